From an optimization exercise on the open Yosys and OpenROAD flow, aimed at a short achievable clock period and few clock cycles; shortcuts taken in it are not production practice. At most, simulation tests tie the RTL to the original design; equivalence was not proved. Order is by start time. A run may have started before the one above it ended, and the first run may already hold edits. Not every run is shown, and edits may drop behaviour that the tests do not exercise. Function not checked in runs 2 to 5: the RTL went through the layout flow alone. No activity file was given, so power comes from the tool's default toggle rates.

==> flow/design.v <==
`timescale 1ns/1ps
module cacheWay (
    input  logic        CLK,
    input  logic        nRST,
    input  logic [2:0]  readIndex,
    input  logic [25:0] lookupTag,
    input  logic        opWe,           
    input  logic [2:0]  opIndex,
    input  logic        opWordSel,
    input  logic [31:0] opData,
    input  logic        opSetValid,     
    input  logic        opSetDirty,
    input  logic        opClearDirty,
    input  logic [25:0] opNewTag,
    output logic        frameValid,
    output logic        frameDirty,
    output logic [25:0] frameTag,
    output logic [63:0] frameWords,     
    output logic        hit
);
    logic [7:0] valid;
    logic [7:0] dirty;
    logic [25:0] tags [8];
    logic [63:0] data [8];
    always_ff @(posedge CLK, negedge nRST) begin
        if (!nRST) begin
            valid <= '0;
            dirty <= '0;
        end else begin
            if (opSetValid) begin
                valid[opIndex] <= 1'b1;
            end
            if (opSetDirty) begin
                dirty[opIndex] <= 1'b1;
            end else if (opClearDirty) begin
                dirty[opIndex] <= 1'b0;
            end
        end
    end
    always_ff @(posedge CLK) begin
        if (opWe) begin
            if (opWordSel) begin
                data[opIndex][63:32] <= opData;
            end else begin
                data[opIndex][31:0] <= opData;
            end
        end
        if (opSetValid) begin
            tags[opIndex] <= opNewTag;
        end
    end
    assign frameValid = valid[readIndex];
    assign frameDirty = dirty[readIndex];
    assign frameTag = tags[readIndex];
    assign frameWords = data[readIndex];
    assign hit = frameValid && (frameTag == lookupTag);
endmodule
`timescale 1ns/1ps
module wayReplace (
    input  logic        CLK,
    input  logic        nRST,
    input  logic [2:0]  readIndex,
    input  logic [1:0]  frameValid,
    input  logic [1:0]  frameDirty,
    input  logic [25:0] frameTag0,
    input  logic [25:0] frameTag1,
    input  logic [63:0] frameWords0,
    input  logic [63:0] frameWords1,
    input  logic [1:0]  hits,
    input  logic        wordSel,
    input  logic        touch,
    input  logic        touchWay,
    output logic        hitWay,
    output logic [31:0] hitWord,
    output logic        victimWay,
    output logic        victimValid,
    output logic        victimDirty,
    output logic [25:0] victimTag,
    output logic [63:0] victimWords
);
    logic [7:0] lru;  
    logic [63:0] hitWords;
    always_ff @(posedge CLK, negedge nRST) begin
        if (!nRST) begin
            lru <= '0;
        end else if (touch) begin
            lru[readIndex] <= ~touchWay;  
        end
    end
    assign hitWay = hits[1] & ~hits[0];
    assign hitWords = hitWay ? frameWords1 : frameWords0;
    assign hitWord = wordSel ? hitWords[63:32] : hitWords[31:0];
    assign victimWay = lru[readIndex];
    assign victimValid = frameValid[victimWay];
    assign victimDirty = frameDirty[victimWay];
    assign victimTag = victimWay ? frameTag1 : frameTag0;
    assign victimWords = victimWay ? frameWords1 : frameWords0;
endmodule
`timescale 1ns/1ps
module cacheController (
    input  logic        CLK,
    input  logic        nRST,
    input  logic        reqReadEn,
    input  logic        reqWriteEn,
    input  logic        reqHalt,
    input  logic [31:0] reqAddr,       
    input  logic [31:0] reqStore,
    output logic        respDhit,
    output logic        respFlushed,
    output logic [31:0] respLoad,
    output logic        memDREN,
    output logic        memDWEN,
    output logic [31:0] memAddr,
    output logic [31:0] memStore,
    input  logic        memDwait,
    input  logic [31:0] memLoad,
    output logic [2:0]  readIndex,
    output logic [25:0] lookupTag,
    output logic [1:0]  opWe,
    output logic [1:0]  opWordSel,
    output logic [31:0] opData0,
    output logic [31:0] opData1,
    output logic [1:0]  opSetValid,
    output logic [1:0]  opSetDirty,
    output logic [1:0]  opClearDirty,
    output logic [25:0] opNewTag0,
    output logic [25:0] opNewTag1,
    input  logic        hitWay,
    input  logic        victimWay,
    input  logic [1:0]  hits,
    input  logic [31:0] hitWord,
    input  logic        victimValid,
    input  logic        victimDirty,
    input  logic [25:0] victimTag,
    input  logic [63:0] victimWords,
    output logic        touch,
    output logic        touchWay,
    output logic        wordSel
);
    localparam logic [2:0] IDLE   = 3'd0;
    localparam logic [2:0] WB0    = 3'd1;
    localparam logic [2:0] WB1    = 3'd2;
    localparam logic [2:0] FETCH1 = 3'd3;
    localparam logic [2:0] FETCH2 = 3'd4;
    localparam logic [2:0] FLUSH  = 3'd5;
    localparam logic [2:0] DONE   = 3'd6;
    logic [2:0] state;
    logic [2:0] nextState;
    logic [31:0] missAddr;
    logic [31:0] missStore;
    logic missWrite;
    logic latchReq;
    logic flushMode;
    logic [3:0] sweepPtr;    
    logic [3:0] nextSweep;
    logic lastFrame;
    logic wbSel;
    logic fillSel;
    logic opWay;
    logic opWeX;
    logic opWordSelX;
    logic [31:0] opDataX;
    logic opSetValidX;
    logic opSetDirtyX;
    logic opClearDirtyX;
    logic [25:0] opNewTagX;
    always_ff @(posedge CLK, negedge nRST) begin
        if (!nRST) begin
            state <= IDLE;
            flushMode <= 1'b0;
            sweepPtr <= '0;
            missWrite <= 1'b0;
        end else begin
            state <= nextState;
            sweepPtr <= nextSweep;
            if (state == IDLE && reqHalt) begin
                flushMode <= 1'b1;
            end
            if (latchReq) begin
                missWrite <= reqWriteEn;
            end
        end
    end
    always_ff @(posedge CLK) begin
        if (latchReq) begin
            missAddr <= reqAddr;
            missStore <= reqStore;
        end
    end
    assign readIndex = (state == IDLE) ? reqAddr[5:3]
                     : flushMode ? sweepPtr[2:0] : missAddr[5:3];
    assign lookupTag = (state == IDLE) ? reqAddr[31:6] : missAddr[31:6];
    assign wordSel = (state == IDLE) ? reqAddr[2] : missAddr[2];
    assign lastFrame = (sweepPtr == 4'hF);
    assign wbSel = (state == WB1);
    assign fillSel = missAddr[2] ^ (state == FETCH2);  
    assign opWe         = {opWay & opWeX, ~opWay & opWeX};
    assign opWordSel    = {opWay & opWordSelX, ~opWay & opWordSelX};
    assign opData1      = opWay ? opDataX : 32'd0;
    assign opData0      = opWay ? 32'd0 : opDataX;
    assign opSetValid   = {opWay & opSetValidX, ~opWay & opSetValidX};
    assign opSetDirty   = {opWay & opSetDirtyX, ~opWay & opSetDirtyX};
    assign opClearDirty = {opWay & opClearDirtyX, ~opWay & opClearDirtyX};
    assign opNewTag1    = opWay ? opNewTagX : 26'd0;
    assign opNewTag0    = opWay ? 26'd0 : opNewTagX;
    always_comb begin
        nextState = state;
        nextSweep = sweepPtr;
        latchReq = 1'b0;
        touch = 1'b0;
        touchWay = hitWay;
        memDREN = 1'b0;
        memDWEN = 1'b0;
        memAddr = '0;
        memStore = '0;
        opWay = 1'b0;
        opWeX = 1'b0;
        opWordSelX = 1'b0;
        opDataX = '0;
        opSetValidX = 1'b0;
        opSetDirtyX = 1'b0;
        opClearDirtyX = 1'b0;
        opNewTagX = '0;
        respDhit = 1'b0;
        respFlushed = (state == DONE);
        respLoad = (state == FETCH2) ? (missAddr[2] ? victimWords[63:32] : victimWords[31:0])
                                     : hitWord;
        case (state)
            IDLE: begin
                if (reqHalt) begin
                    nextState = FLUSH;
                end else if (reqReadEn || reqWriteEn) begin
                    if (|hits) begin
                        respDhit = 1'b1;
                        touch = 1'b1;
                        if (reqWriteEn) begin
                            opWay = hitWay;
                            opWeX = 1'b1;
                            opWordSelX = reqAddr[2];
                            opDataX = reqStore;
                            opSetDirtyX = 1'b1;
                        end
                    end else begin
                        latchReq = 1'b1;
                        nextState = (victimValid && victimDirty) ? WB0 : FETCH1;
                    end
                end
            end
            WB0, WB1: begin
                memDWEN = 1'b1;
                memAddr = {victimTag, readIndex, wbSel, 2'b00};
                memStore = wbSel ? victimWords[63:32] : victimWords[31:0];
                if (!memDwait) begin
                    if (state == WB0) begin
                        nextState = WB1;
                    end else if (flushMode) begin
                        opWay = victimWay;
                        opClearDirtyX = 1'b1;
                        nextSweep = sweepPtr + 4'd1;
                        nextState = lastFrame ? DONE : FLUSH;
                    end else begin
                        nextState = FETCH1;
                    end
                end
            end
            FETCH1, FETCH2: begin
                memDREN = 1'b1;
                memAddr = {missAddr[31:3], fillSel, 2'b00};
                if (!memDwait) begin
                    opWay = victimWay;
                    opWeX = 1'b1;
                    opWordSelX = fillSel;
                    opDataX = memLoad;
                    if (state == FETCH1) begin
                        if (missWrite) begin
                            opDataX = missStore;  
                        end
                        nextState = FETCH2;
                    end else begin
                        opSetValidX = 1'b1;
                        opNewTagX = missAddr[31:6];
                        opSetDirtyX = missWrite;
                        opClearDirtyX = ~missWrite;
                        respDhit = 1'b1;
                        touch = 1'b1;
                        touchWay = victimWay;
                        nextState = IDLE;
                    end
                end
            end
            FLUSH: begin
                if (victimWay != sweepPtr[3]) begin
                    touch = 1'b1;
                    touchWay = ~sweepPtr[3];  
                end else if (victimValid && victimDirty) begin
                    nextState = WB0;
                end else begin
                    nextSweep = sweepPtr + 4'd1;
                    nextState = lastFrame ? DONE : FLUSH;
                end
            end
            DONE: begin
                nextState = DONE;  
            end
            default: begin
                nextState = IDLE;
            end
        endcase
    end
endmodule
`timescale 1ns/1ps
module dcache (
    input  logic        CLK,
    input  logic        nRST,
    input  logic        dp_readEn,
    input  logic        dp_writeEn,
    input  logic        dp_halt,
    input  logic [31:0] dp_addr,
    input  logic [31:0] dp_store,
    output logic        dp_dhit,
    output logic        dp_flushed,
    output logic [31:0] dp_load,
    output logic        mem_dREN,
    output logic        mem_dWEN,
    output logic [31:0] mem_addr,
    output logic [31:0] mem_store,
    input  logic        mem_dwait,
    input  logic [31:0] mem_load
);
    logic [2:0]  readIndex;
    logic [25:0] lookupTag;
    logic [1:0]  opWe;
    logic [1:0]  opWordSel;
    logic [31:0] opData0;
    logic [31:0] opData1;
    logic [1:0]  opSetValid;
    logic [1:0]  opSetDirty;
    logic [1:0]  opClearDirty;
    logic [25:0] opNewTag0;
    logic [25:0] opNewTag1;
    logic [1:0]  frameValid;
    logic [1:0]  frameDirty;
    logic [25:0] frameTag0;
    logic [25:0] frameTag1;
    logic [63:0] frameWords0;
    logic [63:0] frameWords1;
    logic [1:0]  hits;
    logic        hitWay;
    logic [31:0] hitWord;
    logic        victimWay;
    logic        victimValid;
    logic        victimDirty;
    logic [25:0] victimTag;
    logic [63:0] victimWords;
    logic        touch;
    logic        touchWay;
    logic        wordSel;
    cacheController ctrl0 (
        .CLK(CLK),
        .nRST(nRST),
        .reqReadEn(dp_readEn),
        .reqWriteEn(dp_writeEn),
        .reqHalt(dp_halt),
        .reqAddr(dp_addr),
        .reqStore(dp_store),
        .respDhit(dp_dhit),
        .respFlushed(dp_flushed),
        .respLoad(dp_load),
        .memDREN(mem_dREN),
        .memDWEN(mem_dWEN),
        .memAddr(mem_addr),
        .memStore(mem_store),
        .memDwait(mem_dwait),
        .memLoad(mem_load),
        .readIndex(readIndex),
        .lookupTag(lookupTag),
        .opWe(opWe),
        .opWordSel(opWordSel),
        .opData0(opData0),
        .opData1(opData1),
        .opSetValid(opSetValid),
        .opSetDirty(opSetDirty),
        .opClearDirty(opClearDirty),
        .opNewTag0(opNewTag0),
        .opNewTag1(opNewTag1),
        .hitWay(hitWay),
        .victimWay(victimWay),
        .hits(hits),
        .hitWord(hitWord),
        .victimValid(victimValid),
        .victimDirty(victimDirty),
        .victimTag(victimTag),
        .victimWords(victimWords),
        .touch(touch),
        .touchWay(touchWay),
        .wordSel(wordSel)
    );
    cacheWay way0 (
        .CLK(CLK),
        .nRST(nRST),
        .readIndex(readIndex),
        .lookupTag(lookupTag),
        .opWe(opWe[0]),
        .opIndex(readIndex),
        .opWordSel(opWordSel[0]),
        .opData(opData0),
        .opSetValid(opSetValid[0]),
        .opSetDirty(opSetDirty[0]),
        .opClearDirty(opClearDirty[0]),
        .opNewTag(opNewTag0),
        .frameValid(frameValid[0]),
        .frameDirty(frameDirty[0]),
        .frameTag(frameTag0),
        .frameWords(frameWords0),
        .hit(hits[0])
    );
    cacheWay way1 (
        .CLK(CLK),
        .nRST(nRST),
        .readIndex(readIndex),
        .lookupTag(lookupTag),
        .opWe(opWe[1]),
        .opIndex(readIndex),
        .opWordSel(opWordSel[1]),
        .opData(opData1),
        .opSetValid(opSetValid[1]),
        .opSetDirty(opSetDirty[1]),
        .opClearDirty(opClearDirty[1]),
        .opNewTag(opNewTag1),
        .frameValid(frameValid[1]),
        .frameDirty(frameDirty[1]),
        .frameTag(frameTag1),
        .frameWords(frameWords1),
        .hit(hits[1])
    );
    wayReplace repl0 (
        .CLK(CLK),
        .nRST(nRST),
        .readIndex(readIndex),
        .frameValid(frameValid),
        .frameDirty(frameDirty),
        .frameTag0(frameTag0),
        .frameTag1(frameTag1),
        .frameWords0(frameWords0),
        .frameWords1(frameWords1),
        .hits(hits),
        .wordSel(wordSel),
        .touch(touch),
        .touchWay(touchWay),
        .hitWay(hitWay),
        .hitWord(hitWord),
        .victimWay(victimWay),
        .victimValid(victimValid),
        .victimDirty(victimDirty),
        .victimTag(victimTag),
        .victimWords(victimWords)
    );
endmodule
==> flow/run.sh <==
#!/bin/bash
# synth_recipe.tcl (not shown) runs the flow's synth.tcl, then flattens the netlist and writes it again
# the make line also repeats each setting of config.mk as NAME=value (left out here)
make -C /OpenROAD-flow-scripts/flow DESIGN_CONFIG=/design/flow/config.mk WORK_HOME=/design/flow/orfs CLKGATE_MAP_FILE= SYNTH_SCRIPT=/design/flow/synth_recipe.tcl finish
==> flow/config.mk <==
export PLATFORM = sky130hd
export DESIGN_NAME = dcache
export DESIGN_NICKNAME = dcache
export VERILOG_FILES = /design/flow/design.v
export SDC_FILE = /design/flow/constraint.sdc
export NUM_CORES = 4
export LEC_CHECK = 0
export CAP_MARGIN = 20
export CORE_MARGIN = 2
export CORE_UTILIZATION = 40
export SLEW_MARGIN = 20
==> flow/constraint.sdc <==
create_clock -name core_clock -period 8.0 [get_ports {CLK}]
set_input_delay 1.6000 -clock core_clock [delete_from_list [all_inputs] [get_ports {CLK}]]
set_output_delay 1.6000 -clock core_clock [all_outputs]
set_load 0.01 [all_outputs]
==> out/qor_table.md, run 1 <==
| Metric | This run |
|:---|:---|
| Clock sink total | 1551 |
| Worst slew margin relative to its limit | 0.228 |
| Fraction of final layout cells sized beyond drive strength 1 | 0.161 |
| Worst-Margin Slew | 1160 ps |
| Number of setup violations in the final report | 0 |
| Number of port buffers | 197 |
| Largest cells by area after synthesis | edfxtp_1, a211oi_1, mux2i_1 |
| Drt via density | 6.10 |
| Total cell area at the placement stage | 71500 sq um |
| Switching power total | 13.7 mW |
| Post-layout net count | 4747 |
| Buffer depth of the longest clock path | 3 |
| Cell family with most CP delay | buffers and inverters |
| Antenna Diode Count | 0 |
| Cells after Synth | 4201 |
| Minimum hold slack | 478 ps |
| Crit path max fanout | 6 |
| Required @ worst endpoint | 6400 ps |
| Ordered cell list for the critical path | clkdlybuf4s50_1 > inv_1 > buf_4 > nor2_1 > buf_4 > a32oi_2 > o22ai_1 > or4_1 > xor2_1 > nor3_4 > a311oi_4 > buf_12 > buf_4 > buf_12 > mux2i_1 > a21oi_1 > buf_4 > clkdlybuf4s50_1 |
| Leakage | 26.6 nW |
| Yosys Warn Count | 3 |
| Starting utilization of the core area | 0.404 |
| Mean routed wirelength per cell | 30.5 microns |
| Share of async-settable or async-resettable flops after synthesis | 0.0316 |
| CTS buffer count | 160 |
| Cell with the most instances on the worst path | buf_4 |
| Crit path largest cell delay | 570 ps |
| Switching part of the total | 0.404 |
| Startpoint type of the worst setup path | input port |
| Number of antenna violations at the first check in global routing | 7 |
| Final count of hold timing violations | 0 |
| DRC violation total after the first TritonRoute iteration | 5349 |
| Placed wire-length estimate | 127000 microns |
| Number of hold buffers added after CTS | 0 |
| Setup clock skew after layout | 59.4 ps |
| Area enclosed by the die boundary | 164000 sq um |
| Logic pwr share | 0.499 |
| Most used flip-flop cell after synthesis | edfxtp_1 |
| Worst-skew pair later-pin latency | 830 ps |
| DRC | 0 |
| Per-instance average area after synthesis | 15.3 sq um |
| Internal cell power | 20.2 mW |
| Post-synthesis cell type count | 84 |
| Number of max-cap violations | 0 |
| Peak supply drop | 377 uV |
| Post-route cell area | 77000 sq um |
| Area share of the largest cell type after synthesis | 0.703 |
| Cell area after technology mapping | 64200 sq um |
| WL final | 208000 microns |
| Core box area | 159000 sq um |
| Reg power frac | 0.283 |
| Power Density | 440 nW/um^2 |
| Remaining Overflow, GRT | 0 |
| CTS tree | done |
| Routability cong. | 0.895 |
| Via count of the first global-routing pass | 40000 |
| Number of ports placed on the die boundary | 202 |
| Element type at the critical path end | output pin |
| Routed via count | 41700 |
| Worst-path clk slew | 60 ps |
| Worst setup margin | 157 ps |
| Drt pass-1 iters | 6 |
| Data arrival time of the critical path | 6240 ps |
| Global-route wire length before repair | 295000 microns |
| Yosys reg bits | 1551 |
| Cell accounting for the most synthesized area | edfxtp_1 |
| Clock period minus final worst setup slack | 7840 ps |
| Number of synthesized flops with an enable pin | 1502 |
| Sequential cell area fraction in the yosys report | 0.722 |
| Outcome | complete, no violations |
| Setup WS pre-CTS | -268 ps |
| Largest net degree at the start of global routing | 147 |
| Worst hold-check path type | reg -> reg |
| Overall fraction of global-route tracks in use | 0.251 |
| Cell at the slowest stage of the critical path | a32oi_2 |
| Number of buffer and inverter instances along the worst setup path | 9 |
| DIE WIDTH | 404 microns |
| Clock network fraction of total power | 0.218 |
| H-tree levels | 4 |
| F_max | 128 MHz |
| Area grow syn2layout | 20.0% |
| Die height | 404 microns |
| CTS Root Buffer Type | clkbuf_16 |
| Period Utilization, post-route | 0.980 |
| Pins over their slew limit | 0 |
| Aggregate negative setup slack | 0 ps |
| Std-Cell Rows | 146 |
| RSZ-0062 raised after global routing | no |
| Count of antenna-violating nets left after detailed routing | 0 |
| Type of the setup path with the least slack | in -> out |
[power groups by stage]
stage	logic, mW	registers (mW)	clock network [mW]
after floorplan	8.54	9.72	0
after global placement	16.3	9.74	0
after detailed placement	16.4	9.75	0
after CTS	16.6	9.58	7.48
after global routing	17.7	9.61	7.80
final	16.9	9.59	7.39
[worst reg2reg max path: cells and delay by family, from the launching register on]
kind	cells	cell delay [ps]
flops	1	360
compound gates	5	1750
buf+inv	6	1620
xor+xnor	1	180
simple gates	4	2120
[flip-flops by register name, summed over array words and instances (netlist names), named ones only]
| name | count |
|---|---|
| ctrl0.flushMode | 1 |
| ctrl0.missAddr | 30 |
| ctrl0.missStore | 32 |
| ctrl0.missWrite | 1 |
| ctrl0.state | 3 |
| ctrl0.sweepPtr | 4 |
| repl0.lru | 8 |
| way0.data | 512 |
| way0.tags | 208 |
| way0.valid | 8 |
| way1.data | 512 |
| way1.tags | 208 |
| way1.valid | 8 |
[area by class of cell]
type | instances | area (sq um)
Clock buffer | 194 | 4220
Inverter | 160 | 627
Multi-Input combinational cell | 2169 | 16400
Fill cell | 13300 | 81800
Clock inverter | 99 | 1000
Timing Repair Buffer | 597 | 5730
Tap cell | 2072 | 2590
Sequential cell | 1551 | 46300
Timing Repair inverter | 1 | 8.76
[metrics by stage]
step                 util  power (mW)  cells
global route        0.485        35.1   6843
CTS                 0.484        33.7   6837
finish              0.485        33.9   6843
global placement    0.450        26.1   6540
detailed placement  0.450        26.2   6541
floorplan               -        18.3   4202
[cell usage after synthesis, drive strengths merged, types with 19 or more instances]
| master | count |
|---|---|
| edfxtp | 1502 |
| a211oi | 321 |
| nand2 | 247 |
| mux2i | 238 |
| clkbuf | 196 |
| a21oi | 177 |
| a22oi | 166 |
| inv | 159 |
| buf | 126 |
| a221oi | 114 |
| nor2 | 112 |
| a222oi | 81 |
| and3 | 77 |
| a22o | 73 |
| dfrtp | 49 |
| xnor2 | 49 |
| o21ai | 45 |
| a2111oi | 36 |
| nor3 | 36 |
| nor2b | 34 |
| and2 | 32 |
| and4 | 32 |
| o22ai | 32 |
| a21o | 25 |
| nor4 | 25 |
| o211a | 19 |
[final timing paths]
check,from,to,slack (ps),cells past startpoint
max,dp_addr[5],dp_load[20],160,18
max in group asynchronous,nRST,repl0.lru[1],6590,2
min reg2reg,way1.valid[6],way1.valid[6],480,1
max reg2reg,ctrl0.state[0],way0.data[3][47],1540,16
min,way1.valid[6],way1.valid[6],480,1
min in group asynchronous,nRST,ctrl0.state[0],930,2
[timing repair]
| item | CTS | global route |
|---|---|---|
| setup buffers | 2 | 3 |
| gates cloned | 1 | 1 |
| endpoints found under the setup margin | 32 | 35 |
| gates resized for setup | 12 | 11 |
| pin swaps | 2 | 2 |
[kinds of logic after synthesis]
logic type               Yosys count  synth area share
AO/OA/AOI/OAI                   1196             0.143
adder cells (fa/ha/maj)            5          0.000975
AND/OR/NAND/NOR                  663            0.0540
XOR/XNOR                          56           0.00765
buffers and inverters            482            0.0330
flip-flops                      1551             0.722
multiplexers                     247            0.0390
other                              1         0.0000585
[routing by layer]
layer | routed length [microns] | global-route usage | up-vias
met5 | 76 | 0 | -
met4 | 7640 | 0.0879 | 12
met3 | 20200 | 0.0536 | 307
met2 | 94900 | 0.385 | 2111
met1 | 85700 | 0.354 | 21500
li1 | - | - | 17800
[cells in the final DEF, fill, tap and decap left out, types with 83 or more instances in the layout]
cell,Yosys,layout
nor2_1,111,83
nand2_1,246,245
clkbuf_16,0,163
inv_1,157,157
a21oi_1,173,169
edfxtp_1,1502,1502
a22oi_1,166,166
a221oi_1,114,114
mux2i_1,237,235
a211oi_1,321,320
buf_4,25,336
clkdlybuf4s50_1,0,194
Testbench counts, summed over its fixed seeds: cycles 32,535.
==> inputs of run 2 (changes only) <==
==> flow/design.v (replaced) <==
`timescale 1ns/1ps
module cacheWay (
    input  logic         CLK,
    input  logic         nRST,
    input  logic         we,
    input  logic [2:0]   wIndex,
    input  logic         wWord,
    input  logic [31:0]  wData,
    input  logic         fill,
    input  logic [2:0]   fIndex,
    input  logic [25:0]  fTag,
    input  logic         setDirty,
    input  logic         clrDirty,
    input  logic [2:0]   dIndex,
    output logic [7:0]   valid,
    output logic [7:0]   dirty,
    output logic [207:0] tags,        
    output logic [511:0] words        
);
    logic [25:0] tagMem [8];
    logic [31:0] dataMem [16];
    always_ff @(posedge CLK, negedge nRST) begin
        if (!nRST) begin
            valid <= '0;
            dirty <= '0;
        end else begin
            if (fill) begin
                valid[fIndex] <= 1'b1;
            end
            if (setDirty) begin
                dirty[dIndex] <= 1'b1;
            end else if (clrDirty) begin
                dirty[dIndex] <= 1'b0;
            end
        end
    end
    always_ff @(posedge CLK) begin
        if (we) begin
            dataMem[{wIndex, wWord}] <= wData;
        end
        if (fill) begin
            tagMem[fIndex] <= fTag;
        end
    end
    always_comb begin
        for (int s = 0; s < 8; s++) begin
            tags[s*26 +: 26] = tagMem[s];
        end
        for (int k = 0; k < 16; k++) begin
            words[k*32 +: 32] = dataMem[k];
        end
    end
endmodule
`timescale 1ns/1ps
module wayReplace (
    input  logic [15:0] mask,
    output logic        found,
    output logic [3:0]  frame       
);
    always_comb begin
        found = |mask;
        frame = 4'd0;
        for (int i = 15; i >= 0; i--) begin
            if (mask[i]) begin
                frame = 4'(i);
            end
        end
    end
endmodule
`timescale 1ns/1ps
`timescale 1ns/1ps
module dcache (
    input  logic        CLK,
    input  logic        nRST,
    input  logic        dp_readEn,
    input  logic        dp_writeEn,
    input  logic        dp_halt,
    input  logic [31:0] dp_addr,
    input  logic [31:0] dp_store,
    output logic        dp_dhit,
    output logic        dp_flushed,
    output logic [31:0] dp_load,
    output logic        mem_dREN,
    output logic        mem_dWEN,
    output logic [31:0] mem_addr,
    output logic [31:0] mem_store,
    input  logic        mem_dwait,
    input  logic [31:0] mem_load
);
    localparam logic [1:0] P_WB0 = 2'd0;
    localparam logic [1:0] P_WB1 = 2'd1;
    localparam logic [1:0] P_F1  = 2'd2;
    localparam logic [1:0] P_F2  = 2'd3;
    logic [7:0]   valid0, valid1, dirty0, dirty1;
    logic [207:0] tags0, tags1;
    logic [511:0] words0, words1;
    logic         we0, we1;
    logic [2:0]   wIndex;
    logic         wWord;
    logic [31:0]  wData;
    logic         fill0, fill1;
    logic         setDirty0, setDirty1, clrDirty0, clrDirty1;
    logic [7:0]   lru;                   
    logic        idle;                   
    logic        busy;                   
    logic        flushMode;
    logic        dhitR;
    logic        flushedR;
    logic        drenR, dwenR;
    logic [1:0]  phase;
    logic [29:0] xAddr;                  
    logic [31:0] xData;
    logic [25:0] reqTag;
    logic [2:0]  idxR;
    logic        wordR;
    logic        writeR;
    logic [31:0] storeR;
    logic        hitR;
    logic        hitWayR;
    logic        vWayR;                  
    logic [25:0] vTagR;
    logic [31:0] load0R, load1R;
    logic [31:0] fData;
    logic        fDone;
    logic        fFirst;                 
    logic [2:0]  idx;
    logic [25:0] tag;
    logic [7:0]  dec;
    logic [7:0]  eq0, eq1;
    logic        h0, h1, hit, hitWay;
    logic        lruW;
    logic        vDirty;
    logic [25:0] vTag;
    logic [31:0] vWord0;
    logic [31:0] rd0, rd1;
    logic        req;
    assign req = dp_readEn | dp_writeEn;
    assign idx = dp_addr[5:3];
    assign tag = dp_addr[31:6];
    always_comb begin
        for (int s = 0; s < 8; s++) begin
            dec[s] = (idx == 3'(s));
            eq0[s] = (tags0[s*26 +: 26] == tag);
            eq1[s] = (tags1[s*26 +: 26] == tag);
        end
    end
    assign h0 = |(dec & valid0 & eq0);
    assign h1 = |(dec & valid1 & eq1);
    assign hit = h0 | h1;
    assign hitWay = h1 & ~h0;
    assign lruW = lru[idx];
    assign vDirty = lruW ? (valid1[idx] & dirty1[idx]) : (valid0[idx] & dirty0[idx]);
    assign vTag = lruW ? tags1[idx*26 +: 26] : tags0[idx*26 +: 26];
    assign vWord0 = lruW ? words1[{idx, 1'b0}*32 +: 32] : words0[{idx, 1'b0}*32 +: 32];
    assign rd0 = words0[{idx, dp_addr[2]}*32 +: 32];
    assign rd1 = words1[{idx, dp_addr[2]}*32 +: 32];
    logic [15:0] dmask;
    logic [15:0] nextMask;
    logic        fFound;
    logic [3:0]  fFrame;
    logic        curFrameBit;
    assign dmask = {valid1 & dirty1, valid0 & dirty0};
    assign nextMask = (idle) ? dmask : (dmask & ~(16'd1 << {vWayR, idxR}));
    wayReplace pick0 (
        .mask(nextMask),
        .found(fFound),
        .frame(fFrame)
    );
    logic [25:0] fTagSel;
    logic [31:0] fWord0Sel;
    assign fTagSel = fFrame[3] ? tags1[fFrame[2:0]*26 +: 26] : tags0[fFrame[2:0]*26 +: 26];
    assign fWord0Sel = fFrame[3] ? words1[{fFrame[2:0], 1'b0}*32 +: 32]
                                 : words0[{fFrame[2:0], 1'b0}*32 +: 32];
    logic [31:0] vWord1;
    assign vWord1 = vWayR ? words1[{idxR, 1'b1}*32 +: 32] : words0[{idxR, 1'b1}*32 +: 32];
    logic xDone;
    assign xDone = (drenR | dwenR) & ~mem_dwait;
    always_ff @(posedge CLK, negedge nRST) begin
        if (!nRST) begin
            idle <= 1'b1;
            busy <= 1'b0;
            flushMode <= 1'b0;
            dhitR <= 1'b0;
            flushedR <= 1'b0;
            drenR <= 1'b0;
            dwenR <= 1'b0;
            fDone <= 1'b0;
        end else begin
            fDone <= drenR & ~mem_dwait;
            if (idle) begin
                if (dp_halt) begin
                    idle <= 1'b0;
                    flushMode <= 1'b1;
                    dwenR <= fFound;
                    flushedR <= ~fFound;
                end else if (req) begin
                    idle <= 1'b0;
                    busy <= 1'b1;
                    dhitR <= hit;
                    dwenR <= ~hit & vDirty;
                    drenR <= ~hit & ~vDirty;
                end
            end else if (busy && dhitR) begin
                busy <= 1'b0;
                idle <= 1'b1;
                dhitR <= 1'b0;
            end else if (xDone) begin
                case (phase)
                    P_WB0: ;
                    P_WB1: begin
                        if (flushMode) begin
                            dwenR <= fFound;
                            flushedR <= ~fFound;
                        end else begin
                            dwenR <= 1'b0;
                            drenR <= 1'b1;
                        end
                    end
                    P_F1: ;
                    P_F2: begin
                        drenR <= 1'b0;
                        dhitR <= 1'b1;
                    end
                endcase
            end
        end
    end
    always_ff @(posedge CLK) begin
        fData <= mem_load;
        fFirst <= (phase == P_F1);
        if (idle) begin
            reqTag <= tag;
            idxR <= idx;
            wordR <= dp_addr[2];
            writeR <= dp_writeEn;
            storeR <= dp_store;
            hitR <= hit;
            hitWayR <= hitWay;
            load0R <= rd0;
            load1R <= rd1;
            if (dp_halt) begin
                vWayR <= fFrame[3];
                idxR <= fFrame[2:0];
                vTagR <= fTagSel;
                xAddr <= {fTagSel, fFrame[2:0], 1'b0};
                xData <= fWord0Sel;
                phase <= P_WB0;
            end else begin
                vWayR <= lruW;
                vTagR <= vTag;
                xAddr <= vDirty ? {vTag, idx, 1'b0} : {tag, idx, dp_addr[2]};
                xData <= vWord0;
                phase <= vDirty ? P_WB0 : P_F1;
            end
        end else if (xDone) begin
            case (phase)
                P_WB0: begin
                    xAddr <= {vTagR, idxR, 1'b1};
                    xData <= vWord1;
                    phase <= P_WB1;
                end
                P_WB1: begin
                    if (flushMode) begin
                        vWayR <= fFrame[3];
                        idxR <= fFrame[2:0];
                        vTagR <= fTagSel;
                        xAddr <= {fTagSel, fFrame[2:0], 1'b0};
                        xData <= fWord0Sel;
                        phase <= P_WB0;
                    end else begin
                        xAddr <= {reqTag, idxR, wordR};
                        phase <= P_F1;
                    end
                end
                P_F1: begin
                    xAddr <= {reqTag, idxR, ~wordR};
                    phase <= P_F2;
                end
                P_F2: ;
            endcase
        end
        if (fDone && fFirst) begin
            load0R <= fData;
            hitWayR <= 1'b0;
        end
    end
    logic storeHit;
    logic fillEnd;
    assign storeHit = busy & dhitR & hitR & writeR;
    assign fillEnd = busy & dhitR & ~hitR;
    always_comb begin
        wIndex = idxR;
        if (fDone) begin
            wWord = fFirst ? wordR : ~wordR;
            wData = (fFirst && writeR) ? storeR : fData;
            we0 = ~vWayR;
            we1 = vWayR;
        end else begin
            wWord = wordR;
            wData = storeR;
            we0 = storeHit & ~hitWayR;
            we1 = storeHit & hitWayR;
        end
        fill0 = fillEnd & ~vWayR;
        fill1 = fillEnd & vWayR;
        setDirty0 = (storeHit & ~hitWayR) | (fillEnd & writeR & ~vWayR);
        setDirty1 = (storeHit & hitWayR) | (fillEnd & writeR & vWayR);
        clrDirty0 = (fillEnd & ~writeR & ~vWayR)
                  | (flushMode & xDone & (phase == P_WB1) & ~vWayR);
        clrDirty1 = (fillEnd & ~writeR & vWayR)
                  | (flushMode & xDone & (phase == P_WB1) & vWayR);
    end
    always_ff @(posedge CLK, negedge nRST) begin
        if (!nRST) begin
            lru <= '0;
        end else if (busy && dhitR) begin
            lru[idxR] <= hitR ? ~hitWayR : ~vWayR;
        end
    end
    cacheWay way0 (
        .CLK(CLK), .nRST(nRST),
        .we(we0), .wIndex(wIndex), .wWord(wWord), .wData(wData),
        .fill(fill0), .fIndex(idxR), .fTag(reqTag),
        .setDirty(setDirty0), .clrDirty(clrDirty0), .dIndex(idxR),
        .valid(valid0), .dirty(dirty0), .tags(tags0), .words(words0)
    );
    cacheWay way1 (
        .CLK(CLK), .nRST(nRST),
        .we(we1), .wIndex(wIndex), .wWord(wWord), .wData(wData),
        .fill(fill1), .fIndex(idxR), .fTag(reqTag),
        .setDirty(setDirty1), .clrDirty(clrDirty1), .dIndex(idxR),
        .valid(valid1), .dirty(dirty1), .tags(tags1), .words(words1)
    );
    assign dp_dhit = dhitR;
    assign dp_flushed = flushedR;
    assign dp_load = hitWayR ? load1R : load0R;
    assign mem_dREN = drenR;
    assign mem_dWEN = dwenR;
    assign mem_addr = {xAddr, 2'b00};
    assign mem_store = xData;
endmodule
==> run 2 against run 1 <==
Against the previous run:
- global-route usage is 4.4 points higher
- core utilization decreased by 2.9 points
- critical endpoint is now xAddr[17]
- clock skew is 2.8 ps lower
- cell area up 31%
- worst hold slack better by 14 ps
- sequential cell count increased by 190
- largest power group unchanged
- highest routed layer unchanged
- routed wire length is 63% higher
==> out/qor_table.md, run 2 <==
| Metric | This run |
|:---|:---|
| Starting utilization of the core area | 0.402 |
| Most common cell after layout, fill and taps aside | edfxtp_1 |
| Highest routed metal layer | met5 |
| Sequential cell area fraction in the yosys report | 0.580 |
| Met2 routed WL | 150000 microns |
| Worst hold-check path type | reg -> reg |
| Number of antenna violations at the first check in global routing | 19 |
| Crit path max fanout | 68 |
| Largest net degree at the start of global routing | 137 |
| Routability cong. | 1.02 |
| Fraction of final layout cells sized beyond drive strength 1 | 0.219 |
| F_max | 157 MHz |
| Data arrival time of the critical path | 6940 ps |
| Number of ports placed on the die boundary | 202 |
| Core box area | 222000 sq um |
| Post-synthesis cell type count | 74 |
| Most used flip-flop cell after synthesis | edfxtp_1 |
| Worst-Margin Slew | 1230 ps |
| DIE WIDTH | 476 microns |
| Cell family with most CP delay | buffers and inverters |
| Global-route wire length before repair | 467000 microns |
| Detailed-routing wirelength on met1 | 128000 microns |
| CTS tree | done |
| Per-instance average area after synthesis | 15.2 sq um |
| Area share of the largest cell type after synthesis | 0.559 |
| Drt via density | 6.79 |
| Routed via count | 61500 |
| Number of setup violations in the final report | 0 |
| Yosys reg bits | 1741 |
| Number of port buffers | 197 |
| Resized cells post-CTS | 0 |
| Start of the worst register-to-register path | idxR[0] |
| WL final | 340000 microns |
| CTS Root Buffer Type | clkbuf_16 |
| Clock period minus final worst setup slack | 6350 ps |
| Pins over their slew limit | 0 |
| Count leader, synth | edfxtp_1 |
| Worst-path clk slew | 60 ps |
| Crit path capture | xAddr[17] |
| Required @ worst endpoint | 8580 ps |
| Remaining Overflow, GRT | 0 |
| Largest cells by area after synthesis | edfxtp_1, mux4_2, xnor2_1 |
| Type of the setup path with the least slack | reg -> reg |
| Aggregate negative setup slack | 0 ps |
| Cell at the slowest stage of the critical path | buf_4 |
| Leakage | 32.8 nW |
| Origin of the worst setup path | idxR[0] |
| Overall power of the completed layout | 35.8 mW |
| Post-layout net count | 6024 |
| Number of buffer and inverter instances along the worst setup path | 4 |
| Element type at the critical path end | flop |
| Number of max-cap violations | 0 |
| Number of synthesized flops with an enable pin | 1659 |
| Crit path largest cell delay | 960 ps |
| Cells after Synth | 5857 |
| Ordered cell list for the critical path | inv_1 > ha_1 > ha_1 > nor3b_1 > o22ai_1 > nor4_4 > buf_4 > nand2_4 > buf_12 > buf_4 > a221oi_1 > a311oi_1 > a311oi_1 > o31ai_1 |
| Worst setup margin | 1650 ps |
| Startpoint type of the worst setup path | flop |
| Buffer depth of the longest clock path | 3 |
| Power Density | 354 nW/um^2 |
| Commonest cells in the netlist | edfxtp_1, mux4_2, nand2_1 |
| Largest registers in the final layout | way0.dataMem x512, way1.dataMem x512 |
| Final count of hold timing violations | 0 |
| RSZ-0062 raised after global routing | no |
| Mean routed wirelength per cell | 37.5 microns |
| Setup clock skew after layout | 56.7 ps |
| Std-Cell Rows | 173 |
| Share of async-settable or async-resettable flops after synthesis | 0.0276 |
| DRC violation total after the first TritonRoute iteration | 10400 |
| Outcome | complete, no violations |
| Peak supply drop | 878 uV |
| DRC | 0 |
| Reg-to-reg slack, setup | 1650 ps |
| Count of antenna-violating nets left after detailed routing | 0 |
| Endpoint of the most critical register-to-register path | xAddr[17] |
| Buffers inserted by post-CTS timing repair | 0 |
| H-tree levels | 4 |
| Stages on the worst setup path | 14 |
| Overall fraction of global-route tracks in use | 0.295 |
| Area enclosed by the die boundary | 226000 sq um |
| Leading cell types in the layout, fill and taps excluded | edfxtp_1, mux4_2, nand2_1 |
| Clock sink total | 1741 |
| Drt pass-1 iters | 8 |
| Met3 routed wirelength | 43300 microns |
| Placed wire-length estimate | 209000 microns |
| Worst slew margin relative to its limit | 0.178 |
| CTS buffer count | 191 |
| Cell accounting for the most synthesized area | edfxtp_1 |
| Via count of the first global-routing pass | 58500 |
| Total cell area at the placement stage | 94600 sq um |
| Worst Hold Depth | 2 |
| Setup WS pre-CTS | 1840 ps |
| Cell area after technology mapping | 89100 sq um |
| Yosys Warn Count | 3 |
| Post-route cell area | 101000 sq um |
| Die height | 476 microns |
| Number of cells traversed by the worst register-to-register path | 14 |
| Area grow syn2layout | 13.5% |
| Period Utilization, post-route | 0.794 |
| Worst-skew pair later-pin latency | 870 ps |
| Number of hold buffers added after CTS | 0 |
==> run 2: cell count changes in the layout (fill, tap and decap cells not counted), sizes merged, moves of 157 or more <==
cell / change
a22oi: -160
buf: -225
a211oi: -262
nand2: +358
edfxtp: +157
mux4: +664
xnor2: +361
==> run 2: worst min-delay path, stage by stage (launching register included) <==
cell and delay, ps:
dfrtp_1 340, nand2_1 50, o21ai_0 60
==> run 2: cell type report <==
type	instances	area [sq um]
Antenna cell	3	7.51
Fill cell	19300	121000
Timing Repair Buffer	367	3480
Inverter	13	48.8
Clock inverter	123	1340
Sequential cell	1741	51700
Multi-Input combinational cell	3596	35700
Clock buffer	230	5060
Tap cell	2975	3720
==> run 2: layer usage <==
layer,GRT usage,vias to the layer above
li1,-,23900
met1,0.400,31800
met2,0.440,4872
met3,0.0800,891
met4,0.141,24
met5,0,-
==> run 2: report_power, final <==
part / total [mW] / leakage (nW) / internal (mW) / switching [mW]
sequential: 11.2 / 15.8 / 10.9 / 0.329
combinational: 15.5 / 13.9 / 5.07 / 10.4
clock: 9.06 / 3.10 / 5.21 / 3.86
==> run 2: worst min path at each step <==
stage | from | end | slack [ps]
floorplan | fFirst | hitWayR | 440
global placement | lru[5] | lru[5] | 470
detailed placement | lru[5] | lru[5] | 480
CTS | lru[5] | lru[5] | 490
global route | lru[4] | lru[4] | 520
finish | lru[5] | lru[5] | 490
==> run 2: per-stage QoR <==
stage	instances	util	hold slack [ps]
after floorplan	5858	-	441
after global placement	8690	0.426	469
after detailed placement	8691	0.427	479
after CTS	9044	0.455	493
after global routing	9046	0.456	522
final	9048	0.456	492
==> run 2: logic make-up (layout without fill, tap and decap cells) <==
kind of cell             count (synthesis)  in the layout  share of synthesized area
buffers and inverters                  521            733                     0.0249
other                                    1              5                  0.0000421
flip-flops                            1741           1741                      0.580
AND/OR/NAND/NOR                       1234           1234                     0.0646
AO/OA/AOI/OAI                          817            817                     0.0673
adder cells (fa/ha/maj)                 12             12                    0.00169
XOR/XNOR                               418            418                     0.0411
multiplexers                          1113           1113                      0.220
==> inputs of run 3 (changes only) <==
--- a/flow/config.mk
+++ b/flow/config.mk
@@ -5,7 +5,9 @@
 export SDC_FILE = /design/flow/constraint.sdc
 export NUM_CORES = 4
 export LEC_CHECK = 0
+export ABC_CLOCK_PERIOD_IN_PS = 2500
 export CAP_MARGIN = 20
 export CORE_MARGIN = 2
 export CORE_UTILIZATION = 40
+export SETUP_SLACK_MARGIN = 5
 export SLEW_MARGIN = 20
==> run 3 against run 2 <==
Against the previous run:
- fmax grew 62%
- critical path type unchanged
- synthesized cell count unchanged
- combinational power up 83%
- register-to-register slack better by 2400 ps
- first-iteration DRC count increased by 33%
==> out/qor_table.md, run 3 <==
| Metric | This run |
|:---|:---|
| Largest registers in the final layout | way0.dataMem x512, way1.dataMem x512 |
| Via count of the first global-routing pass | 63500 |
| Leading cell types in the layout, fill and taps excluded | edfxtp_1, mux4_2, nand2_1 |
| Clock period minus final worst setup slack | 3920 ps |
| Routed via count | 68600 |
| Start of the worst register-to-register path | idxR[1] |
| Number of ports placed on the die boundary | 202 |
| Sequential cell area fraction in the yosys report | 0.580 |
| Worst slew margin relative to its limit | 0.335 |
| Cells after Synth | 5857 |
| Number of setup violations in the final report | 0 |
| Core box area | 222000 sq um |
| Power Density | 424 nW/um^2 |
| Routability cong. | 1.00 |
| Crit path capture | xAddr[29] |
| Crit path largest cell delay | 510 ps |
| Origin of the worst setup path | idxR[1] |
| Required @ worst endpoint | 8580 ps |
| Layout Utilization | 0.518 |
| Startpoint type of the worst setup path | flop |
| RSZ-0062 raised after global routing | yes |
| Leakage | 39.7 nW |
| Cell area after technology mapping | 89100 sq um |
| Data arrival time of the critical path | 4500 ps |
| Worst-Margin Slew | 998 ps |
| Most common cell after layout, fill and taps aside | edfxtp_1 |
| Placed wire-length estimate | 210000 microns |
| Worst-path clk slew | 70 ps |
| DRC | 0 |
| Global-route wire length before repair | 536000 microns |
| Number of cells traversed by the worst register-to-register path | 12 |
| Cell at the slowest stage of the critical path | edfxtp_1 |
| Final count of hold timing violations | 0 |
| CTS tree | done |
| Count leader, synth | edfxtp_1 |
| Reg-to-reg slack, setup | 4080 ps |
| H-tree levels | 4 |
| Period Utilization, post-route | 0.490 |
| Most used flip-flop cell after synthesis | edfxtp_1 |
| Largest cells by area after synthesis | edfxtp_1, mux4_2, xnor2_1 |
| Die height | 476 microns |
| Crit path max fanout | 38 |
| Number of port buffers | 197 |
| Drt pass-1 iters | 7 |
| Pins over their slew limit | 0 |
| F_max | 255 MHz |
| Ordered cell list for the critical path | inv_2 > ha_4 > nor4b_2 > nor2_1 > o22ai_4 > buf_12 > buf_8 > a221oi_4 > a311oi_2 > a311oi_2 > buf_4 > o31ai_4 |
| Area grow syn2layout | 29.1% |
| Clock sink total | 1741 |
| Outcome | complete, no violations |
| Post-layout net count | 6560 |
| Overall fraction of global-route tracks in use | 0.346 |
| CTS buffer count | 188 |
| Per-instance average area after synthesis | 15.2 sq um |
| Area enclosed by the die boundary | 226000 sq um |
| DIE WIDTH | 476 microns |
| Buffer depth of the longest clock path | 3 |
| Drt via density | 7.14 |
| Remaining Overflow, GRT | 0 |
| Starting utilization of the core area | 0.402 |
| Peak supply drop | 557 uV |
| Count of antenna-violating nets left after detailed routing | 0 |
| Worst hold-check path type | reg -> reg |
| Yosys Warn Count | 3 |
| Std-Cell Rows | 173 |
| Aggregate negative setup slack | 0 ps |
| Fraction of final layout cells sized beyond drive strength 1 | 0.379 |
| Number of max-cap violations | 0 |
| Setup clock skew after layout | 69.4 ps |
| Type of the setup path with the least slack | reg -> reg |
| Cell with the most instances on the worst path | a311oi_2 |
| Endpoint of the most critical register-to-register path | xAddr[29] |
| CTS Root Buffer Type | clkbuf_16 |
| Largest net degree at the start of global routing | 80 |
| Element type at the critical path end | flop |
| WL final | 409000 microns |
| Worst-skew pair later-pin latency | 900 ps |
| Commonest cells in the netlist | edfxtp_1, mux4_2, nand2_1 |
| Share of async-settable or async-resettable flops after synthesis | 0.0276 |
| Post-synthesis cell type count | 74 |
| Mean routed wirelength per cell | 42.6 microns |
| DRC violation total after the first TritonRoute iteration | 13800 |
| Number of synthesized flops with an enable pin | 1659 |
| Number of antenna violations at the first check in global routing | 45 |
| Cell accounting for the most synthesized area | edfxtp_1 |
| Overall power of the completed layout | 48.7 mW |
| Area share of the largest cell type after synthesis | 0.559 |
| Yosys reg bits | 1741 |
run 3: how the worst min path moves through the flow:
| stage | start | endpoint | slack [ps] | cells past startpoint |
|---|---|---|---|---|
| after detailed placement | flushedR | flushedR | 480 | 2 |
| after global routing | lru[1] | lru[1] | 510 | 2 |
| after CTS | flushedR | flushedR | 490 | 2 |
| final | flushedR | flushedR | 480 | 2 |
| after global placement | lru[5] | lru[5] | 470 | 2 |
| after floorplan | fFirst | hitWayR | 440 | 1 |
run 3: area by class of cell:
class	instances	area (sq um)
timing repair buffer	891	12200
fill	17600	107000
inverter	13	58.8
sequential	1741	51700
clock buffer	241	5110
tap	2975	3720
antenna	23	57.6
multi-input combinational	3611	40800
clock inverter	110	1260
run 3: logic make-up (layout without fill, tap and decap cells):
group / Yosys count / in the layout / share of synthesized area
and+or+nand+nor: 1234 / 1245 / 0.0646
xor gates and xnor gates: 418 / 418 / 0.0411
other: 1 / 25 / 0.0000421
AOI/OAI and AO/OA: 817 / 820 / 0.0673
DFF: 1741 / 1741 / 0.580
adders and majority gates: 12 / 12 / 0.00169
buffers and inverters: 521 / 1255 / 0.0249
muxes: 1113 / 1114 / 0.220
run 3: power breakdown:
group          switching [mW]  total (mW)  internal (mW)
clock                    3.84        9.13           5.29
sequential              0.333        11.2           10.9
combinational            16.7        28.4           11.7
total                    20.8        48.7           27.9
run 3: layer usage:
metal	vias up	track usage	wire, microns
met3	1739	0.133	67500
met5	-	0	237
met4	36	0.227	33600
met1	34700	0.445	138000
li1	25100	-	-
met2	6984	0.488	169000
run 3: timing repair:
item / CTS / global route
resized for setup: 1416 / 305
setup buffers: 309 / 99
endpoints found under the setup margin: 1753 / 605
pin swaps: 234 / 139
gates cloned: 97 / 26
hold buffers: 0 / 0
endpoints found under the hold margin: 0 / 0
run 3: critical path, delay by kind of cell, from the launching register on:
family                     cells  cell delay [ps]
DFF                            1              510
and+or+nand+nor                2              550
buffers and inverters          4             1070
adders and majority gates      1              180
AOI/OAI and AO/OA              5             1260
run 3: stage by stage:
step,std cells,cell area (sq um),worst slack (ps),hold WS (ps)
3_5_place_dp,8700,94800,1980,477
6_report,9605,115000,4080,483
4_1_cts,9457,112000,4200,485
5_1_grt,9589,115000,4060,512
3_3_place_gp,8697,94700,2000,469
2_1_floorplan,5858,90400,4050,441
==> inputs of run 4 (changes only) <==
--- a/flow/design.v
+++ b/flow/design.v
@@ -104,12 +104,14 @@
     logic        idle;                   
     logic        busy;                   
     logic        flushMode;
+    logic        fPick;                  
     logic        dhitR;
     logic        flushedR;
     logic        drenR, dwenR;
     logic [1:0]  phase;
     logic [29:0] xAddr;                  
     logic [31:0] xData;
+    logic [31:0] vWord1R;                
     logic [25:0] reqTag;
     logic [2:0]  idxR;
     logic        wordR;
@@ -119,67 +121,86 @@
     logic        hitWayR;
     logic        vWayR;                  
     logic [25:0] vTagR;
-    logic [31:0] load0R, load1R;
+    logic [31:0] loadR;
     logic [31:0] fData;
     logic        fDone;
     logic        fFirst;                 
     logic [2:0]  idx;
     logic [25:0] tag;
+    logic        wsel;
     logic [7:0]  dec;
-    logic [7:0]  eq0, eq1;
-    logic        h0, h1, hit, hitWay;
-    logic        lruW;
-    logic        vDirty;
-    logic [25:0] vTag;
-    logic [31:0] vWord0;
-    logic [31:0] rd0, rd1;
+    logic [7:0]  e0, e1;                 
+    logic [7:0]  vd;                     
+    logic [25:0] vt [8];                 
+    logic [31:0] vw0 [8], vw1 [8];       
+    logic [31:0] ld [8];                 
     logic        req;
+    logic        hit, hitWay, vDirty;
+    logic [25:0] vTag;
+    logic [31:0] vWord0, vWord1, ldSel;
     assign req = dp_readEn | dp_writeEn;
     assign idx = dp_addr[5:3];
     assign tag = dp_addr[31:6];
+    assign wsel = dp_addr[2];
     always_comb begin
         for (int s = 0; s < 8; s++) begin
             dec[s] = (idx == 3'(s));
-            eq0[s] = (tags0[s*26 +: 26] == tag);
-            eq1[s] = (tags1[s*26 +: 26] == tag);
+            e0[s] = valid0[s] & (tags0[s*26 +: 26] == tag);
+            e1[s] = valid1[s] & (tags1[s*26 +: 26] == tag);
+            vd[s] = lru[s] ? (valid1[s] & dirty1[s]) : (valid0[s] & dirty0[s]);
+            vt[s] = lru[s] ? tags1[s*26 +: 26] : tags0[s*26 +: 26];
+            vw0[s] = lru[s] ? words1[(2*s)*32 +: 32] : words0[(2*s)*32 +: 32];
+            vw1[s] = lru[s] ? words1[(2*s+1)*32 +: 32] : words0[(2*s+1)*32 +: 32];
+            if (e1[s] & ~e0[s]) begin
+                ld[s] = wsel ? words1[(2*s+1)*32 +: 32] : words1[(2*s)*32 +: 32];
+            end else begin
+                ld[s] = wsel ? words0[(2*s+1)*32 +: 32] : words0[(2*s)*32 +: 32];
+            end
+        end
+        hit = |(dec & (e0 | e1));
+        hitWay = |(dec & e1 & ~e0);
+        vDirty = |(dec & vd);
+        vTag = '0;
+        vWord0 = '0;
+        vWord1 = '0;
+        ldSel = '0;
+        for (int s = 0; s < 8; s++) begin
+            vTag = vTag | (vt[s] & {26{dec[s]}});
+            vWord0 = vWord0 | (vw0[s] & {32{dec[s]}});
+            vWord1 = vWord1 | (vw1[s] & {32{dec[s]}});
+            ldSel = ldSel | (ld[s] & {32{dec[s]}});
         end
     end
-    assign h0 = |(dec & valid0 & eq0);
-    assign h1 = |(dec & valid1 & eq1);
-    assign hit = h0 | h1;
-    assign hitWay = h1 & ~h0;
-    assign lruW = lru[idx];
-    assign vDirty = lruW ? (valid1[idx] & dirty1[idx]) : (valid0[idx] & dirty0[idx]);
-    assign vTag = lruW ? tags1[idx*26 +: 26] : tags0[idx*26 +: 26];
-    assign vWord0 = lruW ? words1[{idx, 1'b0}*32 +: 32] : words0[{idx, 1'b0}*32 +: 32];
-    assign rd0 = words0[{idx, dp_addr[2]}*32 +: 32];
-    assign rd1 = words1[{idx, dp_addr[2]}*32 +: 32];
     logic [15:0] dmask;
-    logic [15:0] nextMask;
-    logic        fFound;
-    logic [3:0]  fFrame;
-    logic        curFrameBit;
+    logic [15:0] pickMask;
+    logic        pFound;
+    logic [3:0]  pFrame;
+    logic        nFound;
+    logic [3:0]  nFrame;
     assign dmask = {valid1 & dirty1, valid0 & dirty0};
-    assign nextMask = (idle) ? dmask : (dmask & ~(16'd1 << {vWayR, idxR}));
+    assign pickMask = dwenR ? (dmask & ~(16'd1 << {vWayR, idxR})) : dmask;
     wayReplace pick0 (
-        .mask(nextMask),
-        .found(fFound),
-        .frame(fFrame)
+        .mask(pickMask),
+        .found(pFound),
+        .frame(pFrame)
     );
-    logic [25:0] fTagSel;
-    logic [31:0] fWord0Sel;
-    assign fTagSel = fFrame[3] ? tags1[fFrame[2:0]*26 +: 26] : tags0[fFrame[2:0]*26 +: 26];
-    assign fWord0Sel = fFrame[3] ? words1[{fFrame[2:0], 1'b0}*32 +: 32]
-                                 : words0[{fFrame[2:0], 1'b0}*32 +: 32];
-    logic [31:0] vWord1;
-    assign vWord1 = vWayR ? words1[{idxR, 1'b1}*32 +: 32] : words0[{idxR, 1'b1}*32 +: 32];
+    logic [25:0] nTag;
+    logic [31:0] nWord0, nWord1;
+    assign nTag = nFrame[3] ? tags1[nFrame[2:0]*26 +: 26] : tags0[nFrame[2:0]*26 +: 26];
+    assign nWord0 = nFrame[3] ? words1[{nFrame[2:0], 1'b0}*32 +: 32]
+                              : words0[{nFrame[2:0], 1'b0}*32 +: 32];
+    assign nWord1 = nFrame[3] ? words1[{nFrame[2:0], 1'b1}*32 +: 32]
+                              : words0[{nFrame[2:0], 1'b1}*32 +: 32];
     logic xDone;
+    logic flushNext;                     
     assign xDone = (drenR | dwenR) & ~mem_dwait;
+    assign flushNext = fPick | (flushMode & xDone & (phase == P_WB1));
     always_ff @(posedge CLK, negedge nRST) begin
         if (!nRST) begin
             idle <= 1'b1;
             busy <= 1'b0;
             flushMode <= 1'b0;
+            fPick <= 1'b0;
             dhitR <= 1'b0;
             flushedR <= 1'b0;
             drenR <= 1'b0;
@@ -187,12 +208,12 @@
             fDone <= 1'b0;
         end else begin
             fDone <= drenR & ~mem_dwait;
+            fPick <= 1'b0;
             if (idle) begin
                 if (dp_halt) begin
                     idle <= 1'b0;
                     flushMode <= 1'b1;
-                    dwenR <= fFound;
-                    flushedR <= ~fFound;
+                    fPick <= 1'b1;
                 end else if (req) begin
                     idle <= 1'b0;
                     busy <= 1'b1;
@@ -204,23 +225,20 @@
                 busy <= 1'b0;
                 idle <= 1'b1;
                 dhitR <= 1'b0;
+            end else if (flushNext) begin
+                dwenR <= nFound;
+                flushedR <= ~nFound;
             end else if (xDone) begin
                 case (phase)
-                    P_WB0: ;
                     P_WB1: begin
-                        if (flushMode) begin
-                            dwenR <= fFound;
-                            flushedR <= ~fFound;
-                        end else begin
-                            dwenR <= 1'b0;
-                            drenR <= 1'b1;
-                        end
+                        dwenR <= 1'b0;
+                        drenR <= 1'b1;
                     end
-                    P_F1: ;
                     P_F2: begin
                         drenR <= 1'b0;
                         dhitR <= 1'b1;
                     end
+                    default: ;
                 endcase
             end
         end
@@ -228,66 +246,59 @@
     always_ff @(posedge CLK) begin
         fData <= mem_load;
         fFirst <= (phase == P_F1);
+        nFound <= pFound;
+        nFrame <= pFrame;
         if (idle) begin
             reqTag <= tag;
             idxR <= idx;
-            wordR <= dp_addr[2];
+            wordR <= wsel;
             writeR <= dp_writeEn;
             storeR <= dp_store;
             hitR <= hit;
             hitWayR <= hitWay;
-            load0R <= rd0;
-            load1R <= rd1;
-            if (dp_halt) begin
-                vWayR <= fFrame[3];
-                idxR <= fFrame[2:0];
-                vTagR <= fTagSel;
-                xAddr <= {fTagSel, fFrame[2:0], 1'b0};
-                xData <= fWord0Sel;
-                phase <= P_WB0;
-            end else begin
-                vWayR <= lruW;
-                vTagR <= vTag;
-                xAddr <= vDirty ? {vTag, idx, 1'b0} : {tag, idx, dp_addr[2]};
-                xData <= vWord0;
-                phase <= vDirty ? P_WB0 : P_F1;
-            end
+            loadR <= ldSel;
+            vWayR <= lru[idx];
+            vTagR <= vTag;
+            xAddr <= vDirty ? {vTag, idx, 1'b0} : {tag, idx, wsel};
+            xData <= vWord0;
+            vWord1R <= vWord1;
+            phase <= vDirty ? P_WB0 : P_F1;
+        end else if (flushNext) begin
+            vWayR <= nFrame[3];
+            idxR <= nFrame[2:0];
+            vTagR <= nTag;
+            xAddr <= {nTag, nFrame[2:0], 1'b0};
+            xData <= nWord0;
+            vWord1R <= nWord1;
+            phase <= P_WB0;
         end else if (xDone) begin
             case (phase)
                 P_WB0: begin
                     xAddr <= {vTagR, idxR, 1'b1};
-                    xData <= vWord1;
+                    xData <= vWord1R;
                     phase <= P_WB1;
                 end
                 P_WB1: begin
-                    if (flushMode) begin
-                        vWayR <= fFrame[3];
-                        idxR <= fFrame[2:0];
-                        vTagR <= fTagSel;
-                        xAddr <= {fTagSel, fFrame[2:0], 1'b0};
-                        xData <= fWord0Sel;
-                        phase <= P_WB0;
-                    end else begin
-                        xAddr <= {reqTag, idxR, wordR};
-                        phase <= P_F1;
-                    end
+                    xAddr <= {reqTag, idxR, wordR};
+                    phase <= P_F1;
                 end
                 P_F1: begin
                     xAddr <= {reqTag, idxR, ~wordR};
                     phase <= P_F2;
                 end
-                P_F2: ;
+                default: ;
             endcase
         end
         if (fDone && fFirst) begin
-            load0R <= fData;
-            hitWayR <= 1'b0;
+            loadR <= fData;
         end
     end
     logic storeHit;
     logic fillEnd;
+    logic flushClr;
     assign storeHit = busy & dhitR & hitR & writeR;
     assign fillEnd = busy & dhitR & ~hitR;
+    assign flushClr = flushMode & xDone & (phase == P_WB1);
     always_comb begin
         wIndex = idxR;
         if (fDone) begin
@@ -305,10 +316,8 @@
         fill1 = fillEnd & vWayR;
         setDirty0 = (storeHit & ~hitWayR) | (fillEnd & writeR & ~vWayR);
         setDirty1 = (storeHit & hitWayR) | (fillEnd & writeR & vWayR);
-        clrDirty0 = (fillEnd & ~writeR & ~vWayR)
-                  | (flushMode & xDone & (phase == P_WB1) & ~vWayR);
-        clrDirty1 = (fillEnd & ~writeR & vWayR)
-                  | (flushMode & xDone & (phase == P_WB1) & vWayR);
+        clrDirty0 = (fillEnd & ~writeR & ~vWayR) | (flushClr & ~vWayR);
+        clrDirty1 = (fillEnd & ~writeR & vWayR) | (flushClr & vWayR);
     end
     always_ff @(posedge CLK, negedge nRST) begin
         if (!nRST) begin
@@ -333,7 +342,7 @@
     );
     assign dp_dhit = dhitR;
     assign dp_flushed = flushedR;
-    assign dp_load = hitWayR ? load1R : load0R;
+    assign dp_load = loadR;
     assign mem_dREN = drenR;
     assign mem_dWEN = dwenR;
     assign mem_addr = {xAddr, 2'b00};
--- a/flow/config.mk
+++ b/flow/config.mk
@@ -8,6 +8,6 @@
 export ABC_CLOCK_PERIOD_IN_PS = 2500
 export CAP_MARGIN = 20
 export CORE_MARGIN = 2
-export CORE_UTILIZATION = 40
+export CORE_UTILIZATION = 55
 export SETUP_SLACK_MARGIN = 5
 export SLEW_MARGIN = 20
==> run 4 against run 3 <==
Against the previous run:
- total power is 32% lower
- clock power is 2.4% lower
- global-route usage is 15 points higher
- largest cell class unchanged
==> out/qor_table.md, run 4 <==
| Metric | This run |
|:---|:---|
| CTS tree | done |
| Power Density | 302 nW/um^2 |
| Startpoint type of the worst setup path | input port |
| Clock sink total | 1747 |
| Cell family with most CP delay | simple AND/OR/NAND/NOR gates |
| Post-route cell area | 110000 sq um |
| Aggregate negative setup slack | 0 ps |
| Hold Startpoint | nFound |
| Worst Hold Depth | 1 |
| Crit path largest cell delay | 700 ps |
| H-tree levels | 4 |
| Worst-Margin Slew | 1190 ps |
| Leakage | 34.9 nW |
| Drt via density | 8.09 |
| Cell with the most instances on the worst path | buf_12 |
| Element type at the critical path end | flop |
| RSZ-0062 raised after global routing | yes |
| Worst-skew pair later-pin latency | 860 ps |
| Area enclosed by the die boundary | 170000 sq um |
| Drt pass-1 iters | 10 |
| Most used flip-flop cell after synthesis | edfxtp_1 |
| Count leader, synth | edfxtp_1 |
| Ordered cell list for the critical path | buf_6 > buf_12 > xnor2_4 > nand4_1 > or4_4 > a211oi_4 > buf_12 > buf_12 > buf_16 > mux4_2 > a22o_1 > a211oi_2 > a21oi_1 > o22a_1 |
| WL final | 429000 microns |
| Filler Cells Inserted | 11400 |
| DIE WIDTH | 413 microns |
| Number of buffer and inverter instances along the worst setup path | 5 |
| Count of antenna-violating nets left after detailed routing | 0 |
| Worst-path clk slew | 60 ps |
| Cells after Synth | 5852 |
| Routability cong. | 1.05 |
| Final std cells w/o fill | 8587 |
| Buffer depth of the longest clock path | 3 |
| Endpoint of the most critical register-to-register path | loadR[11] |
| Number of max-cap violations | 0 |
| Clock period minus final worst setup slack | 4710 ps |
| Remaining Overflow, GRT | 0 |
| Minimum hold slack | 464 ps |
| Post-layout net count | 6339 |
| Largest net degree at the start of global routing | 95 |
| Number of hold buffers added after CTS | 0 |
| Mean routed wirelength per cell | 49.9 microns |
| Number of cells traversed by the worst register-to-register path | 12 |
| CTS Root Buffer Type | clkbuf_16 |
| Leading cell types in the layout, fill and taps excluded | edfxtp_1, mux4_2, mux2i_1 |
| CTS buffer count | 185 |
| DRC | 0 |
| Worst hold-check path type | reg -> reg |
| Reg-to-reg slack, setup | 3670 ps |
| Cell area after technology mapping | 91800 sq um |
| Number of synthesized flops with an enable pin | 1660 |
| Worst slew margin relative to its limit | 0.206 |
| Commonest cells in the netlist | edfxtp_1, mux2i_1, mux4_2 |
| Yosys reg bits | 1747 |
| Area share of the largest cell type after synthesis | 0.543 |
| Total cell area at the placement stage | 97200 sq um |
| Required @ worst endpoint | 8580 ps |
| Share of async-settable or async-resettable flops after synthesis | 0.0280 |
| Cell at the slowest stage of the critical path | or4_4 |
| Start of the worst register-to-register path | way1.tagMem[5][19] |
| Number of setup violations in the final report | 0 |
| Yosys Warn Count | 7 |
| Global-route wire length before repair | 558000 microns |
| Origin of the worst setup path | dp_addr[25] |
| Setup clock skew after layout | 31.0 ps |
| Area grow syn2layout | 19.9% |
| Worst setup margin | 3290 ps |
| Largest cells by area after synthesis | edfxtp_1, mux4_2, mux2i_1 |
| Cell accounting for the most synthesized area | edfxtp_1 |
| Number of antenna violations at the first check in global routing | 29 |
| Worst Hold End | flushedR |
| Routed via count | 69500 |
| Core box area | 165000 sq um |
| Number of ports placed on the die boundary | 202 |
| Largest registers in the final layout | way0.dataMem x512, way1.dataMem x512 |
| Post-synthesis cell type count | 75 |
| Via count of the first global-routing pass | 63400 |
| Per-instance average area after synthesis | 15.7 sq um |
| Setup WS pre-CTS | 1260 ps |
| Type of the setup path with the least slack | in -> reg |
| DRC violation total after the first TritonRoute iteration | 15200 |
| Placed Cells incl. Taps | 7924 |
| Final count of hold timing violations | 0 |
| Die height | 413 microns |
| Peak supply drop | 274 uV |
| Data arrival time of the critical path | 5290 ps |
| Period Utilization, post-route | 0.589 |
| Overall fraction of global-route tracks in use | 0.494 |
| Crit path max fanout | 6 |
| Sequential cell area fraction in the yosys report | 0.564 |
| Placed wire-length estimate | 220000 microns |
| Starting utilization of the core area | 0.555 |
| Most common cell after layout, fill and taps aside | edfxtp_1 |
| Outcome | complete, no violations |
| Number of port buffers | 197 |
| Pins over their slew limit | 0 |
| Fraction of final layout cells sized beyond drive strength 1 | 0.318 |
| F_max | 212 MHz |
| Std-Cell Rows | 149 |
-- run 4: worst max-delay path by stage --
stage	to	slack, ps	cells after the start
after global routing	loadR[14]	3340	14
after CTS	loadR[14]	3570	14
after global placement	loadR[8]	1280	11
final	loadR[11]	3290	14
after floorplan	loadR[27]	3530	11
after detailed placement	loadR[8]	1260	11
-- run 4: repair_timing --
action,4_1_cts,5_1_grt
pin swaps,115,39
setup buffers,186,53
gates cloned,57,7
setup endpoints to repair,1311,923
resized for setup,1019,109
-- run 4: final cells by class --
type,instances,area [sq um],area share
Antenna cell,17,42.5,0.000386
Clock buffer,235,5020,0.0456
Clock inverter,108,1120,0.0102
Inverter,14,87.6,0.000796
Multi-Input combinational cell,3608,40900,0.371
Sequential cell,1747,51900,0.471
Tap cell,2189,2740,0.0249
Timing Repair Buffer,669,8340,0.0758
-- run 4: report_power, final --
group	internal, mW	leakage, nW	switching, mW	total (mW)
combinational	4.55	16.0	7.33	11.9
clock	5.11	2.98	3.80	8.91
sequential	11.6	15.9	0.792	12.4
-- run 4: per-stage QoR --
stage          total power, mW   util
2_1_floorplan             18.7      -
3_3_place_gp              22.6  0.587
3_5_place_dp              22.7  0.588
4_1_cts                   32.3  0.659
5_1_grt                   33.6  0.666
6_report                  33.2  0.666
-- run 4: logic make-up (layout without fill, tap and decap cells) --
group           count (synthesis)  count (layout)  synth area share
compound gates                926             926            0.0676
xor+xnor                      418             418            0.0400
fa+ha+maj                      12              12           0.00163
buf+inv                       507            1026            0.0252
flops                        1747            1747             0.564
mux                          1440            1440             0.255
other cells                     1              19         0.0000408
simple gates                  801             810            0.0462
-- run 4: routing by layer --
| layer | share of wire | track usage | vias to the layer above |
|---|---|---|---|
| met5 | 0.00078 | 0 | - |
| met4 | 0.067 | 0.263 | 28 |
| met2 | 0.39 | 0.644 | 7578 |
| met1 | 0.34 | 0.660 | 35400 |
| met3 | 0.20 | 0.264 | 1502 |
| li1 | - | - | 25000 |
==> inputs of run 5 (changes only) <==
--- a/flow/design.v
+++ b/flow/design.v
@@ -55,7 +55,8 @@
 module wayReplace (
     input  logic [15:0] mask,
     output logic        found,
-    output logic [3:0]  frame       
+    output logic [3:0]  frame,      
+    output logic [15:0] onehot
 );
     always_comb begin
         found = |mask;
@@ -65,6 +66,7 @@
                 frame = 4'(i);
             end
         end
+        onehot = mask & ~(mask - 16'd1);
     end
 endmodule
 `timescale 1ns/1ps
@@ -133,11 +135,10 @@
     logic [7:0]  vd;                     
     logic [25:0] vt [8];                 
     logic [31:0] vw0 [8], vw1 [8];       
-    logic [31:0] ld [8];                 
     logic        req;
     logic        hit, hitWay, vDirty;
     logic [25:0] vTag;
-    logic [31:0] vWord0, vWord1, ldSel;
+    logic [31:0] vWord0, vWord1, rd0, rd1;
     assign req = dp_readEn | dp_writeEn;
     assign idx = dp_addr[5:3];
     assign tag = dp_addr[31:6];
@@ -151,11 +152,6 @@
             vt[s] = lru[s] ? tags1[s*26 +: 26] : tags0[s*26 +: 26];
             vw0[s] = lru[s] ? words1[(2*s)*32 +: 32] : words0[(2*s)*32 +: 32];
             vw1[s] = lru[s] ? words1[(2*s+1)*32 +: 32] : words0[(2*s+1)*32 +: 32];
-            if (e1[s] & ~e0[s]) begin
-                ld[s] = wsel ? words1[(2*s+1)*32 +: 32] : words1[(2*s)*32 +: 32];
-            end else begin
-                ld[s] = wsel ? words0[(2*s+1)*32 +: 32] : words0[(2*s)*32 +: 32];
-            end
         end
         hit = |(dec & (e0 | e1));
         hitWay = |(dec & e1 & ~e0);
@@ -163,34 +159,45 @@
         vTag = '0;
         vWord0 = '0;
         vWord1 = '0;
-        ldSel = '0;
         for (int s = 0; s < 8; s++) begin
             vTag = vTag | (vt[s] & {26{dec[s]}});
             vWord0 = vWord0 | (vw0[s] & {32{dec[s]}});
             vWord1 = vWord1 | (vw1[s] & {32{dec[s]}});
-            ldSel = ldSel | (ld[s] & {32{dec[s]}});
         end
     end
+    assign rd0 = words0[{idx, wsel}*32 +: 32];
+    assign rd1 = words1[{idx, wsel}*32 +: 32];
     logic [15:0] dmask;
     logic [15:0] pickMask;
     logic        pFound;
     logic [3:0]  pFrame;
     logic        nFound;
     logic [3:0]  nFrame;
+    logic [15:0] pOneHot;
+    logic [15:0] nOneHot;
     assign dmask = {valid1 & dirty1, valid0 & dirty0};
     assign pickMask = dwenR ? (dmask & ~(16'd1 << {vWayR, idxR})) : dmask;
     wayReplace pick0 (
         .mask(pickMask),
         .found(pFound),
-        .frame(pFrame)
+        .frame(pFrame),
+        .onehot(pOneHot)
     );
     logic [25:0] nTag;
     logic [31:0] nWord0, nWord1;
-    assign nTag = nFrame[3] ? tags1[nFrame[2:0]*26 +: 26] : tags0[nFrame[2:0]*26 +: 26];
-    assign nWord0 = nFrame[3] ? words1[{nFrame[2:0], 1'b0}*32 +: 32]
-                              : words0[{nFrame[2:0], 1'b0}*32 +: 32];
-    assign nWord1 = nFrame[3] ? words1[{nFrame[2:0], 1'b1}*32 +: 32]
-                              : words0[{nFrame[2:0], 1'b1}*32 +: 32];
+    always_comb begin
+        nTag = '0;
+        nWord0 = '0;
+        nWord1 = '0;
+        for (int s = 0; s < 8; s++) begin
+            nTag = nTag | (tags0[s*26 +: 26] & {26{nOneHot[s]}})
+                        | (tags1[s*26 +: 26] & {26{nOneHot[8+s]}});
+            nWord0 = nWord0 | (words0[(2*s)*32 +: 32] & {32{nOneHot[s]}})
+                            | (words1[(2*s)*32 +: 32] & {32{nOneHot[8+s]}});
+            nWord1 = nWord1 | (words0[(2*s+1)*32 +: 32] & {32{nOneHot[s]}})
+                            | (words1[(2*s+1)*32 +: 32] & {32{nOneHot[8+s]}});
+        end
+    end
     logic xDone;
     logic flushNext;                     
     assign xDone = (drenR | dwenR) & ~mem_dwait;
@@ -248,6 +255,7 @@
         fFirst <= (phase == P_F1);
         nFound <= pFound;
         nFrame <= pFrame;
+        nOneHot <= pOneHot;
         if (idle) begin
             reqTag <= tag;
             idxR <= idx;
@@ -256,7 +264,7 @@
             storeR <= dp_store;
             hitR <= hit;
             hitWayR <= hitWay;
-            loadR <= ldSel;
+            loadR <= (|(dec & e1)) ? rd1 : rd0;
             vWayR <= lru[idx];
             vTagR <= vTag;
             xAddr <= vDirty ? {vTag, idx, 1'b0} : {tag, idx, wsel};
==> run 5 against run 4 <==
Against the previous run:
- die area shrank 2.1%
- critical path type unchanged
- count of clock-buffer cells in the layout down 5
- fmax rose by 7.8%
- highest routed layer unchanged
- routed wire length grew 12%
- sequential cell count is 16 higher
- setup slack better by 340 ps
==> out/qor_table.md, run 5 <==
| Metric | This run |
|:---|:---|
| Yosys reg bits | 1763 |
| Area used by multi-input combinational logic | 38200 sq um |
| Worst slew margin relative to its limit | 0.0989 |
| Global-route wire length before repair | 618000 microns |
| Number of synthesized flops with an enable pin | 1660 |
| Starting utilization of the core area | 0.553 |
| Share of async-settable or async-resettable flops after synthesis | 0.0278 |
| DIE WIDTH | 408 microns |
| Buffer depth of the longest clock path | 3 |
| Final count of hold timing violations | 0 |
| Drt pass-1 iters | 13 |
| Total area of sequential cells | 52300 sq um |
| Cells after Synth | 6950 |
| Per-instance average area after synthesis | 12.9 sq um |
| Area grow syn2layout | 21.7% |
| Number of ports placed on the die boundary | 202 |
| Number of antenna violations at the first check in global routing | 42 |
| Yosys Warn Count | 6 |
| F_max | 229 MHz |
| Pins over their slew limit | 0 |
| Filler Cells Inserted | 11900 |
| Outcome | complete, no violations |
| Element type at the critical path end | flop |
| Worst-Margin Slew | 1350 ps |
| Die height | 408 microns |
| Peak supply drop | 234 uV |
| Drt via density | 8.27 |
| Clock sink total | 1763 |
| Routed via count | 80200 |
| CTS Root Buffer Type | clkbuf_16 |
| Worst-path clk slew | 60 ps |
| Routability cong. | 1.07 |
| Leakage | 34.1 nW |
| Setup clock skew after layout | 23.3 ps |
| Std-Cell Rows | 148 |
| Number of setup violations in the final report | 0 |
| Largest net degree at the start of global routing | 125 |
| DRC | 0 |
| Most common cell after layout, fill and taps aside | edfxtp_1 |
| Worst hold-check path type | reg -> reg |
| CTS tree | done |
| Crit path max fanout | 18 |
| Cell area after technology mapping | 89900 sq um |
| Mean routed wirelength per cell | 49.6 microns |
| CTS buffer count | 185 |
| Leading cell types in the layout, fill and taps excluded | edfxtp_1, mux2i_1, a22oi_1 |
| Data arrival time of the critical path | 4940 ps |
| Worst setup margin | 3630 ps |
| Overall fraction of global-route tracks in use | 0.546 |
| Cell accounting for the most synthesized area | edfxtp_1 |
| Largest cells by area after synthesis | edfxtp_1, mux2i_1, xnor2_1 |
| Post-synthesis cell type count | 70 |
| Power Density | 233 nW/um^2 |
| Commonest cells in the netlist | edfxtp_1, mux2i_1, clkbuf_1 |
| Period Utilization, post-route | 0.547 |
| Placed wire-length estimate | 243000 microns |
| Clock period minus final worst setup slack | 4370 ps |
| Startpoint type of the worst setup path | input port |
| Largest registers in the final layout | way0.dataMem x512, way1.dataMem x512 |
| Count of antenna-violating nets left after detailed routing | 0 |
| Post-layout net count | 7455 |
| Required @ worst endpoint | 8570 ps |
| H-tree levels | 4 |
| Core box area | 163000 sq um |
| Aggregate negative setup slack | 0 ps |
| WL final | 481000 microns |
| Area share of the largest cell type after synthesis | 0.555 |
| Type of the setup path with the least slack | in -> reg |
| Via count of the first global-routing pass | 72700 |
| Worst-skew pair later-pin latency | 860 ps |
| RSZ-0062 raised after global routing | yes |
| DRC violation total after the first TritonRoute iteration | 20000 |
| Number of port buffers | 197 |
| Number of max-cap violations | 0 |
| Area enclosed by the die boundary | 167000 sq um |
| Sequential cell area fraction in the yosys report | 0.580 |
| Fraction of final layout cells sized beyond drive strength 1 | 0.206 |
| Count leader, synth | edfxtp_1 |
| Number of hold buffers added after CTS | 0 |
| Most used flip-flop cell after synthesis | edfxtp_1 |
| Setup WS pre-CTS | 1330 ps |
| Remaining Overflow, GRT | 0 |
==> run 5: cell count changes in the layout (fill, tap and decap cells not counted), sizes merged, moves of 105 or more <==
cell	before	now
a221oi	7	200
a22o	17	182
a22oi	66	373
buf	562	667
mux2i	696	1110
mux4	708	50
nand3	40	194
o21ai	130	244
==> run 5: per-layer routing <==
| metal | GRT usage | wire length, microns |
|---|---|---|
| met1 | 0.690 | 158000 |
| met2 | 0.703 | 181000 |
| met3 | 0.308 | 98800 |
| met4 | 0.358 | 41000 |
| met5 | 0.0339 | 1900 |
==> run 5: area by class of cell <==
class	count	share of cell area
clock inverters	110	0.0111
diodes	30	0.000687
repair buffers	779	0.0891
well taps	2175	0.0249
flip-flops and latches	1763	0.478
inverters	18	0.000927
clock buffers	230	0.0456
multi-input cells	4595	0.350
==> run 5: final timing paths <==
path	end	cells past startpoint	slack, ps	start
max	loadR[25]	15	3630	dp_addr[29]
min	flushedR	1	500	nFound
max reg2reg	loadR[25]	13	4000	way1.tagMem[1][23]
min reg2reg	flushedR	1	500	nFound
max in group asynchronous	lru[0]	1	6740	nRST
min in group asynchronous	asynchronous set/reset pin	1	780	nRST
==> run 5: stage by stage <==
stage	cell area, sq um	power (mW)	utilization	std cells	hold WS, ps
finish	109000	25.5	0.672	9700	496
global route	109000	25.7	0.672	9677	495
CTS	106000	24.7	0.650	9502	463
detailed placement	94700	15.7	0.583	8942	452
global placement	94700	15.6	0.583	8942	454
floorplan	90600	13.5	-	6951	407
==> run 5: where the power goes <==
group          internal [mW]  leakage (nW)  total (mW)  switching (mW)
Combinational           1.55          15.0        5.16            3.61
Clock                   5.22          3.04        9.08            3.86
Sequential              10.9          16.0        11.2           0.373
==> run 5: cell families after synthesis <==
family	after synthesis	synth area share
AO/OA/AOI/OAI	1798	0.141
flip-flops	1763	0.580
multiplexers	1224	0.144
AND/OR/NAND/NOR	1136	0.0625
buffers and inverters	599	0.0293
XOR/XNOR	418	0.0407
adder cells (fa/ha/maj)	11	0.00153
other	1	0.0000417
==> run 5: what timing repair did <==
item | in CTS | in global routing
endpoints found under the setup margin | 624 | 1043
resized for setup | 968 | 323
cloned | 53 | 28
setup buffers | 167 | 140
pin swaps | 104 | 105
==> run 5: critical path, cell delays in order <==
cell and delay, ps:
buf_16 170, xnor2_2 130, buf_4 240, nand4_1 320, nor4_2 420, a22oi_2 160
nand4_4 160, buf_12 170, buf_12 130, buf_16 140, buf_16 170, buf_16 160
mux4_2 500, a31oi_1 200, a31oi_2 180
==> inputs of run 6 (changes only) <==
--- a/flow/design.v
+++ b/flow/design.v
@@ -113,7 +113,6 @@
     logic [1:0]  phase;
     logic [29:0] xAddr;                  
     logic [31:0] xData;
-    logic [31:0] vWord1R;                
     logic [25:0] reqTag;
     logic [2:0]  idxR;
     logic        wordR;
@@ -123,7 +122,7 @@
     logic        hitWayR;
     logic        vWayR;                  
     logic [25:0] vTagR;
-    logic [31:0] loadR;
+    logic [31:0] load0R, load1R;         
     logic [31:0] fData;
     logic        fDone;
     logic        fFirst;                 
@@ -134,11 +133,11 @@
     logic [7:0]  e0, e1;                 
     logic [7:0]  vd;                     
     logic [25:0] vt [8];                 
-    logic [31:0] vw0 [8], vw1 [8];       
+    logic [31:0] vw0 [8];                
     logic        req;
-    logic        hit, hitWay, vDirty;
+    logic        h0, h1, hit, vDirty;
     logic [25:0] vTag;
-    logic [31:0] vWord0, vWord1, rd0, rd1;
+    logic [31:0] vWord0, rd0, rd1;
     assign req = dp_readEn | dp_writeEn;
     assign idx = dp_addr[5:3];
     assign tag = dp_addr[31:6];
@@ -151,29 +150,29 @@
             vd[s] = lru[s] ? (valid1[s] & dirty1[s]) : (valid0[s] & dirty0[s]);
             vt[s] = lru[s] ? tags1[s*26 +: 26] : tags0[s*26 +: 26];
             vw0[s] = lru[s] ? words1[(2*s)*32 +: 32] : words0[(2*s)*32 +: 32];
-            vw1[s] = lru[s] ? words1[(2*s+1)*32 +: 32] : words0[(2*s+1)*32 +: 32];
         end
-        hit = |(dec & (e0 | e1));
-        hitWay = |(dec & e1 & ~e0);
+        h0 = |(dec & e0);
+        h1 = |(dec & e1);
+        hit = h0 | h1;
         vDirty = |(dec & vd);
         vTag = '0;
         vWord0 = '0;
-        vWord1 = '0;
         for (int s = 0; s < 8; s++) begin
             vTag = vTag | (vt[s] & {26{dec[s]}});
             vWord0 = vWord0 | (vw0[s] & {32{dec[s]}});
-            vWord1 = vWord1 | (vw1[s] & {32{dec[s]}});
         end
     end
     assign rd0 = words0[{idx, wsel}*32 +: 32];
     assign rd1 = words1[{idx, wsel}*32 +: 32];
+    logic [63:0] cur;
+    assign cur = vWayR ? words1[{idxR, 1'b0}*32 +: 64] : words0[{idxR, 1'b0}*32 +: 64];
     logic [15:0] dmask;
     logic [15:0] pickMask;
     logic        pFound;
     logic [3:0]  pFrame;
+    logic [15:0] pOneHot;
     logic        nFound;
     logic [3:0]  nFrame;
-    logic [15:0] pOneHot;
     logic [15:0] nOneHot;
     assign dmask = {valid1 & dirty1, valid0 & dirty0};
     assign pickMask = dwenR ? (dmask & ~(16'd1 << {vWayR, idxR})) : dmask;
@@ -184,24 +183,23 @@
         .onehot(pOneHot)
     );
     logic [25:0] nTag;
-    logic [31:0] nWord0, nWord1;
+    logic [31:0] nWord0;
     always_comb begin
         nTag = '0;
         nWord0 = '0;
-        nWord1 = '0;
         for (int s = 0; s < 8; s++) begin
             nTag = nTag | (tags0[s*26 +: 26] & {26{nOneHot[s]}})
                         | (tags1[s*26 +: 26] & {26{nOneHot[8+s]}});
             nWord0 = nWord0 | (words0[(2*s)*32 +: 32] & {32{nOneHot[s]}})
                             | (words1[(2*s)*32 +: 32] & {32{nOneHot[8+s]}});
-            nWord1 = nWord1 | (words0[(2*s+1)*32 +: 32] & {32{nOneHot[s]}})
-                            | (words1[(2*s+1)*32 +: 32] & {32{nOneHot[8+s]}});
         end
     end
     logic xDone;
     logic flushNext;                     
+    logic [1:0] nextPhase;
     assign xDone = (drenR | dwenR) & ~mem_dwait;
     assign flushNext = fPick | (flushMode & xDone & (phase == P_WB1));
+    assign nextPhase = xDone ? phase + 2'd1 : phase;
     always_ff @(posedge CLK, negedge nRST) begin
         if (!nRST) begin
             idle <= 1'b1;
@@ -251,54 +249,57 @@
         end
     end
     always_ff @(posedge CLK) begin
-        fData <= mem_load;
-        fFirst <= (phase == P_F1);
-        nFound <= pFound;
-        nFrame <= pFrame;
-        nOneHot <= pOneHot;
         if (idle) begin
             reqTag <= tag;
-            idxR <= idx;
             wordR <= wsel;
             writeR <= dp_writeEn;
             storeR <= dp_store;
             hitR <= hit;
-            hitWayR <= hitWay;
-            loadR <= (|(dec & e1)) ? rd1 : rd0;
+            hitWayR <= h1;
+        end
+        if (idle) begin
+            idxR <= idx;
             vWayR <= lru[idx];
             vTagR <= vTag;
-            xAddr <= vDirty ? {vTag, idx, 1'b0} : {tag, idx, wsel};
-            xData <= vWord0;
-            vWord1R <= vWord1;
-            phase <= vDirty ? P_WB0 : P_F1;
         end else if (flushNext) begin
-            vWayR <= nFrame[3];
             idxR <= nFrame[2:0];
+            vWayR <= nFrame[3];
             vTagR <= nTag;
-            xAddr <= {nTag, nFrame[2:0], 1'b0};
-            xData <= nWord0;
-            vWord1R <= nWord1;
+        end
+        if (idle) begin
+            phase <= vDirty ? P_WB0 : P_F1;
+        end else if (flushNext) begin
             phase <= P_WB0;
-        end else if (xDone) begin
-            case (phase)
-                P_WB0: begin
-                    xAddr <= {vTagR, idxR, 1'b1};
-                    xData <= vWord1R;
-                    phase <= P_WB1;
-                end
-                P_WB1: begin
-                    xAddr <= {reqTag, idxR, wordR};
-                    phase <= P_F1;
-                end
-                P_F1: begin
-                    xAddr <= {reqTag, idxR, ~wordR};
-                    phase <= P_F2;
-                end
-                default: ;
-            endcase
+        end else begin
+            phase <= nextPhase;
         end
-        if (fDone && fFirst) begin
-            loadR <= fData;
+    end
+    always_ff @(posedge CLK) begin
+        fData <= mem_load;
+        fFirst <= (phase == P_F1);
+        nFound <= pFound;
+        nFrame <= pFrame;
+        nOneHot <= pOneHot;
+        if (idle) begin
+            xAddr <= vDirty ? {vTag, idx, 1'b0} : {tag, idx, wsel};
+            xData <= vWord0;
+            load0R <= rd0 & {32{h0}};
+            load1R <= rd1 & {32{h1}};
+        end else begin
+            if (flushNext) begin
+                xAddr <= {nTag, nFrame[2:0], 1'b0};
+                xData <= nWord0;
+            end else begin
+                case (nextPhase)
+                    P_WB0: xAddr <= {vTagR, idxR, 1'b0};
+                    P_WB1: xAddr <= {vTagR, idxR, 1'b1};
+                    P_F1:  xAddr <= {reqTag, idxR, wordR};
+                    P_F2:  xAddr <= {reqTag, idxR, ~wordR};
+                endcase
+                xData <= (nextPhase == P_WB1) ? cur[63:32] : cur[31:0];
+            end
+            load0R <= (fDone && fFirst) ? fData : (wordR ? cur[63:32] : cur[31:0]);
+            load1R <= '0;
         end
     end
     logic storeHit;
@@ -350,7 +351,7 @@
     );
     assign dp_dhit = dhitR;
     assign dp_flushed = flushedR;
-    assign dp_load = loadR;
+    assign dp_load = load0R | load1R;
     assign mem_dREN = drenR;
     assign mem_dWEN = dwenR;
     assign mem_addr = {xAddr, 2'b00};
==> run 6 against run 5 <==
Against the previous run:
- total power up 17%
- still clean
- synthesized cell count shrank 7.9%
- largest power group unchanged
- fmax increased by 29%
==> out/qor_table.md, run 6 <==
| Metric | This run |
|:---|:---|
| Worst-skew pair later-pin latency | 850 ps |
| Worst-path clk slew | 60 ps |
| Leading cell types in the layout, fill and taps excluded | edfxtp_1, mux2i_1, mux4_2 |
| Post-layout net count | 6814 |
| Starting utilization of the core area | 0.552 |
| Drt via density | 8.23 |
| Power Density | 273 nW/um^2 |
| Clock period minus final worst setup slack | 3390 ps |
| Final count of hold timing violations | 0 |
| CTS Root Buffer Type | clkbuf_16 |
| Global-route wire length before repair | 588000 microns |
| CTS buffer count | 185 |
| Switching power total | 10.2 mW |
| Setup WS pre-CTS | 2220 ps |
| Logic pwr share | 0.308 |
| Drt pass-1 iters | 13 |
| Type of the setup path with the least slack | in -> reg |
| Required @ worst endpoint | 8780 ps |
| Period Utilization, post-route | 0.423 |
| Mean routed wirelength per cell | 49.7 microns |
| Yosys reg bits | 1763 |
| Largest cells by area after synthesis | edfxtp_1, mux4_2, mux2i_1 |
| DRC violation total after the first TritonRoute iteration | 17300 |
| Fraction of final layout cells sized beyond drive strength 1 | 0.280 |
| Leakage | 36.3 nW |
| Die height | 410 microns |
| Worst-Margin Slew | 1310 ps |
| Reg power frac | 0.386 |
| Per-instance average area after synthesis | 14.2 sq um |
| Startpoint type of the worst setup path | input port |
| Most used flip-flop cell after synthesis | edfxtp_1 |
| Cell accounting for the most synthesized area | edfxtp_1 |
| Worst setup margin | 4610 ps |
| DIE WIDTH | 410 microns |
| Largest net degree at the start of global routing | 94 |
| Core box area | 164000 sq um |
| Aggregate negative setup slack | 0 ps |
| Peak supply drop | 257 uV |
| Largest registers in the final layout | way0.dataMem x512, way1.dataMem x512 |
| Cells after Synth | 6404 |
| Area grow syn2layout | 20.3% |
| Filler Cells Inserted | 11800 |
| Most common cell after layout, fill and taps aside | edfxtp_1 |
| Worst slew margin relative to its limit | 0.129 |
| Number of ports placed on the die boundary | 202 |
| Routed via count | 74700 |
| Via count of the first global-routing pass | 68200 |
| Yosys Warn Count | 5 |
| Number of port buffers | 197 |
| Post-synthesis cell type count | 83 |
| Area share of the largest cell type after synthesis | 0.507 |
| Placed wire-length estimate | 244000 microns |
| RSZ-0062 raised after global routing | yes |
| Share of async-settable or async-resettable flops after synthesis | 0.0278 |
| CTS tree | done |
| Overall fraction of global-route tracks in use | 0.519 |
| Cell area after technology mapping | 90800 sq um |
| Count of antenna-violating nets left after detailed routing | 0 |
| Setup clock skew after layout | 24.9 ps |
| Worst hold-check path type | reg -> reg |
| Switching part of the total | 0.344 |
| Number of setup violations in the final report | 0 |
| Element type at the critical path end | flop |
| Sequential cell area fraction in the yosys report | 0.560 |
| Number of antenna violations at the first check in global routing | 26 |
| Area enclosed by the die boundary | 168000 sq um |
| Internal cell power | 19.6 mW |
| WL final | 451000 microns |
| Std-Cell Rows | 149 |
| Number of synthesized flops with an enable pin | 1532 |
| Crit path max fanout | 5 |
| Buffer depth of the longest clock path | 3 |
| DRC | 0 |
| Commonest cells in the netlist | edfxtp_1, mux2i_1, mux4_2 |
| Count leader, synth | edfxtp_1 |
| Clock sink total | 1763 |
| Remaining Overflow, GRT | 0 |
| F_max | 295 MHz |
| Number of max-cap violations | 0 |
| Number of hold buffers added after CTS | 0 |
| Clock network fraction of total power | 0.306 |
| Pins over their slew limit | 0 |
| Outcome | complete, no violations |
| Data arrival time of the critical path | 4170 ps |
| H-tree levels | 4 |
| Routability cong. | 1.12 |
==> run 6: cell types whose count changed after synthesis, sizes merged, moves of 72 or more <==
cell / previous run / this run
a221oi: 200 / 103
a22o: 182 / 110
a22oi: 373 / 290
buf: 206 / 326
clkbuf: 375 / 211
dfxtp: 54 / 182
edfxtp: 1660 / 1532
mux2i: 1110 / 778
mux4: 50 / 449
nand2: 278 / 191
nand3: 194 / 104
o21ai: 244 / 142
==> run 6: critical path: stages <==
cell	delay (ps)
buf_4	160
buf_12	160
xnor2_4	360
nand4_1	510
nor3_4	370
a32oi_2	110
nand4_4	140
buf_12	160
buf_12	110
buf_16	140
buf_4	130
nand2_4	40
a22oi_2	140
==> run 6: layout make-up <==
class | instances | area [sq um] | share of cell area
diodes | 22 | 55.1 | 0.000504
inverters | 26 | 116 | 0.00107
clock inverters | 95 | 1180 | 0.0108
well taps | 2189 | 2740 | 0.0251
clock buffers | 255 | 5150 | 0.0472
repair buffers | 642 | 8170 | 0.0749
flip-flops and latches | 1763 | 51000 | 0.467
multi-input cells | 4085 | 40800 | 0.373
==> run 6: kinds of logic (layout without fill, tap and decap cells) <==
logic type                 count (synthesis)  after routing  synth area share
AOI/OAI and AO/OA                       1325           1325             0.103
xor gates and xnor gates                 420            420            0.0405
adders and majority gates                  9              9           0.00124
buffers and inverters                    563           1018            0.0307
DFF                                     1763           1763             0.560
muxes                                   1308           1309             0.207
other                                      1             24         0.0000413
and+or+nand+nor                         1015           1020            0.0566
==> run 6: through the flow <==
stage | utilization | cell area [sq um] | cells | total power [mW] | hold WS, ps
after floorplan | - | 92300 | 6405 | 15.9 | 422
after detailed placement | 0.580 | 95300 | 8445 | 19.1 | 466
after CTS | 0.654 | 108000 | 8993 | 28.9 | 478
final | 0.664 | 109000 | 9077 | 29.8 | 510
after global placement | 0.579 | 95300 | 8443 | 19.1 | 461
after global routing | 0.664 | 109000 | 9062 | 30.1 | 537
==> run 6: per-layer routing <==
metal	vias to the layer above	track usage	part of all wire
met4	38	0.286	0.072
li1	26500	-	-
met2	9002	0.656	0.38
met3	2071	0.318	0.21
met1	37000	0.677	0.34
met5	-	0.0204	0.0026
==> run 6: power groups by stage <==
stage	clock network [mW]	registers, mW	logic (mW)
floorplan	0	11.2	4.72
global placement	0	11.6	7.50
detailed placement	0	11.6	7.52
CTS	9.07	11.4	8.43
global route	9.44	11.5	9.22
finish	9.13	11.5	9.19
==> run 6: path summary, 6_finish.rpt <==
| path | startpoint | to | slack, ps | cells after the start |
|---|---|---|---|---|
| worst max register to register | nOneHot[3] | xData[18] | 4860 | 6 |
| worst max-delay path | dp_addr[20] | load0R[0] | 4610 | 13 |
| min in group asynchronous | nRST | asynchronous set/reset pin | 920 | 2 |
| worst min register to register | nFound | flushedR | 510 | 1 |
| worst min-delay path | nFound | flushedR | 510 | 1 |
| max in group asynchronous | nRST | lru[5] | 6480 | 2 |
==> run 6: timing repair <==
item | 4_1_cts | 5_1_grt
pin swaps | 123 | 85
gates cloned | 44 | 17
endpoints found under the setup margin | 1761 | 1109
setup buffers | 154 | 45
gates resized for setup | 1181 | 180
Testbench counts for the RTL of run 6, summed over its fixed seeds: cycles 44,326.
==> inputs of run 7 (changes only) <==
--- a/flow/design.v
+++ b/flow/design.v
@@ -118,7 +118,7 @@
     logic        wordR;
     logic        writeR;
     logic [31:0] storeR;
-    logic        hitR;
+    logic        chkR;                   
     logic        hitWayR;
     logic        vWayR;                  
     logic [25:0] vTagR;
@@ -211,9 +211,11 @@
             drenR <= 1'b0;
             dwenR <= 1'b0;
             fDone <= 1'b0;
+            chkR <= 1'b0;
         end else begin
             fDone <= drenR & ~mem_dwait;
             fPick <= 1'b0;
+            chkR <= idle & req & ~dp_halt;
             if (idle) begin
                 if (dp_halt) begin
                     idle <= 1'b0;
@@ -254,7 +256,6 @@
             wordR <= wsel;
             writeR <= dp_writeEn;
             storeR <= dp_store;
-            hitR <= hit;
             hitWayR <= h1;
         end
         if (idle) begin
@@ -305,8 +306,8 @@
     logic storeHit;
     logic fillEnd;
     logic flushClr;
-    assign storeHit = busy & dhitR & hitR & writeR;
-    assign fillEnd = busy & dhitR & ~hitR;
+    assign storeHit = chkR & dhitR & writeR;
+    assign fillEnd = busy & dhitR & ~chkR;
     assign flushClr = flushMode & xDone & (phase == P_WB1);
     always_comb begin
         wIndex = idxR;
@@ -332,7 +333,7 @@
         if (!nRST) begin
             lru <= '0;
         end else if (busy && dhitR) begin
-            lru[idxR] <= hitR ? ~hitWayR : ~vWayR;
+            lru[idxR] <= chkR ? ~hitWayR : ~vWayR;
         end
     end
     cacheWay way0 (
==> run 7 against run 6 <==
Against the previous run:
- still clean
- routed wire length increased by 6.6%
- sequential share of layout area decreased by 1.7 points
- die area increased by 0.53%
- non-clock buffer count increased by 125
- critical endpoint is now load0R[23]
- largest power group is now combinational cells
==> out/qor_table.md, run 7 <==
| Metric | This run |
|:---|:---|
| Outcome | complete, no violations |
| Number of max-cap violations | 0 |
| F_max | 307 MHz |
| Drt pass-1 iters | 17 |
| Leakage | 38.5 nW |
| Most common cell after layout, fill and taps aside | edfxtp_1 |
| Number of setup violations in the final report | 0 |
| Global-route track usage on met2 | 0.733 |
| Worst-Margin Slew | 1290 ps |
| Std-Cell Rows | 149 |
| WL final | 481000 microns |
| Cell area after technology mapping | 91300 sq um |
| Data arrival time of the critical path | 3950 ps |
| CTS Root Buffer Type | clkbuf_16 |
| Setup clock skew after layout | 51.0 ps |
| Power Density | 329 nW/um^2 |
| Worst Hold Depth | 1 |
| Start of the worst register-to-register path | nOneHot[6] |
| Routed via count | 79300 |
| DIE WIDTH | 411 microns |
| Crit path max fanout | 6 |
| Worst-skew pair later-pin latency | 880 ps |
| Commonest cells in the netlist | edfxtp_1, mux2i_1, mux4_2 |
| Number of synthesized flops with an enable pin | 1531 |
| Cell accounting for the most synthesized area | edfxtp_1 |
| Routability cong. | 1.14 |
| Period Utilization, post-route | 0.407 |
| Pins over their slew limit | 0 |
| Layout Utilization | 0.689 |
| Met3 demand-to-capacity share in global routing | 0.303 |
| Setup WS pre-CTS | 2160 ps |
| Post-layout net count | 7092 |
| DRC violation total after the first TritonRoute iteration | 18800 |
| Largest cells by area after synthesis | edfxtp_1, mux4_2, mux2i_1 |
| Worst Hold End | flushedR |
| Endpoint of the most critical register-to-register path | vTagR[20] |
| Worst setup margin | 4740 ps |
| Largest net degree at the start of global routing | 97 |
| Remaining Overflow, GRT | 0 |
| Worst hold-check path type | reg -> reg |
| Peak supply drop | 336 uV |
| Core box area | 165000 sq um |
| Sequential cell area fraction in the yosys report | 0.557 |
| Drt via density | 8.44 |
| Share of async-settable or async-resettable flops after synthesis | 0.0284 |
| Yosys reg bits | 1763 |
| H-tree levels | 4 |
| Final count of hold timing violations | 0 |
| Fraction of final layout cells sized beyond drive strength 1 | 0.304 |
| Layer with the highest usage | met2 |
| Clock sink total | 1763 |
| Leading cell types in the layout, fill and taps excluded | edfxtp_1, mux2i_1, mux4_2 |
| Overall fraction of global-route tracks in use | 0.549 |
| Via count of the first global-routing pass | 72000 |
| Count of antenna-violating nets left after detailed routing | 0 |
| Number of antenna violations at the first check in global routing | 41 |
| Clock period minus final worst setup slack | 3260 ps |
| Area enclosed by the die boundary | 169000 sq um |
| CTS buffer count | 182 |
| Number of port buffers | 197 |
| Yosys Warn Count | 5 |
| Aggregate negative setup slack | 0 ps |
| Placed wire-length estimate | 273000 microns |
| Area grow syn2layout | 24.3% |
| Cells after Synth | 6555 |
| Required @ worst endpoint | 8690 ps |
| Worst-path clk slew | 60 ps |
| Global-route wire length before repair | 622000 microns |
| Area share of the largest cell type after synthesis | 0.504 |
| Count leader, synth | edfxtp_1 |
| Most used flip-flop cell after synthesis | edfxtp_1 |
| Starting utilization of the core area | 0.554 |
| Number of cells traversed by the worst register-to-register path | 5 |
| Startpoint type of the worst setup path | input port |
| Post-synthesis cell type count | 80 |
| Hold Startpoint | nFound |
| Die height | 411 microns |
| Number of ports placed on the die boundary | 202 |
| Met1 usage in global routing | 0.652 |
| Worst slew margin relative to its limit | 0.137 |
| Filler Cells Inserted | 11100 |
| CTS tree | done |
| Element type at the critical path end | flop |
| Largest registers in the final layout | way0.dataMem x512, way1.dataMem x512 |
| Reg-to-reg slack, setup | 4770 ps |
| Type of the setup path with the least slack | in -> reg |
| Buffer depth of the longest clock path | 3 |
| Per-instance average area after synthesis | 13.9 sq um |
| RSZ-0062 raised after global routing | yes |
| Mean routed wirelength per cell | 51.2 microns |
| DRC | 0 |
[run 7: changes by cell type after synthesis, sizes merged, moves of 17 or more]
cell,previous run,this run
nand4,156,247
nand2,191,253
a22oi,290,256
nor4,32,65
o22ai,240,263
o211ai,23,41
o21ai,142,159
[run 7: cell families after synthesis]
logic type,count (synthesis),share of synthesized area
and+or+nand+nor,1145,0.0643
muxes,1280,0.201
AOI/OAI and AO/OA,1383,0.107
xor gates and xnor gates,422,0.0405
other,1,0.0000411
DFF,1763,0.557
buffers and inverters,552,0.0287
adders and majority gates,9,0.00123
[run 7: through the flow]
stage | hold WS [ps] | cells | total power [mW] | instance area, sq um
finish | 440 | 9391 | 37.3 | 113000
global route | 447 | 9337 | 37.5 | 113000
CTS | 441 | 9265 | 35.4 | 112000
detailed placement | 438 | 8618 | 25.2 | 96400
global placement | 421 | 8614 | 25.0 | 96300
floorplan | 406 | 6556 | 20.0 | 93000
[run 7: worst max-delay path, cell delays in order]
cell and delay, ps:
clkbuf_16 160, buf_12 150, buf_16 170, nor3b_4 190
buf_4 160, buf_6 120, nand3_2 70, nor2_1 60
nand4_1 140, nand4_1 440, nor2_2 330, buf_8 230
o22ai_2 80
[run 7: how the worst max path moves through the flow]
| stage | slack, ps | to | from | cells after the start |
|---|---|---|---|---|
| after global routing | 4780 | xAddr[21] | mem_dwait | 7 |
| after CTS | 4790 | dp_load[30] | load0R[30] | 2 |
| after floorplan | 4610 | way0.tagMem[0][0] | vWayR | 9 |
| after global placement | 2150 | load0R[20] | dp_addr[23] | 9 |
| after detailed placement | 2160 | load0R[20] | dp_addr[23] | 9 |
| final | 4740 | load0R[23] | dp_addr[5] | 13 |
[run 7: what timing repair did]
action / 4_1_cts / 5_1_grt
pin swaps: 188 / 77
hold buffers: 0 / 0
gates cloned: 37 / 18
gates resized for setup: 1434 / 200
setup buffers: 265 / 48
setup endpoints to repair: 1642 / 437
hold endpoints to repair: 0 / 0
[run 7: where the power goes]
part | internal (mW) | switching, mW
clock | 5.28 | 3.92
combinational | 5.60 | 9.58
sequential | 11.5 | 1.49
[run 7: per-layer routing]
metal  share of wire  vias up
met4            0.11       48
met1            0.31    38300
met2            0.39    10000
li1                -    27700
met3            0.19     3212
met5          0.0026        -
[run 7: final cells by class]
class                   count  area, sq um  area share
inverters                  19         98.8    0.000871
multi-input cells        4248        43900       0.387
flip-flops and latches   1763        51000       0.450
diodes                     60          150     0.00132
repair buffers            767         9190      0.0810
well taps                2189         2740      0.0241
clock inverters           105         1400      0.0123
clock buffers             240         4970      0.0438
Testbench counts for the RTL of run 7, summed over its fixed seeds: cycles 44,326.
==> inputs of run 8 (changes only) <==
--- a/flow/design.v
+++ b/flow/design.v
@@ -122,7 +122,7 @@
     logic        hitWayR;
     logic        vWayR;                  
     logic [25:0] vTagR;
-    logic [31:0] load0R, load1R;         
+    logic [31:0] loadR;                  
     logic [31:0] fData;
     logic        fDone;
     logic        fFirst;                 
@@ -284,8 +284,7 @@
         if (idle) begin
             xAddr <= vDirty ? {vTag, idx, 1'b0} : {tag, idx, wsel};
             xData <= vWord0;
-            load0R <= rd0 & {32{h0}};
-            load1R <= rd1 & {32{h1}};
+            loadR <= (rd0 & {32{h0}}) | (rd1 & {32{h1}});
         end else begin
             if (flushNext) begin
                 xAddr <= {nTag, nFrame[2:0], 1'b0};
@@ -299,8 +298,7 @@
                 endcase
                 xData <= (nextPhase == P_WB1) ? cur[63:32] : cur[31:0];
             end
-            load0R <= (fDone && fFirst) ? fData : (wordR ? cur[63:32] : cur[31:0]);
-            load1R <= '0;
+            loadR <= (fDone && fFirst) ? fData : (wordR ? cur[63:32] : cur[31:0]);
         end
     end
     logic storeHit;
@@ -352,7 +350,7 @@
     );
     assign dp_dhit = dhitR;
     assign dp_flushed = flushedR;
-    assign dp_load = load0R | load1R;
+    assign dp_load = loadR;
     assign mem_dREN = drenR;
     assign mem_dWEN = dwenR;
     assign mem_addr = {xAddr, 2'b00};
==> run 8 against run 7 <==
Against the previous run:
- still clean
- count of clock-buffer cells in the layout increased by 9
- cell area is 2.7% lower
- register-to-register slack worse by 40 ps
- sequential power hardly changed
- worst hold slack improved by 76 ps
- total power down 0.91%
- synthesized cell count rose by 3.5%
- critical path depth rose by 1
- setup slack got worse by 20 ps
- sequential share of layout area grew 0.64 points
- non-clock buffer count decreased by 83
- sequential cell count shrank 32
- critical endpoint is now loadR[17]
- largest power group unchanged
==> out/qor_table.md, run 8 <==
| Metric | This run |
|:---|:---|
| Number of buffer and inverter instances along the worst setup path | 7 |
| Die height | 410 microns |
| Met1 usage in global routing | 0.669 |
| Share of async-settable or async-resettable flops after synthesis | 0.0289 |
| Most used flip-flop cell after synthesis | edfxtp_1 |
| Clock sink total | 1731 |
| Clock period minus final worst setup slack | 3280 ps |
| Worst slew margin relative to its limit | 0.189 |
| Ordered cell list for the critical path | buf_6 > buf_12 > buf_12 > buf_4 > xnor2_4 > nand4_1 > nor4_4 > a32oi_2 > a41oi_4 > buf_12 > buf_12 > buf_12 > nand2_1 > o211ai_1 |
| Core box area | 163000 sq um |
| Pins over their slew limit | 0 |
| Worst-Margin Slew | 1220 ps |
| Number of antenna violations at the first check in global routing | 30 |
| Power Density | 335 nW/um^2 |
| Cell accounting for the most synthesized area | edfxtp_1 |
| Required @ worst endpoint | 8770 ps |
| Starting utilization of the core area | 0.555 |
| Endpoint of the most critical register-to-register path | xAddr[17] |
| Setup clock skew after layout | 45.2 ps |
| Count leader, synth | edfxtp_1 |
| Cell at the slowest stage of the critical path | nor4_4 |
| DRC | 0 |
| WL final | 481000 microns |
| Post-layout net count | 7205 |
| DRC violation total after the first TritonRoute iteration | 18700 |
| Area share of the largest cell type after synthesis | 0.508 |
| Number of hold buffers added after CTS | 0 |
| Drt via density | 8.45 |
| Routed via count | 80000 |
| Global-route wire length before repair | 628000 microns |
| H-tree levels | 4 |
| Outcome | complete, no violations |
| Largest cells by area after synthesis | edfxtp_1, mux2i_1, mux4_2 |
| Placed wire-length estimate | 270000 microns |
| Stages on the worst setup path | 14 |
| Overall fraction of global-route tracks in use | 0.555 |
| Std-Cell Rows | 148 |
| Global-route track usage on met2 | 0.722 |
| Buffer depth of the longest clock path | 3 |
| CTS tree | done |
| Yosys reg bits | 1731 |
| Startpoint type of the worst setup path | input port |
| Per-instance average area after synthesis | 13.3 sq um |
| Worst-path clk slew | 60 ps |
| Mean routed wirelength per cell | 50.8 microns |
| Number of synthesized flops with an enable pin | 1531 |
| Worst-skew pair later-pin latency | 890 ps |
| Number of setup violations in the final report | 0 |
| Leakage | 37.5 nW |
| Largest net degree at the start of global routing | 157 |
| Yosys Warn Count | 5 |
| Post-synthesis cell type count | 73 |
| Crit path capture | loadR[17] |
| Area grow syn2layout | 21.9% |
| Number of max-cap violations | 0 |
| Area enclosed by the die boundary | 168000 sq um |
| Most common cell after layout, fill and taps aside | edfxtp_1 |
| Crit path max fanout | 8 |
| Origin of the worst setup path | dp_addr[18] |
| Routability cong. | 1.13 |
| Peak supply drop | 487 uV |
| Data arrival time of the critical path | 4050 ps |
| Overall power of the completed layout | 37.0 mW |
| Layer with the highest usage | met2 |
| Cell area after technology mapping | 90600 sq um |
| Element type at the critical path end | flop |
| DIE WIDTH | 410 microns |
| Via count of the first global-routing pass | 73000 |
| CTS Root Buffer Type | clkbuf_16 |
| CTS buffer count | 178 |
| Period Utilization, post-route | 0.410 |
| Commonest cells in the netlist | edfxtp_1, mux2i_1, xnor2_1 |
| Filler Cells Inserted | 11400 |
| Leading cell types in the layout, fill and taps excluded | edfxtp_1, mux2i_1, a22oi_1 |
| Cell family with most CP delay | buffers and inverters |
| Sequential cell area fraction in the yosys report | 0.554 |
| Fraction of final layout cells sized beyond drive strength 1 | 0.262 |
| Cells after Synth | 6786 |
| Start of the worst register-to-register path | nOneHot[14] |
| Crit path largest cell delay | 320 ps |
| Met3 demand-to-capacity share in global routing | 0.304 |
| Largest registers in the final layout | way0.dataMem x512, way1.dataMem x512 |
| Final count of hold timing violations | 0 |
| Count of antenna-violating nets left after detailed routing | 0 |
| F_max | 305 MHz |
| RSZ-0062 raised after global routing | yes |
| Type of the setup path with the least slack | in -> reg |
| Reg-to-reg slack, setup | 4730 ps |
| Number of ports placed on the die boundary | 202 |
| Number of port buffers | 197 |
| Aggregate negative setup slack | 0 ps |
| Worst hold-check path type | reg -> reg |
| Number of cells traversed by the worst register-to-register path | 6 |
| Cell with the most instances on the worst path | buf_12 |
| Drt pass-1 iters | 11 |
| Remaining Overflow, GRT | 0 |
==> run 8: cell count changes in the layout (fill, tap and decap cells not counted), moves of 34 or more <==
cell | previous run | this run
buf_6 | 101 | 55
o21ai_1 | 29 | 64
mux2i_1 | 776 | 832
a221oi_1 | 119 | 179
o21ai_0 | 121 | 179
o22a_1 | 35 | 1
mux2_2 | 67 | 115
a211o_1 | 14 | 49
o22ai_1 | 253 | 218
a22oi_1 | 246 | 336
buf_4 | 320 | 278
mux4_2 | 436 | 311
==> run 8: how the worst min path moves through the flow <==
stage,start,to,slack [ps],cells after the start
6_report,flop,flop,520,2
5_1_grt,flop,flop,540,2
4_1_cts,flop,flop,510,2
3_5_place_dp,flop,flop,500,2
3_3_place_gp,flop,flop,490,2
2_1_floorplan,nFound,flushedR,410,1
==> run 8: metrics by stage <==
stage | utilization | instances | area [sq um] | hold slack (ps) | worst slack (ps)
6_report | 0.677 | 9465 | 110000 | 516 | 4720
5_1_grt | 0.676 | 9430 | 110000 | 537 | 4730
4_1_cts | 0.668 | 9364 | 109000 | 512 | 4820
3_5_place_dp | 0.584 | 8780 | 95300 | 499 | 2130
3_3_place_gp | 0.584 | 8777 | 95300 | 489 | 1770
2_1_floorplan | - | 6787 | 92100 | 406 | 4570
==> run 8: where the power goes <==
| part | total, mW | switching, mW | internal [mW] |
|---|---|---|---|
| Clock | 8.71 | 3.78 | 4.93 |
| Combinational | 15.4 | 9.98 | 5.44 |
| Sequential | 12.9 | 1.44 | 11.4 |
| Total | 37.0 | 15.2 | 21.8 |
==> run 8: metal layers <==
| metal | wire length [microns] | part of all wire |
|---|---|---|
| met5 | 1230 | 0.0026 |
| met4 | 50400 | 0.10 |
| met3 | 92800 | 0.19 |
| met2 | 185000 | 0.39 |
| met1 | 151000 | 0.31 |
==> run 8: final cells by class <==
class	instances	area (sq um)	area share
flip-flops and latches	1731	50400	0.456
multi-input cells	4484	43100	0.390
inverters	15	75.1	0.000680
clock inverters	85	947	0.00858
repair buffers	684	8100	0.0734
clock buffers	249	5060	0.0458
diodes	42	105	0.000952
well taps	2175	2720	0.0246
==> run 8: tightest hold or removal path, delay by kind of cell, from the launching register on <==
family | cells | cell delay (ps)
AO/OA/AOI/OAI | 2 | 140
flip-flops | 1 | 340
==> run 8: cells by family after synthesis <==
| kind of cell | Yosys count | synth area share |
|---|---|---|
| mux | 1259 | 0.184 |
| simple gates | 1164 | 0.0659 |
| compound gates | 1613 | 0.124 |
| buf+inv | 586 | 0.0297 |
| fa+ha+maj | 9 | 0.00124 |
| xor+xnor | 423 | 0.0409 |
| other cells | 1 | 0.0000414 |
| flops | 1731 | 0.554 |
==> run 8: repair_timing <==
action | 4_1_cts | 5_1_grt
gates cloned | 42 | 11
setup buffers | 208 | 48
endpoints found under the hold margin | 0 | 0
pin swaps | 136 | 45
resized for setup | 1220 | 134
endpoints found under the setup margin | 1577 | 374
Testbench counts for the RTL of run 8, summed over its fixed seeds: cycles 44,326.
==> inputs of run 9 (changes only) <==
--- a/flow/design.v
+++ b/flow/design.v
@@ -106,7 +106,8 @@
     logic        idle;                   
     logic        busy;                   
     logic        flushMode;
-    logic        fPick;                  
+    logic        fPend;                  
+    logic [1:0]  fAge;                   
     logic        dhitR;
     logic        flushedR;
     logic        drenR, dwenR;
@@ -122,7 +123,7 @@
     logic        hitWayR;
     logic        vWayR;                  
     logic [25:0] vTagR;
-    logic [31:0] loadR;                  
+    logic [31:0] load0R, load1R;         
     logic [31:0] fData;
     logic        fDone;
     logic        fFirst;                 
@@ -184,6 +185,10 @@
     );
     logic [25:0] nTag;
     logic [31:0] nWord0;
+    logic        sFound;
+    logic [3:0]  sFrame;
+    logic [25:0] sTag;
+    logic [31:0] sWord0;
     always_comb begin
         nTag = '0;
         nWord0 = '0;
@@ -195,17 +200,20 @@
         end
     end
     logic xDone;
+    logic flushDone;                     
     logic flushNext;                     
     logic [1:0] nextPhase;
     assign xDone = (drenR | dwenR) & ~mem_dwait;
-    assign flushNext = fPick | (flushMode & xDone & (phase == P_WB1));
+    assign flushDone = flushMode & xDone & (phase == P_WB1);
+    assign flushNext = (fAge == 2'd2) & (fPend | flushDone);
     assign nextPhase = xDone ? phase + 2'd1 : phase;
     always_ff @(posedge CLK, negedge nRST) begin
         if (!nRST) begin
             idle <= 1'b1;
             busy <= 1'b0;
             flushMode <= 1'b0;
-            fPick <= 1'b0;
+            fPend <= 1'b0;
+            fAge <= 2'd0;
             dhitR <= 1'b0;
             flushedR <= 1'b0;
             drenR <= 1'b0;
@@ -214,13 +222,17 @@
             chkR <= 1'b0;
         end else begin
             fDone <= drenR & ~mem_dwait;
-            fPick <= 1'b0;
             chkR <= idle & req & ~dp_halt;
+            if ((idle && dp_halt) || flushNext) begin
+                fAge <= 2'd0;
+            end else if (fAge != 2'd2) begin
+                fAge <= fAge + 2'd1;
+            end
             if (idle) begin
                 if (dp_halt) begin
                     idle <= 1'b0;
                     flushMode <= 1'b1;
-                    fPick <= 1'b1;
+                    fPend <= 1'b1;
                 end else if (req) begin
                     idle <= 1'b0;
                     busy <= 1'b1;
@@ -233,8 +245,12 @@
                 idle <= 1'b1;
                 dhitR <= 1'b0;
             end else if (flushNext) begin
-                dwenR <= nFound;
-                flushedR <= ~nFound;
+                dwenR <= sFound;
+                flushedR <= ~sFound;
+                fPend <= 1'b0;
+            end else if (flushDone) begin
+                dwenR <= 1'b0;
+                fPend <= 1'b1;
             end else if (xDone) begin
                 case (phase)
                     P_WB1: begin
@@ -263,9 +279,9 @@
             vWayR <= lru[idx];
             vTagR <= vTag;
         end else if (flushNext) begin
-            idxR <= nFrame[2:0];
-            vWayR <= nFrame[3];
-            vTagR <= nTag;
+            idxR <= sFrame[2:0];
+            vWayR <= sFrame[3];
+            vTagR <= sTag;
         end
         if (idle) begin
             phase <= vDirty ? P_WB0 : P_F1;
@@ -280,15 +296,20 @@
         fFirst <= (phase == P_F1);
         nFound <= pFound;
         nFrame <= pFrame;
+        sFound <= nFound;
+        sFrame <= nFrame;
+        sTag <= nTag;
+        sWord0 <= nWord0;
         nOneHot <= pOneHot;
         if (idle) begin
             xAddr <= vDirty ? {vTag, idx, 1'b0} : {tag, idx, wsel};
             xData <= vWord0;
-            loadR <= (rd0 & {32{h0}}) | (rd1 & {32{h1}});
+            load0R <= rd0 & {32{h0}};
+            load1R <= rd1 & {32{h1}};
         end else begin
             if (flushNext) begin
-                xAddr <= {nTag, nFrame[2:0], 1'b0};
-                xData <= nWord0;
+                xAddr <= {sTag, sFrame[2:0], 1'b0};
+                xData <= sWord0;
             end else begin
                 case (nextPhase)
                     P_WB0: xAddr <= {vTagR, idxR, 1'b0};
@@ -298,7 +319,8 @@
                 endcase
                 xData <= (nextPhase == P_WB1) ? cur[63:32] : cur[31:0];
             end
-            loadR <= (fDone && fFirst) ? fData : (wordR ? cur[63:32] : cur[31:0]);
+            load0R <= (fDone && fFirst) ? fData : (wordR ? cur[63:32] : cur[31:0]);
+            load1R <= '0;
         end
     end
     logic storeHit;
@@ -306,7 +328,7 @@
     logic flushClr;
     assign storeHit = chkR & dhitR & writeR;
     assign fillEnd = busy & dhitR & ~chkR;
-    assign flushClr = flushMode & xDone & (phase == P_WB1);
+    assign flushClr = flushDone;
     always_comb begin
         wIndex = idxR;
         if (fDone) begin
@@ -350,7 +372,7 @@
     );
     assign dp_dhit = dhitR;
     assign dp_flushed = flushedR;
-    assign dp_load = loadR;
+    assign dp_load = load0R | load1R;
     assign mem_dREN = drenR;
     assign mem_dWEN = dwenR;
     assign mem_addr = {xAddr, 2'b00};
==> run 9 against run 8 <==
Against the previous run:
- setup slack lost 52 ps
- highest routed layer unchanged
- critical path depth is 3 lower
- non-clock buffer count is 23 higher
- still clean on timing, DRC and antenna
==> out/qor_table.md, run 9 <==
| Metric | This run |
|:---|:---|
| Area share of the largest cell type after synthesis | 0.496 |
| Number of port buffers | 197 |
| Routability cong. | 1.10 |
| Largest cells by area after synthesis | edfxtp_1, mux4_2, mux2i_1 |
| Final std cells w/o fill | 9286 |
| Worst setup margin | 4670 ps |
| Count of antenna-violating nets left after detailed routing | 0 |
| Std-Cell Rows | 150 |
| Aggregate negative setup slack | 0 ps |
| Pins over their slew limit | 0 |
| Final count of hold timing violations | 0 |
| Peak supply drop | 290 uV |
| Startpoint type of the worst setup path | input port |
| Cell area after technology mapping | 92700 sq um |
| Remaining Overflow, GRT | 0 |
| Worst-path clk slew | 60 ps |
| Commonest cells in the netlist | edfxtp_1, mux2i_1, mux4_2 |
| Period Utilization, post-route | 0.416 |
| Cells after Synth | 6520 |
| Via count of the first global-routing pass | 71600 |
| Number of hold buffers added after CTS | 0 |
| Area enclosed by the die boundary | 172000 sq um |
| CTS tree | done |
| Overall fraction of global-route tracks in use | 0.541 |
| Number of max-cap violations | 0 |
| Placed wire-length estimate | 274000 microns |
| Per-instance average area after synthesis | 14.2 sq um |
| Global-route wire length before repair | 624000 microns |
| Routed via count | 78200 |
| Count leader, synth | edfxtp_1 |
| Clock sink total | 1828 |
| Overall power of the completed layout | 38.9 mW |
| Worst hold-check path type | reg -> reg |
| Worst slew margin relative to its limit | 0.0893 |
| Sequential cell area fraction in the yosys report | 0.563 |
| Required @ worst endpoint | 8780 ps |
| Placed Cells incl. Taps | 8570 |
| Leakage | 38.4 nW |
| Number of setup violations in the final report | 0 |
| Outcome | complete, no violations |
| Most common cell after layout, fill and taps aside | edfxtp_1 |
| Mean routed wirelength per cell | 51.4 microns |
| DIE WIDTH | 415 microns |
| H-tree levels | 4 |
| Type of the setup path with the least slack | in -> reg |
| Cell accounting for the most synthesized area | edfxtp_1 |
| Largest registers in the final layout | way0.dataMem x512, way1.dataMem x512 |
| Die height | 415 microns |
| Clock period minus final worst setup slack | 3330 ps |
| Worst-skew pair later-pin latency | 910 ps |
| CTS Root Buffer Type | clkbuf_16 |
| Power Density | 341 nW/um^2 |
| Yosys reg bits | 1828 |
| Drt via density | 8.42 |
| Drt pass-1 iters | 13 |
| Starting utilization of the core area | 0.554 |
| Element type at the critical path end | flop |
| Number of synthesized flops with an enable pin | 1531 |
| Crit path max fanout | 18 |
| Largest net degree at the start of global routing | 119 |
| Share of async-settable or async-resettable flops after synthesis | 0.0284 |
| Fraction of final layout cells sized beyond drive strength 1 | 0.297 |
| Leading cell types in the layout, fill and taps excluded | edfxtp_1, mux2i_1, mux4_2 |
| CTS buffer count | 191 |
| DRC violation total after the first TritonRoute iteration | 19300 |
| Data arrival time of the critical path | 4110 ps |
| F_max | 300 MHz |
| WL final | 478000 microns |
| Most used flip-flop cell after synthesis | edfxtp_1 |
| Worst-Margin Slew | 1370 ps |
| RSZ-0062 raised after global routing | yes |
| Number of antenna violations at the first check in global routing | 37 |
| Setup clock skew after layout | 58.3 ps |
| Post-synthesis cell type count | 78 |
| Buffer depth of the longest clock path | 3 |
| Post-layout net count | 6991 |
| Yosys Warn Count | 5 |
| Area grow syn2layout | 23.1% |
| Core box area | 167000 sq um |
| DRC | 0 |
| Number of ports placed on the die boundary | 202 |
| Setup WS pre-CTS | 1860 ps |
-- run 9: changes by cell type after synthesis, moves of 37 or more --
cell / change
a22oi_1: -317
mux4_2: +153
mux2i_1: -134
a22o_1: +124
o21ai_0: -109
dfxtp_1: +95
nand3_1: -87
a211oi_1: +70
a221oi_1: +67
o22ai_1: -59
a211o_1: -48
nor3_1: -38
nand2_1: -37
-- run 9: layout make-up --
class	instances	area [sq um]
Timing Repair Buffer	707	8790
Multi-Input combinational cell	4137	43300
Fill cell	11100	53100
Tap cell	2204	2760
Timing Repair inverter	1	8.76
Inverter	13	67.6
Antenna cell	34	85.1
Sequential cell	1828	52300
Clock buffer	271	5590
Clock inverter	91	1160
-- run 9: power by group --
group / leakage (nW) / total [mW] / internal (mW) / switching (mW)
combinational: 18.6 / 15.5 / 5.93 / 9.61
clock: 3.29 / 9.62 / 5.62 / 4.00
sequential: 16.5 / 13.7 / 12.1 / 1.61
-- run 9: per-layer routing --
layer	wire (microns)	vias to the layer above	track usage
met5	1160	-	0.0172
met4	43100	52	0.358
met3	99200	2828	0.342
met2	179000	9856	0.682
met1	155000	37900	0.675
li1	-	27500	-
-- run 9: worst max-delay path: stages --
cell	delay [ps]
buf_4	240
xnor2_1	500
nand2_1	170
nor4_4	320
nand2_2	230
nand4_1	220
o21ai_4	90
buf_12	160
buf_6	120
buf_16	190
a211oi_2	230
-- run 9: worst paths after layout --
path                             from                  end  slack (ps)  cells after the start
max                        dp_addr[8]           load1R[11]        4670                     11
min                            nFound               sFound         320                      0
max reg2reg                     fDone  way0.dataMem[8][10]        4840                      6
min reg2reg                    nFound               sFound         320                      0
max in group asynchronous        nRST               lru[4]        6560                      2
min in group asynchronous        nRST        way1.valid[6]         880                      2
-- run 9: logic make-up after synthesis --
kind of cell / synth area share
compound gates: 0.109
buf+inv: 0.0275
other cells: 0.0000405
mux: 0.199
simple gates: 0.0599
fa+ha+maj: 0.00135
flops: 0.563
xor+xnor: 0.0398
-- run 9: repair_timing --
| action | 4_1_cts | 5_1_grt |
|---|---|---|
| cloned | 41 | 9 |
| gates resized for setup | 1313 | 128 |
| setup buffers | 190 | 80 |
| setup endpoints to repair | 1591 | 395 |
| pin swaps | 122 | 54 |
-- run 9: stage by stage --
step | hold slack (ps) | util | instance area (sq um)
6_report | 324 | 0.682 | 114000
3_3_place_gp | 311 | 0.585 | 97700
5_1_grt | 330 | 0.682 | 114000
4_1_cts | 326 | 0.672 | 112000
3_5_place_dp | 312 | 0.585 | 97800
2_1_floorplan | 310 | - | 94400
Testbench counts for the RTL of run 9, summed over its fixed seeds: cycles 44,345.
==> inputs of run 10 (changes only) <==
--- a/flow/config.mk
+++ b/flow/config.mk
@@ -9,5 +9,6 @@
 export CAP_MARGIN = 20
 export CORE_MARGIN = 2
 export CORE_UTILIZATION = 55
+export PLACE_DENSITY = 0.7
 export SETUP_SLACK_MARGIN = 5
 export SLEW_MARGIN = 20
==> run 10 against run 9 <==
Against the previous run:
- first-iteration DRC count decreased by 3.9%
- fmax increased by 1.8%
- setup slack improved by 57 ps
- area after synthesis stayed put
- routed wire length about the same
- cell area shrank 0.12%
- sequential share of layout area increased by 0.053 points
- clock skew decreased by 19 ps
- non-clock buffer count is 8 higher
- clock power fell by 0.6%
- core utilization fell by 0.079 points
- cell count about the same
- critical endpoint is now drenR
- highest routed layer unchanged
==> out/qor_table.md, run 10 <==
| Metric | This run |
|:---|:---|
| Outcome | complete, no violations |
| Mean routed wirelength per cell | 51.4 microns |
| Count of antenna-violating nets left after detailed routing | 0 |
| Core box area | 167000 sq um |
| Fraction of final layout cells sized beyond drive strength 1 | 0.302 |
| Post-synthesis cell type count | 78 |
| Cell at the slowest stage of the critical path | nor4_4 |
| Clock sink total | 1828 |
| Met3 demand-to-capacity share in global routing | 0.327 |
| Data arrival time of the critical path | 4060 ps |
| Cell area after technology mapping | 92700 sq um |
| Number of setup violations in the final report | 0 |
| DRC | 0 |
| Leading cell types in the layout, fill and taps excluded | edfxtp_1, mux2i_1, mux4_2 |
| Cells after Synth | 6520 |
| Global-route wire length before repair | 622000 microns |
| Layout Utilization | 0.682 |
| Peak supply drop | 304 uV |
| Worst-skew pair later-pin latency | 880 ps |
| Routed via count | 78400 |
| DRC violation total after the first TritonRoute iteration | 18500 |
| Area used by multi-input combinational logic | 43400 sq um |
| H-tree levels | 4 |
| Setup clock skew after layout | 39.8 ps |
| Number of port buffers | 197 |
| Start of the worst register-to-register path | lru[4] |
| Drt pass-1 iters | 13 |
| DIE WIDTH | 415 microns |
| Yosys reg bits | 1828 |
| Largest cells by area after synthesis | edfxtp_1, mux4_2, mux2i_1 |
| Overall fraction of global-route tracks in use | 0.539 |
| Count leader, synth | edfxtp_1 |
| Area share of the largest cell type after synthesis | 0.496 |
| Number of synthesized flops with an enable pin | 1531 |
| Overall power of the completed layout | 38.8 mW |
| Via count of the first global-routing pass | 71300 |
| Aggregate negative setup slack | 0 ps |
| Yosys Warn Count | 5 |
| Worst hold-check path type | reg -> reg |
| Cell accounting for the most synthesized area | edfxtp_1 |
| WL final | 477000 microns |
| Sequential cell area fraction in the yosys report | 0.563 |
| Ordered cell list for the critical path | buf_4 > buf_6 > xnor2_2 > nand2_2 > nor4_1 > a22oi_2 > nand4_1 > nor4_4 > o2bb2ai_1 |
| Area grow syn2layout | 23.0% |
| Largest registers in the final layout | way0.dataMem x512, way1.dataMem x512 |
| Type of the setup path with the least slack | in -> reg |
| Total area of sequential cells | 52300 sq um |
| Crit path largest cell delay | 630 ps |
| Area enclosed by the die boundary | 172000 sq um |
| Per-instance average area after synthesis | 14.2 sq um |
| Die height | 415 microns |
| Number of antenna violations at the first check in global routing | 49 |
| CTS buffer count | 188 |
| Final count of hold timing violations | 0 |
| Cell family with most CP delay | simple AND/OR/NAND/NOR gates |
| Starting utilization of the core area | 0.554 |
| Number of max-cap violations | 0 |
| Met1 usage in global routing | 0.687 |
| Global-route track usage on met2 | 0.673 |
| Drt via density | 8.44 |
| Clock period minus final worst setup slack | 3270 ps |
| Pins over their slew limit | 0 |
| Crit path max fanout | 10 |
| Worst-Margin Slew | 1400 ps |
| Post-layout net count | 6995 |
| Std-Cell Rows | 150 |
| RSZ-0062 raised after global routing | yes |
| Commonest cells in the netlist | edfxtp_1, mux2i_1, mux4_2 |
| Largest net degree at the start of global routing | 112 |
| Power Density | 340 nW/um^2 |
| Worst-path clk slew | 70 ps |
| Leakage | 38.4 nW |
| Number of ports placed on the die boundary | 202 |
| Origin of the worst setup path | dp_addr[14] |
| Filler Cells Inserted | 11200 |
| Required @ worst endpoint | 8790 ps |
| F_max | 306 MHz |
| Layer with the highest usage | met1 |
| Number of buffer and inverter instances along the worst setup path | 2 |
| Most used flip-flop cell after synthesis | edfxtp_1 |
| Buffer depth of the longest clock path | 3 |
| CTS Root Buffer Type | clkbuf_16 |
| Routability cong. | 1.16 |
| Hold Startpoint | nFrame[2] |
| Startpoint type of the worst setup path | input port |
| Element type at the critical path end | flop |
| Period Utilization, post-route | 0.409 |
| Minimum hold slack | 327 ps |
| CTS tree | done |
| Remaining Overflow, GRT | 0 |
| Share of async-settable or async-resettable flops after synthesis | 0.0284 |
| Worst slew margin relative to its limit | 0.0634 |
| Placed wire-length estimate | 278000 microns |
| Most common cell after layout, fill and taps aside | edfxtp_1 |
[run 10: cell counts after synthesis]
No cell type changed its count.
[run 10: per-stage QoR]
step	instance area [sq um]	worst slack, ps	cells
after floorplan	94400	4530	6521
after global placement	97800	1840	8578
after detailed placement	97900	2000	8582
after CTS	112000	4780	9182
after global routing	114000	4780	9257
final	114000	4730	9290
[run 10: path summary, 6_finish.rpt]
path                                         endpoint  slack [ps]  cells past startpoint
max                                             drenR        4730                      9
min                                         sFrame[2]         330                      0
min in group asynchronous  asynchronous set/reset pin         860                      2
min reg2reg                                 sFrame[2]         330                      0
max in group asynchronous                      lru[6]        6600                      2
max reg2reg                                 xAddr[22]        4840                      6
[run 10: power by group]
group	internal, mW	switching [mW]	total [mW]
Combinational	5.82	9.66	15.5
Sequential	12.1	1.62	13.7
Clock	5.57	3.99	9.56
Total	23.5	15.3	38.8
[run 10: final cells by class]
class | count | share of cell area
Inverter | 13 | 0.000560
Multi-Input combinational cell | 4137 | 0.380
Clock inverter | 119 | 0.0130
Clock buffer | 238 | 0.0457
Tap cell | 2204 | 0.0242
Sequential cell | 1828 | 0.459
Antenna cell | 36 | 0.000790
Timing Repair Buffer | 715 | 0.0764
[run 10: metal layers]
layer | up-vias | wire length (microns)
met1 | 38400 | 157000
li1 | 27500 | -
met5 | - | 1450
met4 | 74 | 42000
met2 | 9795 | 178000
met3 | 2681 | 99200
[run 10: repair_timing]
item	in CTS	in global routing
gates resized for setup	1291	151
pin swaps	138	57
gates cloned	47	10
setup buffers	196	62
hold buffers	0	0
endpoints found under the setup margin	1583	462
[run 10: cell families after synthesis]
logic type,Yosys count,share of synthesized area
AOI/OAI and AO/OA,1393,0.109
xor gates and xnor gates,421,0.0398
adders and majority gates,10,0.00135
buffers and inverters,560,0.0275
DFF,1828,0.563
muxes,1253,0.199
other,1,0.0000405
and+or+nand+nor,1054,0.0599
==> inputs of run 11 (changes only) <==
==> flow/design.v: back to that of run 7 <==
==> run 11 against run 10 <==
Against the previous run:
- core utilization increased by 0.74 points
- count of clock-buffer cells in the layout increased by 9
- still clean
- global-route usage increased by 0.23 points
- first-iteration DRC count decreased by 3.6%
- non-clock buffer count increased by 37
- die area decreased by 1.5%
==> out/qor_table.md, run 11 <==
| Metric | This run |
|:---|:---|
| Outcome | complete, no violations |
| CTS buffer count | 189 |
| Count leader, synth | edfxtp_1 |
| Type of the setup path with the least slack | reg -> reg |
| CTS Root Buffer Type | clkbuf_16 |
| Cell accounting for the most synthesized area | edfxtp_1 |
| Largest cells by area after synthesis | edfxtp_1, mux4_2, mux2i_1 |
| Largest registers in the final layout | way0.dataMem x512, way1.dataMem x512 |
| Cell at the slowest stage of the critical path | dfxtp_4 |
| Via count of the first global-routing pass | 71600 |
| Crit path largest cell delay | 1190 ps |
| Crit path capture | xAddr[9] |
| Met2 routed WL | 182000 microns |
| Reg-to-reg slack, setup | 4680 ps |
| DRC | 0 |
| Routed via count | 77900 |
| Setup clock skew after layout | 49.3 ps |
| Leading cell types in the layout, fill and taps excluded | edfxtp_1, mux2i_1, mux4_2 |
| Ordered cell list for the critical path | buf_4 > a22oi_1 > nand3_1 > o21ai_0 > o22ai_1 > a311o_1 |
| Required @ worst endpoint | 8790 ps |
| Met3 routed wirelength | 91500 microns |
| WL final | 470000 microns |
| Remaining Overflow, GRT | 0 |
| Drt via density | 8.34 |
| Yosys Warn Count | 5 |
| Period Utilization, post-route | 0.416 |
| Number of synthesized flops with an enable pin | 1531 |
| CTS tree | done |
| Detailed-routing wirelength on met1 | 149000 microns |
| Area grow syn2layout | 24.4% |
| Worst slew margin relative to its limit | 0.141 |
| Number of antenna violations at the first check in global routing | 30 |
| Overall fraction of global-route tracks in use | 0.541 |
| Buffer depth of the longest clock path | 3 |
| Starting utilization of the core area | 0.554 |
| Final count of hold timing violations | 0 |
| Routability cong. | 1.15 |
| RSZ-0062 raised after global routing | yes |
| Share of async-settable or async-resettable flops after synthesis | 0.0284 |
| Cell area after technology mapping | 91300 sq um |
| Fraction of final layout cells sized beyond drive strength 1 | 0.302 |
| Commonest cells in the netlist | edfxtp_1, mux2i_1, mux4_2 |
| Number of max-cap violations | 0 |
| Most common cell after layout, fill and taps aside | edfxtp_1 |
| Mean routed wirelength per cell | 50.3 microns |
| Minimum hold slack | 488 ps |
| Number of ports placed on the die boundary | 202 |
| Most used flip-flop cell after synthesis | edfxtp_1 |
| Worst-path clk slew | 60 ps |
| Std-Cell Rows | 149 |
| Crit path max fanout | 36 |
| Leakage | 38.6 nW |
| Placed wire-length estimate | 274000 microns |
| DIE WIDTH | 411 microns |
| Number of cells traversed by the worst register-to-register path | 6 |
| Count of antenna-violating nets left after detailed routing | 0 |
| Cells after Synth | 6555 |
| Post-synthesis cell type count | 80 |
| DRC violation total after the first TritonRoute iteration | 17800 |
| Worst-skew pair later-pin latency | 900 ps |
| Startpoint type of the worst setup path | flop |
| Clock period minus final worst setup slack | 3320 ps |
| Data arrival time of the critical path | 4110 ps |
| Area enclosed by the die boundary | 169000 sq um |
| Sequential cell area fraction in the yosys report | 0.557 |
| H-tree levels | 4 |
| Worst hold-check path type | reg -> reg |
| Worst setup margin | 4680 ps |
| Clock sink total | 1763 |
| Worst-Margin Slew | 1290 ps |
| Pins over their slew limit | 0 |
| Core box area | 165000 sq um |
| Global-route wire length before repair | 615000 microns |
| Origin of the worst setup path | nOneHot[2] |
| Yosys reg bits | 1763 |
| Drt pass-1 iters | 22 |
| Post-layout net count | 7082 |
| Element type at the critical path end | flop |
| Largest net degree at the start of global routing | 117 |
| Filler Cells Inserted | 11100 |
| Number of hold buffers added after CTS | 0 |
| Peak supply drop | 416 uV |
| F_max | 301 MHz |
| Highest routed metal layer | met5 |
| Per-instance average area after synthesis | 13.9 sq um |
| Endpoint of the most critical register-to-register path | xAddr[9] |
| Number of setup violations in the final report | 0 |
| Number of port buffers | 197 |
| Start of the worst register-to-register path | nOneHot[2] |
| Setup WS pre-CTS | 2170 ps |
| Die height | 411 microns |
| Area share of the largest cell type after synthesis | 0.504 |
| Power Density | 323 nW/um^2 |
| Aggregate negative setup slack | 0 ps |
run 11: layout make-up:
class	count	area, sq um	area share
sequential	1763	51000	0.449
multi-input combinational	4246	43900	0.386
timing repair buffer	752	9310	0.0820
clock buffer	247	5180	0.0456
tap	2189	2740	0.0241
clock inverter	110	1280	0.0113
inverter	19	109	0.000959
antenna	24	60.1	0.000529
run 11: cells by family after synthesis:
kind of cell	count (synthesis)	synth area share
fa+ha+maj	9	0.00123
other cells	1	0.0000411
flops	1763	0.557
xor+xnor	422	0.0405
compound gates	1383	0.107
buf+inv	552	0.0287
simple gates	1145	0.0643
mux	1280	0.201
run 11: worst max-delay path: cells and delay by family, from the launching register on:
kind	cells	cell delay, ps
AND/OR/NAND/NOR	1	130
flip-flops	1	1190
AO/OA/AOI/OAI	4	1140
buffers and inverters	1	720
run 11: where the power goes:
part | internal [mW] | leakage, nW | switching, mW
registers | 11.4 | 15.9 | 1.22
logic | 5.49 | 19.6 | 9.34
clock network | 5.25 | 3.16 | 3.96
run 11: metal layers:
layer | vias up | track usage
met3 | 2878 | 0.300
li1 | 27600 | -
met5 | - | 0.00141
met1 | 37900 | 0.659
met2 | 9592 | 0.713
met4 | 36 | 0.401
run 11: how the worst min path moves through the flow:
stage	endpoint	cells after the start	start
3_3_place_gp	flushedR	1	nFound
2_1_floorplan	flushedR	1	nFound
3_5_place_dp	flushedR	1	nFound
6_report	flushedR	1	nFound
5_1_grt	flushedR	1	nFound
4_1_cts	flushedR	1	nFound
run 11: through the flow:
step                utilization  total power [mW]  area, sq um  cells
floorplan                     -              20.0        93000   6556
global placement          0.585              25.1        96300   8624
detailed placement        0.585              25.3        96400   8626
CTS                       0.674              35.4       111000   9221
global route              0.689              36.9       113000   9327
finish                    0.689              36.7       114000   9350
run 11: timing repair:
item	in CTS	in global routing
gates resized for setup	1333	242
gates cloned	50	16
setup endpoints to repair	2231	1784
pin swaps	150	79
setup buffers	188	89
Testbench counts for the RTL of run 11, summed over its fixed seeds: cycles 44,326.

[port drivers added, routing unchanged]
The results above use ideal ports. As a check the final layouts listed here were re-extracted and re-timed, cells and wires unchanged. Step 1 assumes that a clkbuf_16 drives the clock port and a buf_2 every other input. Step 2 times the ports against the registers' clock, not the clock port: input delays grow and output delays shrink by t, the midpoint of the rising clock arrivals with the driver on. a / b / c = ideal ports / drivers / drivers and shift; a / b = the first two.
run	t, ns	setup WS [ns]	worst data-port slew with drivers (ns)
run 1	0.885	0.157 / 0.107 / 0.107	0.13
run 2	0.940	1.647 / 1.647 / 1.647	0.08
run 3	0.957	4.080 / 4.080 / 3.205	0.43
run 4	0.940	3.287 / 3.325 / 2.385	0.34
run 5	0.944	3.627 / 3.392 / 2.448	0.46
run 6	0.936	4.613 / 4.582 / 3.646	0.38
run 7	0.951	4.742 / 4.360 / 3.409	0.52
run 8	0.957	4.721 / 4.491 / 3.535	0.51
run 9	0.972	4.670 / 4.473 / 3.500	0.52
run 10	0.944	4.727 / 4.600 / 3.656	0.32
run 11	0.968	4.676 / 4.373 / 3.404	0.52
After both steps every run listed still meets setup and hold. For run 7, which loses most, drivers alone change the setup slack by -0.382 ns; drivers and shift together by -1.333 ns.
